This is an optimization exercise on Yosys and OpenROAD, whose aim is a short achievable clock period and few clock cycles, not a production implementation. In this exercise RTL edits were held to simulation tests only and were not proved equivalent to the original. Runs are listed by start time; runs that overlapped did not see each other's results, and the first one shown may already differ from the original design. Not every run is shown, and edits may drop behaviour that the tests do not exercise. Power and IR drop assume default switching activity.

## design.v

```verilog
`default_nettype none
package cache_geom_pkg;
	localparam int word_addr_bits = 30;   
	localparam int word_bits      = 32;
	localparam int num_sets       = 4;
	localparam int words_per_line = 4;
	localparam int off_bits       = $clog2(words_per_line);
	localparam int idx_bits       = $clog2(num_sets);
	localparam int tag_bits       = word_addr_bits - idx_bits - off_bits;
	localparam int line_addr_bits = word_addr_bits - off_bits;
	localparam int line_bits      = words_per_line * word_bits;
	typedef logic [word_addr_bits-1:0] word_addr_t;   
	typedef logic [line_addr_bits-1:0] line_addr_t;   
	typedef logic [word_bits-1:0]      word_t;
	typedef logic [line_bits-1:0]      line_t;        
	typedef logic [tag_bits-1:0]       tag_t;         
	typedef logic [idx_bits-1:0]       set_idx_t;     
	typedef logic [off_bits-1:0]       word_off_t;    
endpackage
`default_nettype wire
`default_nettype none
package cache_ctrl_pkg;
	localparam int num_ways = 2;
	typedef enum logic [1:0] {
		idle,          
		compare_tag,   
		write_back,    
		allocate       
	} cache_state_t;
	typedef logic [$clog2(num_ways)-1:0] way_sel_t;
endpackage
`default_nettype wire
`timescale 1ns/1ps
`default_nettype none
module cache_way (
	input  logic                      clk,
	input  logic                      proc_reset,
	input  cache_geom_pkg::set_idx_t  set_idx,
	input  cache_geom_pkg::word_off_t word_off,
	input  cache_geom_pkg::tag_t      tag,         
	input  logic                      fill_en,
	input  cache_geom_pkg::line_t     fill_line,
	input  logic                      write_en,
	input  cache_geom_pkg::word_t     write_word,
	input  logic                      clean_en,
	output logic                      hit,
	output cache_geom_pkg::word_t     hit_word,
	output cache_geom_pkg::tag_t      victim_tag,
	output cache_geom_pkg::line_t     victim_line,
	output logic                      dirty
);
	logic [cache_geom_pkg::num_sets-1:0] valid_q;
	logic [cache_geom_pkg::num_sets-1:0] dirty_q;
	cache_geom_pkg::tag_t                tag_q  [cache_geom_pkg::num_sets];
	cache_geom_pkg::line_t               line_q [cache_geom_pkg::num_sets];
	cache_geom_pkg::line_t               cur_line;
	assign cur_line = line_q[set_idx];
	assign hit = valid_q[set_idx] && (tag_q[set_idx] == tag);
	assign hit_word =
		cur_line[word_off*cache_geom_pkg::word_bits +: cache_geom_pkg::word_bits];
	assign victim_tag  = tag_q[set_idx];
	assign victim_line = cur_line;
	assign dirty       = dirty_q[set_idx];   
	always_ff @(posedge clk) begin
		if (proc_reset) begin
			valid_q <= '0;   
			dirty_q <= '0;
		end else if (fill_en) begin
			valid_q[set_idx] <= 1'b1;
			dirty_q[set_idx] <= 1'b0;   
		end else if (write_en) begin
			dirty_q[set_idx] <= 1'b1;
		end else if (clean_en) begin
			dirty_q[set_idx] <= 1'b0;   
		end
	end
	always_ff @(posedge clk) begin
		if (fill_en) begin
			tag_q[set_idx]  <= tag;
			line_q[set_idx] <= fill_line;
		end else if (write_en) begin
			line_q[set_idx][word_off*cache_geom_pkg::word_bits
				+: cache_geom_pkg::word_bits] <= write_word;
		end
	end
endmodule
`default_nettype wire
`timescale 1ns/1ps
`default_nettype none
module cache_controller (
	input  logic                       clk,
	input  logic                       proc_reset,
	input  logic                       proc_read,
	input  logic                       proc_write,
	input  cache_geom_pkg::word_addr_t proc_addr,
	input  cache_geom_pkg::word_t      proc_wdata,
	output cache_geom_pkg::word_t      proc_rdata,
	output logic                       proc_stall,
	output logic                       mem_read,
	output logic                       mem_write,
	output cache_geom_pkg::line_addr_t mem_addr,
	output cache_geom_pkg::line_t      mem_wdata,
	input  cache_geom_pkg::line_t      mem_rdata,
	input  logic                       mem_ready,
	output cache_geom_pkg::set_idx_t  way0_set_idx,
	output cache_geom_pkg::word_off_t way0_word_off,
	output cache_geom_pkg::tag_t      way0_tag,
	output logic                      way0_fill_en,
	output cache_geom_pkg::line_t     way0_fill_line,
	output logic                      way0_write_en,
	output cache_geom_pkg::word_t     way0_write_word,
	output logic                      way0_clean_en,
	input  logic                      way0_hit,
	input  cache_geom_pkg::word_t     way0_hit_word,
	input  cache_geom_pkg::tag_t      way0_victim_tag,
	input  cache_geom_pkg::line_t     way0_victim_line,
	input  logic                      way0_dirty,
	output cache_geom_pkg::set_idx_t  way1_set_idx,
	output cache_geom_pkg::word_off_t way1_word_off,
	output cache_geom_pkg::tag_t      way1_tag,
	output logic                      way1_fill_en,
	output cache_geom_pkg::line_t     way1_fill_line,
	output logic                      way1_write_en,
	output cache_geom_pkg::word_t     way1_write_word,
	output logic                      way1_clean_en,
	input  logic                      way1_hit,
	input  cache_geom_pkg::word_t     way1_hit_word,
	input  cache_geom_pkg::tag_t      way1_victim_tag,
	input  cache_geom_pkg::line_t     way1_victim_line,
	input  logic                      way1_dirty
);
	cache_geom_pkg::tag_t      addr_tag;
	cache_geom_pkg::set_idx_t  addr_set;
	cache_geom_pkg::word_off_t addr_off;
	cache_ctrl_pkg::cache_state_t state_q;
	cache_ctrl_pkg::cache_state_t state_d;
	cache_ctrl_pkg::way_sel_t [cache_geom_pkg::num_sets-1:0] repl_q;   
	cache_ctrl_pkg::way_sel_t victim;
	logic                  access;
	logic                  miss;
	logic                  victim_dirty;
	cache_geom_pkg::tag_t  victim_tag;
	cache_geom_pkg::line_t victim_line;
	logic fill_now;
	logic write_now;
	logic clean_now;
	logic [cache_ctrl_pkg::num_ways-1:0] fill_sel;
	logic [cache_ctrl_pkg::num_ways-1:0] write_sel;
	logic [cache_ctrl_pkg::num_ways-1:0] clean_sel;
	logic [cache_ctrl_pkg::num_ways-1:0] victim_oh;
	assign {addr_tag, addr_set, addr_off} = proc_addr;
	assign way0_set_idx    = addr_set;
	assign way0_word_off   = addr_off;
	assign way0_tag        = addr_tag;
	assign way0_fill_line  = mem_rdata;
	assign way0_write_word = proc_wdata;
	assign way1_set_idx    = addr_set;
	assign way1_word_off   = addr_off;
	assign way1_tag        = addr_tag;
	assign way1_fill_line  = mem_rdata;
	assign way1_write_word = proc_wdata;
	assign access     = proc_read | proc_write;
	assign miss       = access & ~way0_hit & ~way1_hit;
	assign proc_rdata = way0_hit ? way0_hit_word : way1_hit_word;
	assign victim       = repl_q[addr_set];
	assign victim_oh    = {victim[0], ~victim[0]};
	assign victim_dirty = victim[0] ? way1_dirty       : way0_dirty;
	assign victim_tag   = victim[0] ? way1_victim_tag  : way0_victim_tag;
	assign victim_line  = victim[0] ? way1_victim_line : way0_victim_line;
	assign mem_wdata = victim_line;   
	always_comb begin
		state_d    = state_q;
		proc_stall = 1'b1;
		mem_read   = 1'b0;
		mem_write  = 1'b0;
		mem_addr   = {addr_tag, addr_set};   
		fill_now   = 1'b0;
		write_now  = 1'b0;
		clean_now  = 1'b0;
		unique case (state_q)
			cache_ctrl_pkg::idle: begin
				state_d = cache_ctrl_pkg::compare_tag;
			end
			cache_ctrl_pkg::compare_tag: begin
				proc_stall = miss;
				write_now  = proc_write & ~miss;   
				if (miss) begin
					state_d = victim_dirty ? cache_ctrl_pkg::write_back
					                       : cache_ctrl_pkg::allocate;
				end
			end
			cache_ctrl_pkg::write_back: begin
				mem_addr  = {victim_tag, addr_set};   
				mem_write = ~mem_ready;                
				if (mem_ready) begin
					clean_now = 1'b1;
					state_d   = cache_ctrl_pkg::allocate;
				end
			end
			cache_ctrl_pkg::allocate: begin
				mem_read = ~mem_ready;
				if (mem_ready) begin
					fill_now = 1'b1;
					state_d  = cache_ctrl_pkg::compare_tag;   
				end
			end
			default: begin
				state_d = cache_ctrl_pkg::idle;
			end
		endcase
	end
	assign fill_sel  = fill_now  ? victim_oh : '0;
	assign clean_sel = clean_now ? victim_oh : '0;
	assign write_sel = {way1_hit & ~way0_hit, way0_hit} & {cache_ctrl_pkg::num_ways{write_now}};
	assign way0_fill_en  = fill_sel[0];
	assign way1_fill_en  = fill_sel[1];
	assign way0_write_en = write_sel[0];
	assign way1_write_en = write_sel[1];
	assign way0_clean_en = clean_sel[0];
	assign way1_clean_en = clean_sel[1];
	always_ff @(posedge clk) begin
		if (proc_reset) begin
			state_q <= cache_ctrl_pkg::idle;
			repl_q  <= '0;   
		end else begin
			state_q <= state_d;
			if (fill_now) begin
				repl_q[addr_set] <= ~victim;   
			end
		end
	end
endmodule
`default_nettype wire
`timescale 1ns/1ps
`default_nettype none
module dcache_top (
	input  logic                       clk,
	input  logic                       proc_reset,
	input  logic                       proc_read,
	input  logic                       proc_write,
	input  cache_geom_pkg::word_addr_t proc_addr,
	input  cache_geom_pkg::word_t      proc_wdata,
	output cache_geom_pkg::word_t      proc_rdata,
	output logic                       proc_stall,
	output logic                       mem_read,
	output logic                       mem_write,
	output cache_geom_pkg::line_addr_t mem_addr,
	output cache_geom_pkg::line_t      mem_wdata,
	input  cache_geom_pkg::line_t      mem_rdata,
	input  logic                       mem_ready
);
	cache_geom_pkg::set_idx_t  way0_set_idx;
	cache_geom_pkg::word_off_t way0_word_off;
	cache_geom_pkg::tag_t      way0_tag;
	logic                      way0_fill_en;
	cache_geom_pkg::line_t     way0_fill_line;
	logic                      way0_write_en;
	cache_geom_pkg::word_t     way0_write_word;
	logic                      way0_clean_en;
	logic                      way0_hit;
	cache_geom_pkg::word_t     way0_hit_word;
	cache_geom_pkg::tag_t      way0_victim_tag;
	cache_geom_pkg::line_t     way0_victim_line;
	logic                      way0_dirty;
	cache_geom_pkg::set_idx_t  way1_set_idx;
	cache_geom_pkg::word_off_t way1_word_off;
	cache_geom_pkg::tag_t      way1_tag;
	logic                      way1_fill_en;
	cache_geom_pkg::line_t     way1_fill_line;
	logic                      way1_write_en;
	cache_geom_pkg::word_t     way1_write_word;
	logic                      way1_clean_en;
	logic                      way1_hit;
	cache_geom_pkg::word_t     way1_hit_word;
	cache_geom_pkg::tag_t      way1_victim_tag;
	cache_geom_pkg::line_t     way1_victim_line;
	logic                      way1_dirty;
	cache_way way0_i (
		.clk         (clk),
		.proc_reset  (proc_reset),
		.set_idx     (way0_set_idx),
		.word_off    (way0_word_off),
		.tag         (way0_tag),
		.fill_en     (way0_fill_en),
		.fill_line   (way0_fill_line),
		.write_en    (way0_write_en),
		.write_word  (way0_write_word),
		.clean_en    (way0_clean_en),
		.hit         (way0_hit),
		.hit_word    (way0_hit_word),
		.victim_tag  (way0_victim_tag),
		.victim_line (way0_victim_line),
		.dirty       (way0_dirty)
	);
	cache_way way1_i (
		.clk         (clk),
		.proc_reset  (proc_reset),
		.set_idx     (way1_set_idx),
		.word_off    (way1_word_off),
		.tag         (way1_tag),
		.fill_en     (way1_fill_en),
		.fill_line   (way1_fill_line),
		.write_en    (way1_write_en),
		.write_word  (way1_write_word),
		.clean_en    (way1_clean_en),
		.hit         (way1_hit),
		.hit_word    (way1_hit_word),
		.victim_tag  (way1_victim_tag),
		.victim_line (way1_victim_line),
		.dirty       (way1_dirty)
	);
	cache_controller ctrl_i (
		.clk        (clk),
		.proc_reset (proc_reset),
		.proc_read  (proc_read),
		.proc_write (proc_write),
		.proc_addr  (proc_addr),
		.proc_wdata (proc_wdata),
		.proc_rdata (proc_rdata),
		.proc_stall (proc_stall),
		.mem_read   (mem_read),
		.mem_write  (mem_write),
		.mem_addr   (mem_addr),
		.mem_wdata  (mem_wdata),
		.mem_rdata  (mem_rdata),
		.mem_ready  (mem_ready),
		.way0_set_idx     (way0_set_idx),
		.way0_word_off    (way0_word_off),
		.way0_tag         (way0_tag),
		.way0_fill_en     (way0_fill_en),
		.way0_fill_line   (way0_fill_line),
		.way0_write_en    (way0_write_en),
		.way0_write_word  (way0_write_word),
		.way0_clean_en    (way0_clean_en),
		.way0_hit         (way0_hit),
		.way0_hit_word    (way0_hit_word),
		.way0_victim_tag  (way0_victim_tag),
		.way0_victim_line (way0_victim_line),
		.way0_dirty       (way0_dirty),
		.way1_set_idx     (way1_set_idx),
		.way1_word_off    (way1_word_off),
		.way1_tag         (way1_tag),
		.way1_fill_en     (way1_fill_en),
		.way1_fill_line   (way1_fill_line),
		.way1_write_en    (way1_write_en),
		.way1_write_word  (way1_write_word),
		.way1_clean_en    (way1_clean_en),
		.way1_hit         (way1_hit),
		.way1_hit_word    (way1_hit_word),
		.way1_victim_tag  (way1_victim_tag),
		.way1_victim_line (way1_victim_line),
		.way1_dirty       (way1_dirty)
	);
endmodule
`default_nettype wire
```

## run.sh

```bash
#!/bin/bash
# synth_recipe.tcl (not shown) runs the flow's synth.tcl, then flattens the netlist and writes it again
# the make line also repeats each setting of config.mk as NAME=value (left out here)
make -C /OpenROAD-flow-scripts/flow DESIGN_CONFIG=/design/flow/config.mk WORK_HOME=/design/flow/orfs CLKGATE_MAP_FILE= SYNTH_SCRIPT=/design/flow/synth_recipe.tcl finish
```

## config.mk

```make
export PLATFORM = sky130hd
export DESIGN_NAME = dcache_top
export DESIGN_NICKNAME = dcache_top
export VERILOG_FILES = /design/flow/design.v
export SDC_FILE = /design/flow/constraint.sdc
export NUM_CORES = 4
export LEC_CHECK = 0
export CAP_MARGIN = 20
export CORE_MARGIN = 2
export CORE_UTILIZATION = 40
export SLEW_MARGIN = 20
```

## constraint.sdc

```tcl
create_clock -name core_clock -period 8.5 [get_ports {clk}]
set_input_delay 1.7000 -clock core_clock [delete_from_list [all_inputs] [get_ports {clk}]]
set_output_delay 1.7000 -clock core_clock [all_outputs]
set_load 0.01 [all_outputs]
```

==> results.toml, run 1 <==
[pwr]
p_switching_uw = 3350
swShare_pct = 23.6
internal_power_uw = 10900
peakVddDrop_v = 0.000222
power_density_mw_per_mm2 = 218
p_leak_uw = 0.0211
clockPowerShare_pct = 41.0
pwr-share-comb_pct = 10.6
pwr-share-seq_pct = 48.4

[yosys]
ys.flop_type = "edfxtp_1"
syn_area_per_cell_sq_um = 17.7
syn_inst = 3068
synthDistinctLibCells = 56
yosysSeqAreaShare_pct = 69.0
netlist_area_sq_mm = 0.0542
synth_seq_cells = 1254
syn_nets = 3272
yosys_warnings = 2
synthArstFlopShare_pct = 0
synth_edf_count = 1232

[grt]
grt_max_degree = 103
track_usage_pct = 25.7
grt_pass1_wl_um = 244000
antenna_found_initial = 26
overflow = 0
grt_pass1_vias = 31200

[sta]
worstMarginPinSlew_ns = 1.12
fin_tns_setup_ns = 0
report.final.setup_viol = 0
period_needed_ns = 8.33
rsz0062_at_grt = "false"
fmax_mhz = 120
post-route-period-util_pct = 98.0
timing.final.ws_setup_ns = 0.171
drv_slew = 0
hold_viol_final = 0
max-slew-margin-rel_pct = 25.4
fin_worst_skew_ns = 0.0268

[detailed_routing]
vias = 31400
via_per_inst = 5.79
drtIter0Drc = 3859
ant_nets = 0
post_drt_wl_per_cell_um = 33.1
dr.pass1.iters = 5
drc = 0
wirelength_um = 179000

[placed_design]
hpwl_um = 121000
port_buffers = 385
dp_slack_ns = 0.179
placed_cell_area_sq_mm = 0.0607
gp_congestion = 0.881

[finish]
area_growth_pct = 20.0
fin_nets = 3724
drive_gt1_share_pct = 25.3
finalInstanceArea_sq_mm = 0.0651

[clock_tree]
cts_sinks = 1254
ctsHtreeMaxLevel = 4
clk_pin_slew_ns = 0.06
tritoncts = "done"
clock_tree.buffer_depth = 3
ctsHoldBuffers = 0
numCtsBuffers = 134
root_buffer = "clkbuf_16"
insertion_delay_ns = 0.77

[floorplan]
die_h_um = 372
start_util_pct = 40.2
io_pins = 386
core_area_sq_mm = 0.135
dieArea_sq_mm = 0.139
die_w_um = 372
rows = 135

[worst_setup_path]
reg2reg_to = "way0_i.line_q[0][93]$_DFFE_PP_"
r2r_cells = 11
critPathSlowestCell = "a221oi_1"
crit_path_end_kind = "output pin"
critPathMaxStageDelay_ns = 0.68
worst_ep_required_time_ns = 6.80
endpoint = "proc_rdata[3]"
start_kind = "input pin"
r2r_start = "way0_i.tag_q[0][2]$_DFFE_PP_"
critical_path_class = "in -> out"
crit_arrival_ns = 6.63
reg2reg_setup_slack_ns = 3.42
cp-startpoint = "proc_addr[2]"
worst-path-max-fanout = 48
cp_cell_sequence = "buf_8 > mux4_2 > xor2_1 > nor4_1 > o221ai_1 > a2111oi_4 > buf_12 > buf_4 > mux2i_1 > a22o_1 > a221oi_1 > clkdlybuf4s50_1"

[status]
outcome = "complete, no violations"

[worst_hold_path]
hold_path_class = "reg -> reg"

[run]
drv_cap = 0
## flip-flops by register name, indices dropped and copies added (netlist names), named ones only
register,flops
ctrl_i.state_q,2
way1_i.valid_q,4
way0_i.line_q,512
way0_i.valid_q,4
way1_i.line_q,512
way1_i.tag_q,104
ctrl_i.repl_q,4
way0_i.tag_q,104
## placed cells by master (no fill, tap or decap), types with 6 or more instances in the layout
| cell type | netlist | final |
|---|---|---|
| edfxtp_1 | 1232 | 1232 |
| nand2_1 | 464 | 464 |
| clkdlybuf4s50_1 | 0 | 383 |
| mux4_2 | 289 | 289 |
| mux2_2 | 257 | 257 |
| mux2i_1 | 176 | 176 |
| clkbuf_16 | 0 | 138 |
| buf_4 | 10 | 114 |
| nor2_1 | 79 | 70 |
| xnor2_1 | 42 | 42 |
| nor2b_4 | 0 | 34 |
| a22o_1 | 33 | 33 |
| a221oi_1 | 33 | 33 |
| a21oi_1 | 32 | 32 |
| clkinv_1 | 1 | 31 |
| clkbuf_1 | 86 | 25 |
| clkinv_2 | 0 | 24 |
| dfxtp_1 | 22 | 22 |
| a31oi_1 | 20 | 20 |
| xor2_1 | 14 | 14 |
| bufinv_16 | 0 | 14 |
| nand4_1 | 11 | 11 |
| nand3_1 | 13 | 11 |
| nand2b_1 | 9 | 9 |
| and3_1 | 9 | 9 |
| mux2_1 | 9 | 9 |
| diode_2 | 0 | 8 |
| inv_1 | 8 | 8 |
| nor3_1 | 8 | 8 |
| nor2_2 | 0 | 8 |
| ha_1 | 9 | 8 |
| buf_12 | 0 | 8 |
| o21ai_0 | 7 | 7 |
| nor2b_1 | 40 | 6 |
| inv_6 | 0 | 6 |
## final cells by class
type	instances	area (sq um)
diodes	8	20.0
clock buffers	163	3550
clock inverters	79	783
fillers	11300	69900
inverters	9	33.8
multi-input cells	1614	16200
flip-flops and latches	1254	37400
well taps	1781	2230
repair buffers	507	4880
## logic make-up after synthesis
family / synth area share [%]
buffers and inverters: 1.79
muxes: 20.8
adders and majority gates: 0.208
DFF: 69.0
and+or+nand+nor: 5.16
AOI/OAI and AO/OA: 2.15
xor gates and xnor gates: 0.904
## critical path: cells and delay by family
| kind | cells | cell delay (ns) |
|---|---|---|
| AO/OA/AOI/OAI | 4 | 1.79 |
| XOR/XNOR | 1 | 0.17 |
| buffers and inverters | 4 | 1.73 |
| multiplexers | 2 | 0.71 |
| AND/OR/NAND/NOR | 1 | 0.44 |
## synthesized netlist by cell type, types with 3 or more instances
master     instances  area [sq um]
a2111oi_0          4          35.0
a21oi_1           32           160
a221oi_1          33           289
a22o_1            33           289
a22oi_1            5          37.5
a31oi_1           20           125
a32oi_1            5          43.8
and2_1             8          50.1
and3_1             9          56.3
buf_1             36           135
buf_2             38           190
buf_4             10          75.1
buf_6             17           191
clkbuf_1          86           323
clkbuf_2           4          20.0
dfxtp_1           22           440
edfxtp_1        1232         37000
ha_1               9           113
inv_1              8          30.0
mux2_1             9           101
mux2_2           257          2890
mux2i_1          176          1760
mux4_2           289          6510
nand2_1          464          1740
nand2b_1           9          56.3
nand3_1           13          65.1
nand4_1           11          68.8
nor2_1            79           297
nor2b_1           40           250
nor3_1             8          40.0
nor4_1             5          31.3
o21ai_0            7          35.0
o22ai_1            3          18.8
o2bb2ai_1          3          26.3
or3_1              4          25.0
xnor2_1           42           368
xor2_1            14           123
## metal layers
layer | part of all wire [%] | up-vias | GRT usage, %
met3 | 11 | 261 | 6.55
met1 | 37 | 16300 | 33.1
met5 | 0.043 | - | 0
met2 | 48 | 1649 | 41.5
met4 | 4.1 | 12 | 10.8
li1 | - | 13100 | -
## power by group through the flow
stage               registers, uW  logic (uW)  clock network (uW)
floorplan                    7010         680                   0
global placement             7010        1500                   0
detailed placement           7010        1500                   0
CTS                          6880        1510                5890
global route                 6880        1580                6130
finish                       6880        1510                5840
## stage by stage
stage	total power, uW	util (%)	hold slack (ns)	std cells
6_report	14200	48.2	0.458	5415
2_1_floorplan	7690	-	0.429	3068
4_1_cts	14300	48.2	0.457	5407
3_5_place_dp	8510	45.0	0.450	5165
3_3_place_gp	8510	45.0	0.442	5165
5_1_grt	14600	48.2	0.469	5408
## timing repair
action | CTS | global route
setup endpoints to repair | 0 | 9
setup buffers | 0 | 0
resized for setup | 0 | 1
## worst min-delay path by stage
| stage | slack (ns) | depth (start not counted) | endpoint | start |
|---|---|---|---|---|
| final | 0.46 | 2 | flip-flop | flip-flop |
| after global routing | 0.47 | 2 | flip-flop | flip-flop |
| after CTS | 0.46 | 2 | flip-flop | flip-flop |
| after detailed placement | 0.45 | 2 | flip-flop | flip-flop |
| after global placement | 0.44 | 2 | flip-flop | flip-flop |
| after floorplan | 0.43 | 2 | flip-flop | flip-flop |
Testbench counts, summed over its fixed seeds: cycles 18,506.
==> inputs of run 2 (changes only) <==
==> design.v (replaced) <==
`default_nettype none
package cache_geom_pkg;
	localparam int word_addr_bits = 30;   
	localparam int word_bits      = 32;
	localparam int num_sets       = 4;
	localparam int words_per_line = 4;
	localparam int off_bits       = $clog2(words_per_line);
	localparam int idx_bits       = $clog2(num_sets);
	localparam int tag_bits       = word_addr_bits - idx_bits - off_bits;
	localparam int line_addr_bits = word_addr_bits - off_bits;
	localparam int line_bits      = words_per_line * word_bits;
	typedef logic [word_addr_bits-1:0] word_addr_t;   
	typedef logic [line_addr_bits-1:0] line_addr_t;   
	typedef logic [word_bits-1:0]      word_t;
	typedef logic [line_bits-1:0]      line_t;        
	typedef logic [tag_bits-1:0]       tag_t;         
	typedef logic [idx_bits-1:0]       set_idx_t;     
	typedef logic [off_bits-1:0]       word_off_t;    
endpackage
`default_nettype wire
`default_nettype none
package cache_ctrl_pkg;
	localparam int num_ways = 2;
	typedef enum logic [1:0] {
		idle,          
		compare_tag,   
		write_back,    
		allocate       
	} cache_state_t;
	typedef logic [$clog2(num_ways)-1:0] way_sel_t;
endpackage
`default_nettype wire
`timescale 1ns/1ps
`default_nettype none
module dcache_top (
	input  logic                       clk,
	input  logic                       proc_reset,
	input  logic                       proc_read,
	input  logic                       proc_write,
	input  cache_geom_pkg::word_addr_t proc_addr,
	input  cache_geom_pkg::word_t      proc_wdata,
	output cache_geom_pkg::word_t      proc_rdata,
	output logic                       proc_stall,
	output logic                       mem_read,
	output logic                       mem_write,
	output cache_geom_pkg::line_addr_t mem_addr,
	output cache_geom_pkg::line_t      mem_wdata,
	input  cache_geom_pkg::line_t      mem_rdata,
	input  logic                       mem_ready
);
	localparam int NS = cache_geom_pkg::num_sets;
	localparam int NW = cache_geom_pkg::words_per_line;
	localparam int WB = cache_geom_pkg::word_bits;
	logic [NS-1:0]                valid0_q, valid1_q;
	logic [NS-1:0]                dirty0_q, dirty1_q;
	cache_geom_pkg::tag_t         tag0_q  [NS];
	cache_geom_pkg::tag_t         tag1_q  [NS];
	cache_geom_pkg::line_t        line0_q [NS];
	cache_geom_pkg::line_t        line1_q [NS];
	logic [NS-1:0]                repl_q;   
	logic eval_q, wb_q, rd_q, resp_q;
	cache_geom_pkg::tag_t      tag_a_q;    
	cache_geom_pkg::set_idx_t  set_a_q;
	cache_geom_pkg::word_off_t off_a_q;
	cache_geom_pkg::word_t     wdata_a_q;
	logic                      write_a_q;
	logic                      way_a_q;    
	logic                       stall_q;
	logic                       mem_read_q;
	logic                       mem_write_q;
	cache_geom_pkg::line_addr_t mem_addr_q;
	cache_geom_pkg::line_t      mem_wdata_q;
	cache_geom_pkg::word_t      rdata_q;
	assign proc_stall = stall_q;
	assign proc_rdata = rdata_q;
	assign mem_read   = mem_read_q;
	assign mem_write  = mem_write_q;
	assign mem_addr   = mem_addr_q;
	assign mem_wdata  = mem_wdata_q;
	cache_geom_pkg::tag_t      addr_tag;
	cache_geom_pkg::set_idx_t  addr_set;
	cache_geom_pkg::word_off_t addr_off;
	assign {addr_tag, addr_set, addr_off} = proc_addr;
	logic [NS-1:0] match0, match1;   
	always_comb begin
		for (int s = 0; s < NS; s++) begin
			match0[s] = valid0_q[s] && (tag0_q[s] == addr_tag);
			match1[s] = valid1_q[s] && (tag1_q[s] == addr_tag);
		end
	end
	logic                  hit0, hit1, access, miss;
	logic                  victim, victim_dirty;
	cache_geom_pkg::tag_t  victim_tag;
	cache_geom_pkg::line_t cur0, cur1;
	cache_geom_pkg::word_t word0, word1;
	assign hit0   = match0[addr_set];
	assign hit1   = match1[addr_set];
	assign access = proc_read | proc_write;
	assign miss   = ~hit0 & ~hit1;
	assign cur0  = line0_q[addr_set];
	assign cur1  = line1_q[addr_set];
	assign word0 = cur0[addr_off*WB +: WB];
	assign word1 = cur1[addr_off*WB +: WB];
	assign victim       = repl_q[addr_set];
	assign victim_dirty = victim ? dirty1_q[addr_set] : dirty0_q[addr_set];
	assign victim_tag   = victim ? tag1_q[addr_set] : tag0_q[addr_set];
	always_ff @(posedge clk) begin
		if (proc_reset) begin
			eval_q      <= 1'b1;
			wb_q        <= 1'b0;
			rd_q        <= 1'b0;
			resp_q      <= 1'b0;
			stall_q     <= 1'b1;
			mem_read_q  <= 1'b0;
			mem_write_q <= 1'b0;
		end else begin
			if (eval_q) begin
				if (access) begin
					eval_q      <= 1'b0;
					resp_q      <= ~miss;
					stall_q     <= miss;
					wb_q        <= miss & victim_dirty;
					rd_q        <= miss & ~victim_dirty;
					mem_write_q <= miss & victim_dirty;
					mem_read_q  <= miss & ~victim_dirty;
				end
			end
			if (wb_q && mem_ready) begin
				wb_q        <= 1'b0;
				rd_q        <= 1'b1;
				mem_write_q <= 1'b0;
				mem_read_q  <= 1'b1;
			end
			if (rd_q && mem_ready) begin
				rd_q       <= 1'b0;
				resp_q     <= 1'b1;
				stall_q    <= 1'b0;
				mem_read_q <= 1'b0;
			end
			if (resp_q) begin
				resp_q  <= 1'b0;
				eval_q  <= 1'b1;
				stall_q <= 1'b1;
			end
		end
	end
	always_ff @(posedge clk) begin
		if (eval_q) begin
			tag_a_q     <= addr_tag;
			set_a_q     <= addr_set;
			off_a_q     <= addr_off;
			wdata_a_q   <= proc_wdata;
			write_a_q   <= proc_write;
			way_a_q     <= hit0 ? 1'b0 : (hit1 ? 1'b1 : victim);
			rdata_q     <= hit0 ? word0 : word1;
			mem_addr_q  <= victim_dirty ? {victim_tag, addr_set} : {addr_tag, addr_set};
			mem_wdata_q <= victim ? cur1 : cur0;
		end
		if (wb_q && mem_ready) begin
			mem_addr_q <= {tag_a_q, set_a_q};
		end
		if (rd_q && mem_ready) begin
			rdata_q <= mem_rdata[off_a_q*WB +: WB];
		end
	end
	logic fill_now, clean_now, store_now;
	assign clean_now = wb_q & mem_ready;
	assign fill_now  = rd_q & mem_ready;
	assign store_now = resp_q & write_a_q;
	always_ff @(posedge clk) begin
		if (proc_reset) begin
			valid0_q <= '0;
			valid1_q <= '0;
			dirty0_q <= '0;
			dirty1_q <= '0;
			repl_q   <= '0;
		end else begin
			if (fill_now) begin
				repl_q[set_a_q] <= ~way_a_q;
				if (way_a_q) begin
					valid1_q[set_a_q] <= 1'b1;
					dirty1_q[set_a_q] <= 1'b0;
				end else begin
					valid0_q[set_a_q] <= 1'b1;
					dirty0_q[set_a_q] <= 1'b0;
				end
			end
			if (clean_now) begin
				if (way_a_q) dirty1_q[set_a_q] <= 1'b0;
				else         dirty0_q[set_a_q] <= 1'b0;
			end
			if (store_now) begin
				if (way_a_q) dirty1_q[set_a_q] <= 1'b1;
				else         dirty0_q[set_a_q] <= 1'b1;
			end
		end
	end
	always_ff @(posedge clk) begin
		if (fill_now) begin
			if (way_a_q) begin
				tag1_q[set_a_q]  <= tag_a_q;
				line1_q[set_a_q] <= mem_rdata;
			end else begin
				tag0_q[set_a_q]  <= tag_a_q;
				line0_q[set_a_q] <= mem_rdata;
			end
		end
		if (store_now) begin
			if (way_a_q) line1_q[set_a_q][off_a_q*WB +: WB] <= wdata_a_q;
			else         line0_q[set_a_q][off_a_q*WB +: WB] <= wdata_a_q;
		end
	end
endmodule
`default_nettype wire
--- a/config.mk
+++ b/config.mk
@@ -7,5 +7,7 @@
 export LEC_CHECK = 0
+export ABC_CLOCK_PERIOD_IN_PS = 2500
 export CAP_MARGIN = 20
-export CORE_MARGIN = 2
-export CORE_UTILIZATION = 40
+export CORE_AREA = 3 3 337 337
+export DIE_AREA = 0 0 340 340
+export SETUP_SLACK_MARGIN = 5
 export SLEW_MARGIN = 20
==> run 2 against run 1 <==
Against the previous run: still clean; sequential cell count increased by 255; power increased by 16%; synthesized cell count increased by 25%; sequential share of layout area decreased by 0.63 points; largest power group unchanged.
==> results.toml, run 2 <==
[grt]
antenna_found_initial = 20
grt_pass1_vias = 40900
grt_max_degree = 170
overflow = 0
grt_pass1_wl_um = 321000
track_usage_pct = 40.4

[sta]
worstMarginPinSlew_ns = 1.19
fin_worst_skew_ns = 0.0275
period_needed_ns = 3.79
timing.final.ws_setup_ns = 4.71
fmax_mhz = 264
drv_slew = 0
max-slew-margin-rel_pct = 19.8
hold_viol_final = 0
fin_tns_setup_ns = 0
rsz0062_at_grt = "true"
post-route-period-util_pct = 44.6
report.final.setup_viol = 0

[floorplan]
core_area_sq_mm = 0.110
io_pins = 386
die_h_um = 340
dieArea_sq_mm = 0.116
start_util_pct = 60.5
die_w_um = 340
rows = 121

[clock_tree]
cts_sinks = 1509
ctsHtreeMaxLevel = 4
tritoncts = "done"
root_buffer = "clkbuf_16"
numCtsBuffers = 154
clk_pin_slew_ns = 0.06
insertion_delay_ns = 0.78
clock_tree.buffer_depth = 3

[yosys]
synth_edf_count = 1484
synth_area_leaders = "edfxtp_1, mux4_2, mux2_2, xor2_1, mux2i_1"
synthArstFlopShare_pct = 0
yosys.area_share.simple_pct = 3.91
syn_area_per_cell_sq_um = 17.3
synth_xor_area_share_pct = 2.74
netlist_area_sq_mm = 0.0664
yosysSeqAreaShare_pct = 67.8
muxShareOfSynthArea_pct = 20.0
synth_compound_area_share_pct = 3.22
yosysTopAreaCell = "edfxtp_1"
synth_top_area_share_pct = 67.1
syn_inst = 3847
synthDistinctLibCells = 48
synth_comb_area_leader = "multiplexers"
netlist_top_cells_count = "edfxtp_1, mux2_2, nand2_1, mux4_2, xor2_1"
syn_nets = 4046
yosys_warnings = 1
ys.flop_type = "edfxtp_1"
synth.most_common_cell = "edfxtp_1"
synth_seq_cells = 1509
synth_fa_ha_area_share_pct = 0.0753

[worst_setup_path]
cp-startpoint = "proc_addr[2]"
crit_arrival_ns = 4.28
r2r_start = "way_a_q$_SDFFCE_PP0P_"
path_buf_inv = 4
cp_cell_sequence = "buf_16 > buf_4 > nand2_1 > nor4_1 > nand4_1 > o22a_4 > mux2i_4 > buf_6 > buf_12 > mux2_4 > o2111ai_4 > nand3_1"
worst_ep_required_time_ns = 8.99
critPathSlowestCell = "o2111ai_4"
start_kind = "input pin"
crit_path_end_kind = "flip-flop"
worst-path-max-fanout = 7
critical_path.top_delay_family = "simple AND/OR/NAND/NOR gates"
critical_path_class = "in -> reg"
critPathMaxStageDelay_ns = 0.38

[detailed_routing]
dr.pass1.iters = 6
wirelength_um = 233000
post_drt_wl_per_cell_um = 39.6
vias = 40900
drtIter0Drc = 5305
ant_nets = 0
drc = 0
via_per_inst = 6.96

[finish]
fillers = 6761
layout_common_cells = "edfxtp_1, mux2_2, nand2_1, clkdlybuf4s50_1, mux4_2"
fin_nets = 4481
area_growth_pct = 19.3
largestRegisters = "line0_q (512), line1_q (512), mem_wdata_q (128)"
final_common_cell = "edfxtp_1"
drive_gt1_share_pct = 29.4

[pwr]
power_density_mw_per_mm2 = 209
p_leak_uw = 0.0262
peakVddDrop_v = 0.000231

[status]
outcome = "complete, no violations"

[placed_design]
port_buffers = 385
gp_congestion = 0.971
dp_slack_ns = 1.79
hpwl_um = 146000

[worst_hold_path]
hp-start = "valid1_q[3]$_SDFFE_PP0P_"
hold_path_class = "reg -> reg"

[run]
drv_cap = 0
[run 2: per-layer routing]
layer	part of all wire, %	up-vias	GRT usage (%)
li1	-	16100	-
met1	32	20900	48.9
met5	0.069	-	0
met4	9.5	20	30.9
met2	47	3179	63.2
met3	11	722	9.87
[run 2: stage by stage]
| step | instance area, sq um | total power, uW | util (%) | hold slack (ns) | std cells |
|---|---|---|---|---|---|
| final | 79200 | 16500 | 72.2 | 0.473 | 5885 |
| after global routing | 79200 | 16900 | 72.2 | 0.497 | 5877 |
| after CTS | 78700 | 16500 | 71.7 | 0.471 | 5859 |
| after detailed placement | 71800 | 10100 | 65.4 | 0.458 | 5532 |
| after global placement | 71800 | 10100 | 65.4 | 0.437 | 5532 |
| after floorplan | 66700 | 9340 | - | 0.429 | 3847 |
[run 2: final timing paths]
| path | to | slack, ns | cells after the start |
|---|---|---|---|
| worst min-delay path | valid1_q[3]$_SDFFE_PP0P_ | 0.47 | 2 |
| worst max-delay path | rdata_q[7]$_DFFE_PP_ | 4.71 | 12 |
| worst max register to register | line0_q[1][124]$_DFFE_PP_ | 5.16 | 6 |
| worst min register to register | valid1_q[3]$_SDFFE_PP0P_ | 0.47 | 2 |
[run 2: final cells by class]
cell class / count / area (sq um) / share of cell area [%]
Clock inverter: 72 / 582 / 0.734
Timing Repair Buffer: 530 / 5960 / 7.52
Inverter: 67 / 251 / 0.317
Clock buffer: 203 / 4120 / 5.20
Sequential cell: 1509 / 45100 / 56.9
Tap cell: 1476 / 1850 / 2.33
Antenna cell: 8 / 20.0 / 0.0253
Multi-Input combinational cell: 2020 / 21400 / 27.0
[run 2: cells by family (layout without fill, tap and decap cells)]
logic type               after synthesis  count (layout)
AO/OA/AOI/OAI                        336             336
XOR/XNOR                             208             208
adder cells (fa/ha/maj)                4               4
buffers and inverters                319             872
flip-flops                          1509            1509
multiplexers                         886             887
other                                  0               8
AND/OR/NAND/NOR                      585             585
[run 2: tightest hold or removal path: stages (launching register included)]
cell,delay (ns)
dfxtp_1,0.33
nor2_1,0.05
nor2_1,0.07
[run 2: power breakdown]
part | switching (uW) | internal (uW)
Combinational | 905 | 638
Sequential | 173 | 8390
Clock | 2850 | 3570
[run 2: repair_timing]
| action | CTS | global route |
|---|---|---|
| gates cloned | 19 | 0 |
| pin swaps | 55 | 42 |
| setup buffers | 33 | 17 |
| hold buffers | 0 | 0 |
| setup endpoints to repair | 1256 | 741 |
| resized for setup | 467 | 70 |
Testbench counts for the RTL of run 2, summed over its fixed seeds: cycles 20,160.
==> inputs of run 3 (changes only) <==
--- a/design.v
+++ b/design.v
@@ -53,2 +53,4 @@
 	localparam int WB = cache_geom_pkg::word_bits;
+	localparam int LB = cache_geom_pkg::line_bits;
+	localparam int AB = cache_geom_pkg::line_addr_bits;
 	logic [NS-1:0]                valid0_q, valid1_q;
@@ -67,2 +69,4 @@
 	logic                      way_a_q;    
+	logic [NS-1:0]             line_sel0_q, line_sel1_q;   
+	logic [NW-1:0]             word_sel_q;                 
 	logic                       stall_q;
@@ -83,7 +87,13 @@
 	assign {addr_tag, addr_set, addr_off} = proc_addr;
-	logic [NS-1:0] match0, match1;   
-	always_comb begin
-		for (int s = 0; s < NS; s++) begin
-			match0[s] = valid0_q[s] && (tag0_q[s] == addr_tag);
-			match1[s] = valid1_q[s] && (tag1_q[s] == addr_tag);
+	logic [NS-1:0]    set_dec;   
+	logic [NS*NW-1:0] sw_dec;    
+	logic [NS-1:0]    match0, match1;   
+	always_comb begin
+		for (int s = 0; s < NS; s++) begin
+			set_dec[s] = (addr_set == s);
+			match0[s]  = valid0_q[s] && (tag0_q[s] == addr_tag);
+			match1[s]  = valid1_q[s] && (tag1_q[s] == addr_tag);
+		end
+		for (int i = 0; i < NS*NW; i++) begin
+			sw_dec[i] = ({addr_set, addr_off} == i);
 		end
@@ -93,54 +103,64 @@
 	cache_geom_pkg::tag_t  victim_tag;
-	cache_geom_pkg::line_t cur0, cur1;
-	cache_geom_pkg::word_t word0, word1;
-	assign hit0   = match0[addr_set];
-	assign hit1   = match1[addr_set];
+	cache_geom_pkg::word_t hit_word;
+	always_comb begin
+		hit0         = 1'b0;
+		hit1         = 1'b0;
+		victim       = 1'b0;
+		victim_dirty = 1'b0;
+		victim_tag   = '0;
+		hit_word     = '0;
+		for (int s = 0; s < NS; s++) begin
+			hit0         |= set_dec[s] & match0[s];
+			hit1         |= set_dec[s] & match1[s];
+			victim       |= set_dec[s] & repl_q[s];
+			victim_dirty |= set_dec[s] & (repl_q[s] ? dirty1_q[s] : dirty0_q[s]);
+			victim_tag   |= {cache_geom_pkg::tag_bits{set_dec[s]}}
+			                & (repl_q[s] ? tag1_q[s] : tag0_q[s]);
+			for (int o = 0; o < NW; o++) begin
+				hit_word |= {WB{sw_dec[s*NW+o] & match0[s]}} & line0_q[s][o*WB +: WB];
+				hit_word |= {WB{sw_dec[s*NW+o] & match1[s]}} & line1_q[s][o*WB +: WB];
+			end
+		end
+	end
+	logic [NS-1:0]         wb_sel0, wb_sel1;
+	cache_geom_pkg::line_t wb_line;
+	always_comb begin
+		wb_line = '0;
+		for (int s = 0; s < NS; s++) begin
+			wb_sel0[s] = eval_q ? set_dec[s] & ~repl_q[s] : line_sel0_q[s];
+			wb_sel1[s] = eval_q ? set_dec[s] &  repl_q[s] : line_sel1_q[s];
+			wb_line |= ({LB{wb_sel0[s]}} & line0_q[s]) | ({LB{wb_sel1[s]}} & line1_q[s]);
+		end
+	end
 	assign access = proc_read | proc_write;
 	assign miss   = ~hit0 & ~hit1;
-	assign cur0  = line0_q[addr_set];
-	assign cur1  = line1_q[addr_set];
-	assign word0 = cur0[addr_off*WB +: WB];
-	assign word1 = cur1[addr_off*WB +: WB];
-	assign victim       = repl_q[addr_set];
-	assign victim_dirty = victim ? dirty1_q[addr_set] : dirty0_q[addr_set];
-	assign victim_tag   = victim ? tag1_q[addr_set] : tag0_q[addr_set];
+	logic start_hit, start_wb, start_rd, wb_done, rd_done;
+	assign start_hit = eval_q & access & ~miss;
+	assign start_wb  = eval_q & access & miss & victim_dirty;
+	assign start_rd  = eval_q & access & miss & ~victim_dirty;
+	assign wb_done   = wb_q & mem_ready;
+	assign rd_done   = rd_q & mem_ready;
 	always_ff @(posedge clk) begin
 		if (proc_reset) begin
-			eval_q      <= 1'b1;
-			wb_q        <= 1'b0;
-			rd_q        <= 1'b0;
-			resp_q      <= 1'b0;
-			stall_q     <= 1'b1;
-			mem_read_q  <= 1'b0;
-			mem_write_q <= 1'b0;
+			eval_q <= 1'b1;
+			wb_q   <= 1'b0;
+			rd_q   <= 1'b0;
+			resp_q <= 1'b0;
 		end else begin
-			if (eval_q) begin
-				if (access) begin
-					eval_q      <= 1'b0;
-					resp_q      <= ~miss;
-					stall_q     <= miss;
-					wb_q        <= miss & victim_dirty;
-					rd_q        <= miss & ~victim_dirty;
-					mem_write_q <= miss & victim_dirty;
-					mem_read_q  <= miss & ~victim_dirty;
-				end
-			end
-			if (wb_q && mem_ready) begin
-				wb_q        <= 1'b0;
-				rd_q        <= 1'b1;
-				mem_write_q <= 1'b0;
-				mem_read_q  <= 1'b1;
-			end
-			if (rd_q && mem_ready) begin
-				rd_q       <= 1'b0;
-				resp_q     <= 1'b1;
-				stall_q    <= 1'b0;
-				mem_read_q <= 1'b0;
-			end
-			if (resp_q) begin
-				resp_q  <= 1'b0;
-				eval_q  <= 1'b1;
-				stall_q <= 1'b1;
-			end
-		end
+			eval_q <= (eval_q & ~access) | resp_q;
+			wb_q   <= start_wb | (wb_q & ~mem_ready);
+			rd_q   <= start_rd | wb_done | (rd_q & ~mem_ready);
+			resp_q <= start_hit | rd_done;
+		end
+	end
+	always_ff @(posedge clk) begin
+		stall_q     <= proc_reset | ~(start_hit | rd_done);
+		mem_write_q <= ~proc_reset & (start_wb | (wb_q & ~mem_ready));
+		mem_read_q  <= ~proc_reset & (start_rd | wb_done | (rd_q & ~mem_ready));
+		rdata_q     <= rd_q ? mem_rdata[off_a_q*WB +: WB] : hit_word;
+		mem_addr_q  <= ({AB{eval_q}} & (victim_dirty ? {victim_tag, addr_set}
+		                                              : {addr_tag, addr_set}))
+		             | ({AB{wb_done}} & {tag_a_q, set_a_q})
+		             | ({AB{~eval_q & ~wb_done}} & mem_addr_q);
+		mem_wdata_q <= wb_line;
 	end
@@ -148,22 +168,18 @@
 		if (eval_q) begin
-			tag_a_q     <= addr_tag;
-			set_a_q     <= addr_set;
-			off_a_q     <= addr_off;
-			wdata_a_q   <= proc_wdata;
-			write_a_q   <= proc_write;
-			way_a_q     <= hit0 ? 1'b0 : (hit1 ? 1'b1 : victim);
-			rdata_q     <= hit0 ? word0 : word1;
-			mem_addr_q  <= victim_dirty ? {victim_tag, addr_set} : {addr_tag, addr_set};
-			mem_wdata_q <= victim ? cur1 : cur0;
-		end
-		if (wb_q && mem_ready) begin
-			mem_addr_q <= {tag_a_q, set_a_q};
-		end
-		if (rd_q && mem_ready) begin
-			rdata_q <= mem_rdata[off_a_q*WB +: WB];
-		end
-	end
-	logic fill_now, clean_now, store_now;
-	assign clean_now = wb_q & mem_ready;
-	assign fill_now  = rd_q & mem_ready;
+			tag_a_q   <= addr_tag;
+			set_a_q   <= addr_set;
+			off_a_q   <= addr_off;
+			wdata_a_q <= proc_wdata;
+			write_a_q <= proc_write;
+			way_a_q   <= ~hit0 & (hit1 | victim);
+			for (int s = 0; s < NS; s++) begin
+				line_sel0_q[s] <= set_dec[s] & (match0[s] | ~(match1[s] | repl_q[s]));
+				line_sel1_q[s] <= set_dec[s] & ~match0[s] & (match1[s] | repl_q[s]);
+			end
+			for (int o = 0; o < NW; o++) begin
+				word_sel_q[o] <= (addr_off == o);
+			end
+		end
+	end
+	logic store_now;
 	assign store_now = resp_q & write_a_q;
@@ -177,3 +193,3 @@
 		end else begin
-			if (fill_now) begin
+			if (rd_done) begin
 				repl_q[set_a_q] <= ~way_a_q;
@@ -187,3 +203,3 @@
 			end
-			if (clean_now) begin
+			if (wb_done) begin
 				if (way_a_q) dirty1_q[set_a_q] <= 1'b0;
@@ -197,15 +213,18 @@
 	end
-	always_ff @(posedge clk) begin
-		if (fill_now) begin
-			if (way_a_q) begin
-				tag1_q[set_a_q]  <= tag_a_q;
-				line1_q[set_a_q] <= mem_rdata;
-			end else begin
-				tag0_q[set_a_q]  <= tag_a_q;
-				line0_q[set_a_q] <= mem_rdata;
-			end
-		end
-		if (store_now) begin
-			if (way_a_q) line1_q[set_a_q][off_a_q*WB +: WB] <= wdata_a_q;
-			else         line0_q[set_a_q][off_a_q*WB +: WB] <= wdata_a_q;
+	cache_geom_pkg::word_t fill_word [NW];
+	always_comb begin
+		for (int o = 0; o < NW; o++) begin
+			fill_word[o] = rd_q ? mem_rdata[o*WB +: WB] : wdata_a_q;
+		end
+	end
+	always_ff @(posedge clk) begin
+		for (int s = 0; s < NS; s++) begin
+			if (line_sel0_q[s] & rd_done) tag0_q[s] <= tag_a_q;
+			if (line_sel1_q[s] & rd_done) tag1_q[s] <= tag_a_q;
+			for (int o = 0; o < NW; o++) begin
+				if (line_sel0_q[s] & (rd_done | (store_now & word_sel_q[o])))
+					line0_q[s][o*WB +: WB] <= fill_word[o];
+				if (line_sel1_q[s] & (rd_done | (store_now & word_sel_q[o])))
+					line1_q[s][o*WB +: WB] <= fill_word[o];
+			end
 		end
==> flow/run.sh (new file) <==
#!/bin/bash
# Layout flow: the standard ORFS layout (standard.sh: unchanged synthesis, floorplan,
# power grid, placement, CTS and routing), with ORFS's timing repair asked for a setup slack
# of 6 ns at the design's 8.5 ns clock, so that it shortens the paths as far as it can.
# constraint.sdc (the design's clock and I/O constraints) is used unchanged.
# make's output goes to standard_flow.log; each ORFS step logs to orfs/logs/.
set -euo pipefail
cat >> config.mk <<'EOT'
export SETUP_SLACK_MARGIN = 6.0
EOT
bash standard.sh finish > standard_flow.log 2>&1
==> standard.sh (new file) <==
#!/bin/bash
# synth_recipe.tcl (not shown) runs the flow's synth.tcl, then flattens the netlist and writes it again
# the make line also repeats each setting of config.mk as NAME=value (left out here)
make -C /OpenROAD-flow-scripts/flow DESIGN_CONFIG=/design/flow/config.mk WORK_HOME=/design/flow/orfs CLKGATE_MAP_FILE= SYNTH_SCRIPT=/design/flow/synth_recipe.tcl "${@:-finish}"
--- a/config.mk
+++ b/config.mk
@@ -7,3 +7,3 @@
 export LEC_CHECK = 0
-export ABC_CLOCK_PERIOD_IN_PS = 2500
+export ABC_CLOCK_PERIOD_IN_PS = 1000
 export CAP_MARGIN = 20
@@ -11,3 +11,3 @@
 export DIE_AREA = 0 0 340 340
-export SETUP_SLACK_MARGIN = 5
 export SLEW_MARGIN = 20
+export SETUP_SLACK_MARGIN = 6.0
removed: run.sh
==> run 3 against run 2 <==
Against the previous run: the run now fails in global routing (5_1_grt); synthesized cell count rose by 32%; area after synthesis up 1.3%.
==> results.toml, run 3 <==
[grt]
grt_max_degree = 69
track_usage_pct = 78.5
overflow = 4

[yosys]
synth_edf_count = 1308
netlist_top_cells_count = "edfxtp_1, a22oi_1, nand2_1, nand4_1, clkbuf_1"
synthArstFlopShare_pct = 0
yosysSeqAreaShare_pct = 64.8
muxShareOfSynthArea_pct = 2.54
ys.flop_type = "edfxtp_1"
syn_nets = 5283
yosys_warnings = 6
synth_xor_area_share_pct = 2.78
synth_comb_area_leader = "compound AO/OA/AOI/OAI gates"
synth.most_common_cell = "edfxtp_1"
synth_area_leaders = "edfxtp_1, a22oi_1, dfxtp_1, nand4_1, xnor2_1"
synth_fa_ha_area_share_pct = 0.0744
syn_area_per_cell_sq_um = 13.2
yosysTopAreaCell = "edfxtp_1"
synthDistinctLibCells = 91
netlist_area_sq_mm = 0.0673
syn_inst = 5084
synth_seq_cells = 1523
yosys.area_share.simple_pct = 12.6
synth_compound_area_share_pct = 13.8
synth_top_area_share_pct = 58.4

[placed_design]
gp_congestion = 1.02
dp_slack_ns = 2.10
port_buffers = 385
hpwl_um = 183000

[clock_tree]
ctsHoldBuffers = 0
root_buffer = "clkbuf_16"
numCtsBuffers = 156
ctsHtreeMaxLevel = 4
cts_sinks = 1523
clock_tree.buffer_depth = 3

[status]
outcome = "stopped before the end"
error_line = "[ERROR GRT-0232] Routing congestion too high. Check the congestion heatmap in the GUI."
haltStage = "global routing (5_1_grt)"

[floorplan]
rows = 121
die_h_um = 340
io_pins = 386
die_w_um = 340
start_util_pct = 61.3
[run 3: changes by cell type after synthesis, sizes merged, moves of 81 or more]
cell    delta
a22o      +81
a22oi    +656
and3     +162
clkbuf   +105
dfxtp    +190
edfxtp   -176
mux2     -385
mux2i    -101
mux4     -277
nand3    +188
nand4    +355
o21ai    -141
xnor2    +184
xor2     -194
[run 3: cell families after synthesis]
kind of cell,Yosys count
simple gates,1525
compound gates,1199
xor+xnor,198
flops,1523
mux,123
buf+inv,512
fa+ha+maj,4
[run 3: worst max path at each step]
stage / startpoint / endpoint / slack (ns) / cells after the start
detailed placement: proc_addr[23] / rdata_q[28]$_DFF_P_ / 2.10 / 10
floorplan: proc_addr[15] / rdata_q[15]$_DFF_P_ / 4.99 / 9
CTS: proc_addr[28] / rdata_q[21]$_DFF_P_ / 5.36 / 11
global placement: proc_addr[23] / rdata_q[28]$_DFF_P_ / 2.07 / 10
[run 3: through the flow]
step                      instance area, sq um  std cells
after floorplan                          71000       5084
after global placement                   74700       6670
after detailed placement                 74800       6677
after CTS                                92200       7563
[run 3: repair_timing]
| item | CTS |
|---|---|
| setup endpoints to repair | 2127 |
| setup buffers | 430 |
| pin swaps | 307 |
| resized for setup | 2205 |
| gates cloned | 168 |
[run 3: metal layers]
layer  GRT usage (%)  overflow
met5            57.3         0
met4            72.5         2
met3            71.4         2
met2            87.8         0
met1            79.5         0
[run 3: power by group through the flow]
stage          clock [uW]  combinational [uW]  sequential, uW
2_1_floorplan           0                 992            8920
3_3_place_gp            0                1950            8950
3_5_place_dp            0                1980            8950
4_1_cts              6900                2600            8850
Testbench counts for the RTL of run 3, summed over its fixed seeds: cycles 20,160.
==> inputs of run 4 (changes only) <==
--- a/design.v
+++ b/design.v
@@ -34,2 +34,121 @@
 `default_nettype none
+module cache_way (
+	input  cache_geom_pkg::tag_t  [cache_geom_pkg::num_sets-1:0] tag_q,
+	input  logic [cache_geom_pkg::num_sets-1:0] valid_q,
+	input  cache_geom_pkg::line_t [cache_geom_pkg::num_sets-1:0] line_q,
+	input  cache_geom_pkg::tag_t      addr_tag,
+	input  cache_geom_pkg::set_idx_t  addr_set,
+	input  cache_geom_pkg::word_off_t addr_off,
+	input  logic                      en,       
+	output logic [cache_geom_pkg::num_sets-1:0] match,   
+	output logic                      hit,      
+	output logic [3:0]                hit_d,    
+	output cache_geom_pkg::word_t     word      
+);
+	localparam int NS = cache_geom_pkg::num_sets;
+	localparam int NW = cache_geom_pkg::words_per_line;
+	localparam int WB = cache_geom_pkg::word_bits;
+	localparam int TB = cache_geom_pkg::tag_bits;   
+	logic [NS-1:0] sel;      
+	logic [NS-1:0] hit_n;    
+	always_comb begin
+		for (int s = 0; s < NS; s++) begin
+			sel[s] = en & (addr_set == s);
+		end
+	end
+	for (genvar s = 0; s < NS; s++) begin : g_set
+		logic [TB-1:0]   diff;
+		logic [TB/2-1:0] eq2;
+		logic [3:0]      ne_grp;
+		logic            eq_lo, eq_hi;
+		for (genvar i = 0; i < TB; i++) begin : g_bit
+			lk_xor2 x_i (.a(tag_q[s][i]), .b(addr_tag[i]), .y(diff[i]));
+		end
+		for (genvar j = 0; j < TB/2; j++) begin : g_pair
+			lk_nor2 p_i (.a(diff[2*j]), .b(diff[2*j+1]), .y(eq2[j]));
+		end
+		lk_nand4 g0_i (.a(eq2[0]),  .b(eq2[1]),  .c(eq2[2]),  .d(eq2[3]), .y(ne_grp[0]));
+		lk_nand3 g1_i (.a(eq2[4]),  .b(eq2[5]),  .c(eq2[6]),              .y(ne_grp[1]));
+		lk_nand3 g2_i (.a(eq2[7]),  .b(eq2[8]),  .c(eq2[9]),              .y(ne_grp[2]));
+		lk_nand3 g3_i (.a(eq2[10]), .b(eq2[11]), .c(eq2[12]),             .y(ne_grp[3]));
+		lk_nor2  h0_i (.a(ne_grp[0]), .b(ne_grp[1]), .y(eq_lo));
+		lk_nor2  h1_i (.a(ne_grp[2]), .b(ne_grp[3]), .y(eq_hi));
+		lk_nand4 s_i  (.a(eq_lo), .b(eq_hi), .c(valid_q[s]), .d(sel[s]), .y(hit_n[s]));
+		assign match[s] = eq_lo & eq_hi & valid_q[s];
+	end
+	lk_nand4 hit_i (.a(hit_n[0]), .b(hit_n[1]), .c(hit_n[2]), .d(hit_n[3]), .y(hit));
+	for (genvar k = 0; k < 4; k++) begin : g_hit_d
+		lk_nand4 hit_d_i (.a(hit_n[0]), .b(hit_n[1]), .c(hit_n[2]), .d(hit_n[3]), .y(hit_d[k]));
+	end
+	always_comb begin
+		word = '0;
+		for (int s = 0; s < NS; s++) begin
+			for (int o = 0; o < NW; o++) begin
+				word |= {WB{{addr_set, addr_off} == (s*NW + o)}} & line_q[s][o*WB +: WB];
+			end
+		end
+	end
+endmodule
+`default_nettype wire
+`timescale 1ns/1ps
+`default_nettype none
+module lk_xor2 (
+	input  logic a,
+	input  logic b,
+	output logic y
+);
+	assign y = a ^ b;
+endmodule
+module lk_nor2 (
+	input  logic a,
+	input  logic b,
+	output logic y
+);
+	assign y = ~(a | b);
+endmodule
+module lk_nand3 (
+	input  logic a,
+	input  logic b,
+	input  logic c,
+	output logic y
+);
+	assign y = ~(a & b & c);
+endmodule
+module lk_nand4 (
+	input  logic a,
+	input  logic b,
+	input  logic c,
+	input  logic d,
+	output logic y
+);
+	assign y = ~(a & b & c & d);
+endmodule
+`default_nettype wire
+`default_nettype none
+module lk_nand2 (
+	input  logic a,
+	input  logic b,
+	output logic y
+);
+	assign y = ~(a & b);
+endmodule
+module lk_a21o (
+	input  logic a,
+	input  logic b,
+	input  logic c,
+	output logic y
+);
+	assign y = (a & b) | c;
+endmodule
+module lk_a21oi (
+	input  logic a,
+	input  logic b,
+	input  logic c,
+	output logic y
+);
+	assign y = ~((a & b) | c);
+endmodule
+`default_nettype wire
+`timescale 1ns/1ps
+`default_nettype none
 module dcache_top (
@@ -57,6 +176,6 @@
 	logic [NS-1:0]                dirty0_q, dirty1_q;
-	cache_geom_pkg::tag_t         tag0_q  [NS];
-	cache_geom_pkg::tag_t         tag1_q  [NS];
-	cache_geom_pkg::line_t        line0_q [NS];
-	cache_geom_pkg::line_t        line1_q [NS];
+	cache_geom_pkg::tag_t  [NS-1:0] tag0_q;
+	cache_geom_pkg::tag_t  [NS-1:0] tag1_q;
+	cache_geom_pkg::line_t [NS-1:0] line0_q;
+	cache_geom_pkg::line_t [NS-1:0] line1_q;
 	logic [NS-1:0]                repl_q;   
@@ -87,5 +206,3 @@
 	assign {addr_tag, addr_set, addr_off} = proc_addr;
-	logic [NS-1:0]    set_dec;   
-	logic [NS*NW-1:0] sw_dec;    
-	logic [NS-1:0]    match0, match1;   
+	logic [NS-1:0] set_dec;   
 	always_comb begin
@@ -93,16 +210,40 @@
 			set_dec[s] = (addr_set == s);
-			match0[s]  = valid0_q[s] && (tag0_q[s] == addr_tag);
-			match1[s]  = valid1_q[s] && (tag1_q[s] == addr_tag);
-		end
-		for (int i = 0; i < NS*NW; i++) begin
-			sw_dec[i] = ({addr_set, addr_off} == i);
 		end
 	end
-	logic                  hit0, hit1, access, miss;
+	logic                  access, lookup;
+	logic [NS-1:0]         match0, match1;
+	logic                  hit0, hit1;
+	logic [3:0]            hit0_d, hit1_d;
+	assign access = proc_read | proc_write;
+	assign lookup = eval_q & access;
+	cache_geom_pkg::word_t word0, word1;
+	cache_way way0_i (
+		.tag_q    (tag0_q),
+		.valid_q  (valid0_q),
+		.line_q   (line0_q),
+		.addr_tag (addr_tag),
+		.addr_set (addr_set),
+		.addr_off (addr_off),
+		.en       (lookup),
+		.match    (match0),
+		.hit      (hit0),
+		.hit_d    (hit0_d),
+		.word     (word0)
+	);
+	cache_way way1_i (
+		.tag_q    (tag1_q),
+		.valid_q  (valid1_q),
+		.line_q   (line1_q),
+		.addr_tag (addr_tag),
+		.addr_set (addr_set),
+		.addr_off (addr_off),
+		.en       (lookup),
+		.match    (match1),
+		.hit      (hit1),
+		.hit_d    (hit1_d),
+		.word     (word1)
+	);
 	logic                  victim, victim_dirty;
 	cache_geom_pkg::tag_t  victim_tag;
-	cache_geom_pkg::word_t hit_word;
 	always_comb begin
-		hit0         = 1'b0;
-		hit1         = 1'b0;
 		victim       = 1'b0;
@@ -110,6 +251,3 @@
 		victim_tag   = '0;
-		hit_word     = '0;
 		for (int s = 0; s < NS; s++) begin
-			hit0         |= set_dec[s] & match0[s];
-			hit1         |= set_dec[s] & match1[s];
 			victim       |= set_dec[s] & repl_q[s];
@@ -118,6 +256,2 @@
 			                & (repl_q[s] ? tag1_q[s] : tag0_q[s]);
-			for (int o = 0; o < NW; o++) begin
-				hit_word |= {WB{sw_dec[s*NW+o] & match0[s]}} & line0_q[s][o*WB +: WB];
-				hit_word |= {WB{sw_dec[s*NW+o] & match1[s]}} & line1_q[s][o*WB +: WB];
-			end
 		end
@@ -134,10 +268,19 @@
 	end
-	assign access = proc_read | proc_write;
-	assign miss   = ~hit0 & ~hit1;
-	logic start_hit, start_wb, start_rd, wb_done, rd_done;
-	assign start_hit = eval_q & access & ~miss;
-	assign start_wb  = eval_q & access & miss & victim_dirty;
-	assign start_rd  = eval_q & access & miss & ~victim_dirty;
-	assign wb_done   = wb_q & mem_ready;
-	assign rd_done   = rd_q & mem_ready;
+	logic wb_done, rd_done;
+	assign wb_done = wb_q & mem_ready;
+	assign rd_done = rd_q & mem_ready;
+	logic no_hit;
+	logic wb_start_ok, wb_hold, rd_start_ok, rd_hold;
+	logic stall_d, resp_d, mem_write_d, mem_read_d, wb_d, rd_d;
+	assign wb_start_ok = ~proc_reset & lookup & victim_dirty;
+	assign wb_hold     = ~proc_reset & wb_q & ~mem_ready;
+	assign rd_start_ok = ~proc_reset & lookup & ~victim_dirty;
+	assign rd_hold     = ~proc_reset & (wb_done | (rd_q & ~mem_ready));
+	lk_nor2  no_hit_i (.a(hit0), .b(hit1), .y(no_hit));
+	lk_a21o  mwr_i    (.a(no_hit), .b(wb_start_ok), .c(wb_hold), .y(mem_write_d));
+	lk_a21o  mrd_i    (.a(no_hit), .b(rd_start_ok), .c(rd_hold), .y(mem_read_d));
+	lk_a21o  wb_i     (.a(no_hit), .b(wb_start_ok), .c(wb_hold), .y(wb_d));
+	lk_a21o  rd_i     (.a(no_hit), .b(rd_start_ok), .c(rd_hold), .y(rd_d));
+	lk_a21o  stall_i  (.a(no_hit), .b(~rd_done), .c(proc_reset), .y(stall_d));
+	lk_a21oi resp_i   (.a(no_hit), .b(~rd_done), .c(proc_reset), .y(resp_d));
 	always_ff @(posedge clk) begin
@@ -145,17 +288,23 @@
 			eval_q <= 1'b1;
-			wb_q   <= 1'b0;
-			rd_q   <= 1'b0;
-			resp_q <= 1'b0;
 		end else begin
 			eval_q <= (eval_q & ~access) | resp_q;
-			wb_q   <= start_wb | (wb_q & ~mem_ready);
-			rd_q   <= start_rd | wb_done | (rd_q & ~mem_ready);
-			resp_q <= start_hit | rd_done;
 		end
 	end
+	cache_geom_pkg::word_t rdata_d, rd_n0, rd_n1, rd_nm;
+	cache_geom_pkg::word_t mem_word;
+	assign mem_word = mem_rdata[off_a_q*WB +: WB];
+	for (genvar b = 0; b < WB; b++) begin : g_rdata
+		lk_nand2 n0_i (.a(hit0_d[b/8]), .b(word0[b]),   .y(rd_n0[b]));
+		lk_nand2 n1_i (.a(hit1_d[b/8]), .b(word1[b]),   .y(rd_n1[b]));
+		lk_nand2 nm_i (.a(rd_q),        .b(mem_word[b]), .y(rd_nm[b]));
+		lk_nand3 o_i  (.a(rd_n0[b]), .b(rd_n1[b]), .c(rd_nm[b]), .y(rdata_d[b]));
+	end
 	always_ff @(posedge clk) begin
-		stall_q     <= proc_reset | ~(start_hit | rd_done);
-		mem_write_q <= ~proc_reset & (start_wb | (wb_q & ~mem_ready));
-		mem_read_q  <= ~proc_reset & (start_rd | wb_done | (rd_q & ~mem_ready));
-		rdata_q     <= rd_q ? mem_rdata[off_a_q*WB +: WB] : hit_word;
+		stall_q     <= stall_d;
+		resp_q      <= resp_d;
+		mem_write_q <= mem_write_d;
+		mem_read_q  <= mem_read_d;
+		wb_q        <= wb_d;
+		rd_q        <= rd_d;
+		rdata_q     <= rdata_d;
 		mem_addr_q  <= ({AB{eval_q}} & (victim_dirty ? {victim_tag, addr_set}
--- a/flow/run.sh
+++ b/flow/run.sh
@@ -3,3 +3,3 @@
 # power grid, placement, CTS and routing), with ORFS's timing repair asked for a setup slack
-# of 6 ns at the design's 8.5 ns clock, so that it shortens the paths as far as it can.
+# of 5.8 ns at the design's 8.5 ns clock, so that it shortens the paths as far as it can.
 # constraint.sdc (the design's clock and I/O constraints) is used unchanged.
@@ -8,3 +8,3 @@
 cat >> config.mk <<'EOT'
-export SETUP_SLACK_MARGIN = 6.0
+export SETUP_SLACK_MARGIN = 5.8
 EOT
--- a/config.mk
+++ b/config.mk
@@ -9,5 +9,6 @@
 export CAP_MARGIN = 20
-export CORE_AREA = 3 3 337 337
-export DIE_AREA = 0 0 340 340
+export CORE_AREA = 3 3 347 347
+export DIE_AREA = 0 0 350 350
 export SLEW_MARGIN = 20
-export SETUP_SLACK_MARGIN = 6.0
+export SYNTH_HIERARCHICAL = 1
+export SETUP_SLACK_MARGIN = 5.8
==> run 4 against run 3 <==
Against the previous run: the run now finishes clean; area after synthesis shrank 0.22%; synthesized cell count rose by 1.0%.
==> results.toml, run 4 <==
[floorplan]
start_util_pct = 57.5
dieArea_sq_mm = 0.123
rows = 125
die_h_um = 350
die_w_um = 350
io_pins = 386
core_area_sq_mm = 0.117

[worst_setup_path]
critical_path.top_delay_family = "flip-flops"
worst-path-max-fanout = 1
crit_arrival_ns = 1.42
path_buf_inv = 1
crit_path_end_kind = "output pin"
critPathMaxStageDelay_ns = 0.47
critPathSlowestCell = "dfxtp_4"
start_kind = "flip-flop"
worst_ep_required_time_ns = 6.80
cp_cell_sequence = "buf_6"
critical_path_class = "reg -> out"

[finish]
regArea_sq_mm = 0.0439
final_common_cell = "edfxtp_1"
area_growth_pct = 23.2
drive_gt1_share_pct = 25.3
multi_input_area_sq_mm = 0.0240
fin_nets = 5774
largestRegisters = "line0_q (512), line1_q (512), mem_wdata_q (128)"
layout_common_cells = "edfxtp_1, o21ai_0, a22oi_1, nand2_1, xor2_1"
stdcell_count = 7249
fillers = 7887

[placed_design]
port_buffers = 385
dp_slack_ns = 3.33
hpwl_um = 162000
gp_congestion = 0.943
dp_cells = 6738

[detailed_routing]
ant_nets = 0
dr_wl_met3_um = 57600
drc = 0
wl_met1_um = 99900
wl_met2_um = 125000
dr.pass1.iters = 13
via_per_inst = 7.82
post_drt_wl_per_cell_um = 42.9
drtIter0Drc = 11000
top_layer = "met5"
vias = 56700
wirelength_um = 311000

[grt]
grt_max_degree = 97
track_usage_pct = 49.7
grt_pass1_vias = 53600
antenna_found_initial = 17
overflow = 0
grt_pass1_wl_um = 418000

[yosys]
syn_nets = 5334
synth.most_common_cell = "edfxtp_1"
syn_inst = 5135
syn_area_per_cell_sq_um = 13.1
yosysTopAreaCell = "edfxtp_1"
synthArstFlopShare_pct = 0
synth_edf_count = 1308
synth_top_area_share_pct = 58.5
synthDistinctLibCells = 58
netlist_top_cells_count = "edfxtp_1, o21ai_0, a22oi_1, nand2_1, nor2_1"
synth_seq_cells = 1523
yosys_warnings = 9
synth_area_leaders = "edfxtp_1, dfxtp_1, a22oi_1, o21ai_0, xor2_1"
yosysSeqAreaShare_pct = 64.9
netlist_area_sq_mm = 0.0672
ys.flop_type = "edfxtp_1"

[sta]
period_needed_ns = 3.12
fin_worst_skew_ns = 0.0253
report.final.setup_viol = 0
fmax_mhz = 320
fin_tns_setup_ns = 0
hold_viol_final = 0
rsz0062_at_grt = "true"
max-slew-margin-rel_pct = 20.4
timing.final.ws_setup_ns = 5.38
post-route-period-util_pct = 36.7
worstMarginPinSlew_ns = 1.19
drv_slew = 0

[clock_tree]
cts_sinks = 1523
clock_tree.buffer_depth = 3
clk_pin_slew_ns = 0.06
numCtsBuffers = 158
ctsHtreeMaxLevel = 4
insertion_delay_ns = 0.82
root_buffer = "clkbuf_16"
tritoncts = "done"

[run]
drv_cap = 0

[worst_hold_path]
hold_path_class = "reg -> reg"

[status]
outcome = "complete, no violations"

[pwr]
p_leak_uw = 0.0283
power_uw = 18500
power_density_mw_per_mm2 = 224
peakVddDrop_v = 0.000234
run 4: layout make-up:
| type | count | share of cell area (%) |
|---|---|---|
| Multi-Input combinational cell | 3207 | 28.9 |
| Clock buffer | 228 | 5.48 |
| Tap cell | 1524 | 2.30 |
| Clock inverter | 68 | 0.807 |
| Sequential cell | 1523 | 53.0 |
| Inverter | 9 | 0.0454 |
| Timing Repair Buffer | 676 | 9.34 |
| Antenna cell | 14 | 0.0423 |
run 4: worst paths after layout:
path	startpoint	to	slack [ns]	cells after the start
worst max-delay path	mem_wdata_q[127]$_DFF_P_	mem_wdata[127]	5.38	1
worst min-delay path	resp_q$_DFF_P_	eval_q$_SDFF_PP1_	0.47	1
worst max register to register	eval_q$_SDFF_PP1_	mem_wdata_q[85]$_DFF_P_	5.75	7
worst min register to register	resp_q$_DFF_P_	eval_q$_SDFF_PP1_	0.47	1
run 4: timing repair:
item,CTS,global route
endpoints found under the hold margin,0,0
setup endpoints to repair,1488,1033
resized for setup,1554,149
setup buffers,134,22
cloned,40,5
pin swaps,81,50
hold buffers,0,0
run 4: report_power, final:
part	internal (uW)	total [uW]	switching, uW
clock network	4080	7080	3000
logic	900	2570	1670
registers	8610	8880	263
run 4: routing by layer:
metal	up-vias	GRT usage, %
li1	21200	-
met1	27400	61.3
met2	6224	68.5
met3	1830	24.4
met4	25	33.8
met5	-	0.392
run 4: Yosys stat by module, one instance, submodules excluded:
module | flip-flops and latches | copies in the design | cells | area, sq um
lk_a21o | 0 | 5 | 1 | 7.51
dcache_top | 1523 | 1 | 3566 | 56000
lk_nor2 | 0 | 121 | 1 | 3.75
lk_xor2 | 0 | 208 | 1 | 8.76
lk_a21oi | 0 | 1 | 1 | 8.76
cache_way | 0 | 2 | 528 | 4030
lk_nand2 | 0 | 96 | 1 | 3.75
lk_nand3 | 0 | 56 | 1 | 5.00
lk_nand4 | 0 | 26 | 1 | 6.26
run 4: kinds of logic after synthesis:
| kind of cell | share of synthesized area (%) |
|---|---|
| and+or+nand+nor | 8.72 |
| DFF | 64.9 |
| buffers and inverters | 2.96 |
| xor gates and xnor gates | 2.71 |
| adders and majority gates | 0.0745 |
| AOI/OAI and AO/OA | 18.6 |
| muxes | 2.06 |
run 4: stage by stage:
| stage | utilization, % | area (sq um) | hold slack, ns |
|---|---|---|---|
| final | 70.8 | 82700 | 0.468 |
| after global routing | 70.8 | 82700 | 0.475 |
| after CTS | 70.0 | 81800 | 0.460 |
| after detailed placement | 62.7 | 73200 | 0.451 |
| after global placement | 62.6 | 73200 | 0.431 |
| after floorplan | - | 69000 | 0.405 |
Testbench counts for the RTL of run 4, summed over its fixed seeds: cycles 20,160.
==> inputs of run 5 (changes only) <==
==> run.sh (new file) <==
#!/bin/bash
# synth_recipe.tcl (not shown) runs the flow's synth.tcl, then flattens the netlist and writes it again
# the make line also repeats each setting of config.mk as NAME=value (left out here)
make -C /OpenROAD-flow-scripts/flow DESIGN_CONFIG=/design/flow/config.mk WORK_HOME=/design/flow/orfs CLKGATE_MAP_FILE= SYNTH_SCRIPT=/design/flow/synth_recipe.tcl finish
--- a/config.mk
+++ b/config.mk
@@ -11,4 +11,4 @@
 export DIE_AREA = 0 0 350 350
+export SETUP_SLACK_MARGIN = 5
 export SLEW_MARGIN = 20
 export SYNTH_HIERARCHICAL = 1
-export SETUP_SLACK_MARGIN = 5.8
removed: flow/run.sh
removed: standard.sh
==> run 5 against run 4 <==
Against the previous run: sequential share of layout area is 2.5 points higher; still clean; clock power is 2% lower; via count is 3.5% lower; setup slack got worse by 0.51 ns.
==> results.toml, run 5 <==
[yosys]
synth.most_common_cell = "edfxtp_1"
synthDistinctLibCells = 58
ys.flop_type = "edfxtp_1"
synth_area_leaders = "edfxtp_1, dfxtp_1, a22oi_1, o21ai_0, xor2_1"
syn_nets = 5334
syn_area_per_cell_sq_um = 13.1
netlist_area_sq_mm = 0.0672
yosysTopAreaCell = "edfxtp_1"
synth_edf_count = 1308
synth_seq_cells = 1523
netlist_top_cells_count = "edfxtp_1, o21ai_0, a22oi_1, nand2_1, nor2_1"
syn_inst = 5135
yosysSeqAreaShare_pct = 64.9
yosys_warnings = 9
synthArstFlopShare_pct = 0
synth_top_area_share_pct = 58.5

[pwr]
p_leak_uw = 0.0261
internal_power_uw = 13300
swShare_pct = 26.6
pwr-share-comb_pct = 12.6
p_switching_uw = 4810
peakVddDrop_v = 0.000232
clockPowerShare_pct = 38.3
pwr-share-seq_pct = 49.1
power_density_mw_per_mm2 = 230

[placed_design]
hpwl_um = 163000
gp_congestion = 0.933
placed_cell_area_sq_mm = 0.0725
dp_slack_ns = 3.13
port_buffers = 385

[detailed_routing]
vias = 54700
dr.pass1.iters = 9
top_layer = "met5"
wl_met2_um = 119000
via_per_inst = 7.69
ant_nets = 0
drtIter0Drc = 10400
drc = 0
post_drt_wl_per_cell_um = 40.8
wirelength_um = 290000
dr_wl_met3_um = 50200
wl_met1_um = 98600

[sta]
whs_ns = 0.446
fin_tns_setup_ns = 0
hold_viol_final = 0
period_needed_ns = 3.63
fin_worst_skew_ns = 0.0291
max-slew-margin-rel_pct = 11.5
worstMarginPinSlew_ns = 1.33
timing.final.ws_setup_ns = 4.87
fmax_mhz = 276
drv_slew = 0
post-route-period-util_pct = 42.7
rsz0062_at_grt = "true"
report.final.setup_viol = 0

[run]
drv_cap = 0

[worst_hold_path]
hold_depth = 1
hp-start = "resp_q$_DFF_P_"
hold_path_class = "reg -> reg"
hold_end = "eval_q$_SDFF_PP1_"

[grt]
grt_max_degree = 148
overflow = 0
grt_pass1_vias = 51700
antenna_found_initial = 18
grt_pass1_wl_um = 392000
track_usage_pct = 45.9

[clock_tree]
clk_pin_slew_ns = 0.06
tritoncts = "done"
insertion_delay_ns = 0.81
root_buffer = "clkbuf_16"
numCtsBuffers = 158
cts_sinks = 1523
ctsHtreeMaxLevel = 4
clock_tree.buffer_depth = 3

[worst_setup_path]
worst_ep_required_time_ns = 9.22
r2r_start = "eval_q$_SDFF_PP1_"
crit_path_end_kind = "flip-flop"
worst-path-max-fanout = 51
reg2reg_setup_slack_ns = 5.09
start_kind = "input pin"
crit_arrival_ns = 4.35
reg2reg_to = "mem_wdata_q[127]$_DFF_P_"
r2r_cells = 7
critical_path_class = "in -> reg"

[finish]
multi_input_area_sq_mm = 0.0222
fin_nets = 5645
regArea_sq_mm = 0.0436
largestRegisters = "line0_q (512), line1_q (512), mem_wdata_q (128)"
finalInstanceArea_sq_mm = 0.0785
final_common_cell = "edfxtp_1"
final_util_pct = 67.2
fillers = 8489
area_growth_pct = 16.9
layout_common_cells = "edfxtp_1, o21ai_0, a22oi_1, nand2_1, clkdlybuf4s50_1"
drive_gt1_share_pct = 12.8

[floorplan]
dieArea_sq_mm = 0.123
die_w_um = 350
rows = 125
start_util_pct = 57.5
io_pins = 386
core_area_sq_mm = 0.117
die_h_um = 350

[status]
outcome = "complete, no violations"
[run 5: cell type report]
type	instances	share of cell area, %
sequential	1523	55.6
multi-input combinational	3195	28.3
timing repair buffer	559	7.06
clock buffer	211	5.47
tap	1524	2.43
clock inverter	85	1.05
inverter	9	0.0462
antenna	11	0.0351
[run 5: logic make-up after synthesis]
family / Yosys count / share of synthesized area, %
xor+xnor: 208 / 2.71
compound gates: 1702 / 18.6
buf+inv: 429 / 2.96
flops: 1523 / 64.9
mux: 98 / 2.06
simple gates: 1171 / 8.72
fa+ha+maj: 4 / 0.0745
[run 5: how the worst max path moves through the flow]
stage,startpoint,end,slack [ns],cells past startpoint
3_5_place_dp,proc_addr[3],mem_wdata_q[2]$_DFF_P_,3.13,7
6_report,proc_addr[1],rdata_q[29]$_DFF_P_,4.87,9
4_1_cts,mem_wdata_q[126]$_DFF_P_,mem_wdata[126],5.00,1
2_1_floorplan,mem_ready,line0_q[0]$_DFFE_PP_,4.47,4
5_1_grt,proc_addr[1],rdata_q[22]$_DFF_P_,4.98,9
3_3_place_gp,proc_addr[3],mem_wdata_q[37]$_DFF_P_,3.20,7
[run 5: modules after synthesis, one instance, submodules excluded]
module / area (sq um) / times used
lk_xor2: 8.76 / 208
lk_nand2: 3.75 / 96
lk_a21o: 7.51 / 5
cache_way: 4030 / 2
lk_a21oi: 8.76 / 1
lk_nor2: 3.75 / 121
dcache_top: 56000 / 1
lk_nand4: 6.26 / 26
lk_nand3: 5.00 / 56
[run 5: timing repair]
item	4_1_cts	5_1_grt
hold buffers	0	0
endpoints found under the setup margin	980	339
pin swaps	12	3
gates resized for setup	112	72
cloned	8	5
setup buffers	25	22
[run 5: worst max-delay path, stage by stage]
cell	delay, ns
buf_6	0.24
buf_6	0.38
nor2_4	0.65
buf_4	0.61
a22oi_1	0.14
o22a_1	0.23
o2111ai_1	0.10
nand2_1	0.10
nand3_1	0.15
[run 5: layer usage]
layer  global-route usage [%]  up-vias
met5                        0        -
met4                     27.2       16
met3                     19.1     1482
met2                     64.7     5853
met1                     59.4    26400
li1                         -    21000
[run 5: stage by stage]
step / power (uW) / instances
2_1_floorplan: 9930 / 5135
3_3_place_gp: 11100 / 6747
3_5_place_dp: 11100 / 6750
4_1_cts: 17900 / 7079
5_1_grt: 18400 / 7106
6_report: 18100 / 7117
[run 5: power groups by stage]
stage          combinational (uW)  clock, uW  sequential (uW)
4_1_cts                      2140       6930             8860
6_report                     2270       6930             8880
3_3_place_gp                 2100          0             9020
5_1_grt                      2310       7230             8890
3_5_place_dp                 2130          0             9010
2_1_floorplan                 994          0             8940

-- separate check: timing with driven ports --
In the flow no input, the clock included, has a driving cell. The finished layouts below were timed again as built, in two steps. Step 1, drivers: a clkbuf_16 drives clk and a buf_2 each remaining input, both assumed. Step 2, shift: input delay + t, output delay - t, t = (earliest + latest rising clock arrival at the registers) / 2. This alone moves slack from input paths to output paths. Three values: no drivers, after step 1, after step 2; two values: the first two.
run | shift t [ns] | setup slack, ns | worst setup path after step 2
run 1 | 0.835 | 0.171 / 0.108 / 0.108 | input to output
run 2 | 0.845 | 4.712 / 4.601 / 3.756 | input to register
run 4 | 0.881 | 5.379 / 5.298 / 4.578 | input to register
run 5 | 0.875 | 4.874 / 4.911 / 4.035 | input to register
After both steps every run listed still meets setup and hold. For run 2, which loses most, drivers alone change the setup slack by -0.111 ns; drivers and shift together by -0.956 ns.
